Context: an optimization exercise on an open-source flow, tuned for small area and a short achievable clock period. The choices shown serve that exercise and are no tape-out recipe. In this exercise RTL edits were held to simulation tests only and were not proved equivalent to the original. The runs stand in the order in which they began. Some may have run side by side, so a run need not build on the results above it, and the first need not be the original design. Some runs may be left out. An edit can pass the tests and still lose a function that they never use. Power and IR drop assume default switching activity.

## flow/config.mk

```make
export PLATFORM = sky130hd
export DESIGN_NAME = rv_execute_top
export DESIGN_NICKNAME = rv_execute_top
export VERILOG_FILES = /design/flow/design.v
export SDC_FILE = /design/flow/constraint.sdc
export NUM_CORES = 4
export LEC_CHECK = 0
export CAP_MARGIN = 20
export CORE_MARGIN = 2
export CORE_UTILIZATION = 40
export SLEW_MARGIN = 20
```

## flow/constraint.sdc

```tcl
create_clock -name core_clock -period 5.5 [get_ports {clk}]
set_input_delay 1.1000 -clock core_clock [delete_from_list [all_inputs] [get_ports {clk}]]
set_output_delay 1.1000 -clock core_clock [all_outputs]
set_load 0.01 [all_outputs]
```

## flow/design.v

```verilog
`default_nettype none
package rv_exec_pkg;
        typedef enum logic [6:0] {
                OP_LUI    = 7'b0110111,
                OP_AUIPC  = 7'b0010111,
                OP_JAL    = 7'b1101111,
                OP_JALR   = 7'b1100111,
                OP_BRANCH = 7'b1100011,
                OP_IMM    = 7'b0010011,
                OP_REG    = 7'b0110011
        } opcode_e;
        typedef enum logic [3:0] {
                ALU_ADD, ALU_SUB, ALU_SLL, ALU_SLT, ALU_SLTU,
                ALU_XOR, ALU_SRL, ALU_SRA, ALU_OR, ALU_AND
        } alu_op_e;
        typedef enum logic [2:0] {   
                BR_BEQ  = 3'b000,
                BR_BNE  = 3'b001,
                BR_BLT  = 3'b100,
                BR_BGE  = 3'b101,
                BR_BLTU = 3'b110,
                BR_BGEU = 3'b111
        } br_cond_e;
        typedef enum logic [1:0] {
                CTL_ALU,                 
                CTL_BRANCH,              
                CTL_JUMP                 
        } ctl_kind_e;
        typedef struct packed {
                logic [64-1:0]       pc;
                logic [32-1:0]       inst;
                logic [64-1:0]       rs1_val;
                logic [64-1:0]       rs2_val;
        } exec_req_t;
        typedef struct packed {
                ctl_kind_e              kind;
                alu_op_e                alu_op;
                br_cond_e               br_cond;
                logic [64-1:0]       opnd_a;
                logic [64-1:0]       opnd_b;
                logic [64-1:0]       target_base;   
                logic [64-1:0]       imm;
                logic [64-1:0]       link_val;      
                logic [5-1:0] rd;
        } dec_item_t;
        typedef struct packed {
                logic [5-1:0] rd;
                logic [64-1:0]       data;
        } wb_t;
        typedef struct packed {
                logic [64-1:0]       pc;
        } redirect_t;
endpackage
`default_nettype wire
`default_nettype none
module rv_decode_stage (
        input  logic                   clk,
        input  logic                   rst_i,
        input  logic                   valid_i,
        input  rv_exec_pkg::exec_req_t req_i,
        output logic                   dec_valid_o,
        output rv_exec_pkg::dec_item_t dec_o
);
        rv_exec_pkg::opcode_e                opcode;
        logic [2:0]             funct3;
        logic [6:0]             funct7;
        logic [5-1:0] rd;
        logic                   alt_op;          
        logic [64-1:0]       imm_i;
        logic [64-1:0]       imm_b;
        logic [64-1:0]       imm_u;
        logic [64-1:0]       imm_j;
        rv_exec_pkg::alu_op_e                alu_fn;
        rv_exec_pkg::dec_item_t              dec_next;
        logic                   op_known;
        assign opcode = rv_exec_pkg::opcode_e'(req_i.inst[6:0]);
        assign funct3 = req_i.inst[14:12];
        assign funct7 = req_i.inst[31:25];
        assign rd     = req_i.inst[11:7];
        assign imm_i = {{(64-12){req_i.inst[31]}}, req_i.inst[31:20]};
        assign imm_b = {{(64-13){req_i.inst[31]}}, req_i.inst[31], req_i.inst[7],
                        req_i.inst[30:25], req_i.inst[11:8], 1'b0};
        assign imm_u = {{(64-32){req_i.inst[31]}}, req_i.inst[31:12], 12'b0};
        assign imm_j = {{(64-21){req_i.inst[31]}}, req_i.inst[31], req_i.inst[19:12],
                        req_i.inst[20], req_i.inst[30:21], 1'b0};
        assign alt_op = funct7[5] & ((opcode == rv_exec_pkg::OP_REG) | (funct3 == 3'b101));
        always_comb begin
                case (funct3)
                        3'b000:  alu_fn = alt_op ? rv_exec_pkg::ALU_SUB : rv_exec_pkg::ALU_ADD;
                        3'b001:  alu_fn = rv_exec_pkg::ALU_SLL;
                        3'b010:  alu_fn = rv_exec_pkg::ALU_SLT;
                        3'b011:  alu_fn = rv_exec_pkg::ALU_SLTU;
                        3'b100:  alu_fn = rv_exec_pkg::ALU_XOR;
                        3'b101:  alu_fn = alt_op ? rv_exec_pkg::ALU_SRA : rv_exec_pkg::ALU_SRL;
                        3'b110:  alu_fn = rv_exec_pkg::ALU_OR;
                        default: alu_fn = rv_exec_pkg::ALU_AND;
                endcase
        end
        always_comb begin
                dec_next.kind        = rv_exec_pkg::CTL_ALU;
                dec_next.alu_op      = alu_fn;
                dec_next.br_cond     = rv_exec_pkg::br_cond_e'(funct3);
                dec_next.opnd_a      = req_i.rs1_val;
                dec_next.opnd_b      = req_i.rs2_val;
                dec_next.target_base = req_i.pc;
                dec_next.imm         = imm_i;
                dec_next.link_val    = req_i.pc + 64'(4);
                dec_next.rd          = rd;
                op_known             = 1'b1;
                case (opcode)
                        rv_exec_pkg::OP_REG: begin
                        end
                        rv_exec_pkg::OP_IMM: begin
                                dec_next.opnd_b = imm_i;         
                        end
                        rv_exec_pkg::OP_LUI: begin
                                dec_next.alu_op = rv_exec_pkg::ALU_ADD;
                                dec_next.opnd_a = '0;
                                dec_next.opnd_b = imm_u;
                        end
                        rv_exec_pkg::OP_AUIPC: begin
                                dec_next.alu_op = rv_exec_pkg::ALU_ADD;
                                dec_next.opnd_a = req_i.pc;
                                dec_next.opnd_b = imm_u;
                        end
                        rv_exec_pkg::OP_BRANCH: begin
                                dec_next.kind = rv_exec_pkg::CTL_BRANCH;
                                dec_next.imm  = imm_b;
                        end
                        rv_exec_pkg::OP_JAL: begin
                                dec_next.kind = rv_exec_pkg::CTL_JUMP;
                                dec_next.imm  = imm_j;
                        end
                        rv_exec_pkg::OP_JALR: begin
                                dec_next.kind        = rv_exec_pkg::CTL_JUMP;
                                dec_next.target_base = req_i.rs1_val;
                        end
                        default: op_known = 1'b0;        
                endcase
        end
        always_ff @(posedge clk) begin
                if (rst_i) begin
                        dec_valid_o <= 1'b0;
                end else begin
                        dec_valid_o <= valid_i & op_known;
                end
        end
        always_ff @(posedge clk) begin
                if (valid_i) begin
                        dec_o <= dec_next;
                end
        end
endmodule
`default_nettype wire
`default_nettype none
module rv_alu_branch_stage (
        input  logic                   clk,
        input  logic                   rst_i,
        input  logic                   dec_valid_i,
        input  rv_exec_pkg::dec_item_t dec_i,
        output logic                   wb_valid_o,
        output rv_exec_pkg::wb_t       wb_o,
        output logic                   redir_valid_o,
        output rv_exec_pkg::redirect_t redir_o
);
        logic [5:0]       shamt;
        logic             eq;
        logic             lt_s;
        logic             lt_u;
        logic             br_taken;
        logic [64-1:0] alu_res;
        logic [64-1:0] taken_tgt;
        logic [64-1:0] seq_tgt;
        rv_exec_pkg::wb_t              wb_next;
        rv_exec_pkg::redirect_t        redir_next;
        logic             has_wb;
        logic             has_redir;
        assign shamt = dec_i.opnd_b[5:0];
        assign eq    = (dec_i.opnd_a == dec_i.opnd_b);
        assign lt_s  = ($signed(dec_i.opnd_a) < $signed(dec_i.opnd_b));
        assign lt_u  = (dec_i.opnd_a < dec_i.opnd_b);
        always_comb begin
                case (dec_i.alu_op)
                        rv_exec_pkg::ALU_ADD:  alu_res = dec_i.opnd_a + dec_i.opnd_b;
                        rv_exec_pkg::ALU_SUB:  alu_res = dec_i.opnd_a - dec_i.opnd_b;
                        rv_exec_pkg::ALU_SLL:  alu_res = dec_i.opnd_a << shamt;
                        rv_exec_pkg::ALU_SLT:  alu_res = {{(64-1){1'b0}}, lt_s};
                        rv_exec_pkg::ALU_SLTU: alu_res = {{(64-1){1'b0}}, lt_u};
                        rv_exec_pkg::ALU_XOR:  alu_res = dec_i.opnd_a ^ dec_i.opnd_b;
                        rv_exec_pkg::ALU_SRL:  alu_res = dec_i.opnd_a >> shamt;
                        rv_exec_pkg::ALU_SRA:  alu_res = $signed(dec_i.opnd_a) >>> shamt;
                        rv_exec_pkg::ALU_OR:   alu_res = dec_i.opnd_a | dec_i.opnd_b;
                        rv_exec_pkg::ALU_AND:  alu_res = dec_i.opnd_a & dec_i.opnd_b;
                        default:  alu_res = '0;
                endcase
        end
        always_comb begin
                case (dec_i.br_cond)
                        rv_exec_pkg::BR_BEQ:  br_taken = eq;
                        rv_exec_pkg::BR_BNE:  br_taken = ~eq;
                        rv_exec_pkg::BR_BLT:  br_taken = lt_s;
                        rv_exec_pkg::BR_BGE:  br_taken = ~lt_s;
                        rv_exec_pkg::BR_BLTU: br_taken = lt_u;
                        rv_exec_pkg::BR_BGEU: br_taken = ~lt_u;
                        default: br_taken = 1'b0;        
                endcase
        end
        assign taken_tgt = dec_i.target_base + dec_i.imm;
        assign seq_tgt   = dec_i.target_base + 64'(4);
        always_comb begin
                wb_next.rd = dec_i.rd;
                if (dec_i.kind == rv_exec_pkg::CTL_JUMP) begin
                        wb_next.data   = dec_i.link_val;
                        redir_next.pc  = {taken_tgt[64-1:1], 1'b0};   
                end else begin
                        wb_next.data   = alu_res;
                        redir_next.pc  = br_taken ? taken_tgt : seq_tgt;
                end
        end
        assign has_wb    = (dec_i.kind == rv_exec_pkg::CTL_ALU) | (dec_i.kind == rv_exec_pkg::CTL_JUMP);
        assign has_redir = (dec_i.kind == rv_exec_pkg::CTL_BRANCH) | (dec_i.kind == rv_exec_pkg::CTL_JUMP);
        always_ff @(posedge clk) begin
                if (rst_i) begin
                        wb_valid_o    <= 1'b0;
                        redir_valid_o <= 1'b0;
                end else begin
                        wb_valid_o    <= dec_valid_i & has_wb;
                        redir_valid_o <= dec_valid_i & has_redir;
                end
        end
        always_ff @(posedge clk) begin
                if (dec_valid_i) begin
                        wb_o    <= wb_next;
                        redir_o <= redir_next;
                end
        end
endmodule
`default_nettype wire
`default_nettype none
module rv_execute_top (
        input  logic         clk,
        input  logic         rst_i,
        input  logic         valid_i,
        input  logic [223:0] req_i,              
        output logic         wb_valid_o,
        output logic [68:0]  wb_o,               
        output logic         redir_valid_o,
        output logic [63:0]  redir_o             
);
        logic      dec_valid;    
        rv_exec_pkg::dec_item_t dec_item;
        rv_exec_pkg::exec_req_t req;
        rv_exec_pkg::wb_t       wb;
        rv_exec_pkg::redirect_t redir;
        assign req     = rv_exec_pkg::exec_req_t'(req_i);
        assign wb_o    = wb;
        assign redir_o = redir;
        rv_decode_stage u_decode (
                .clk         (clk),
                .rst_i       (rst_i),
                .valid_i     (valid_i),
                .req_i       (req),
                .dec_valid_o (dec_valid),
                .dec_o       (dec_item)
        );
        rv_alu_branch_stage u_exec (
                .clk           (clk),
                .rst_i         (rst_i),
                .dec_valid_i   (dec_valid),
                .dec_i         (dec_item),
                .wb_valid_o    (wb_valid_o),
                .wb_o          (wb),
                .redir_valid_o (redir_valid_o),
                .redir_o       (redir)
        );
endmodule
`default_nettype wire
```

## flow/run.sh

```bash
#!/bin/bash
# synth_recipe.tcl (not shown) runs the flow's synth.tcl, then flattens the netlist and writes it again
# the make line also repeats each setting of config.mk as NAME=value (left out here)
make -C /OpenROAD-flow-scripts/flow DESIGN_CONFIG=/design/flow/config.mk WORK_HOME=/design/flow/orfs CLKGATE_MAP_FILE= SYNTH_SCRIPT=/design/flow/synth_recipe.tcl finish
```

==> results of run 1 <==
==> cell type report <==
class,count,share of cell area
diodes,11,0.000560
clock buffers,58,0.0269
clock inverters,40,0.0112
inverters,232,0.0178
multi-input cells,3995,0.543
flip-flops and latches,427,0.260
well taps,1380,0.0351
repair buffers,553,0.105
==> sequential cells by signal (all words and copies together) (netlist names) <==
| register | flops |
|---|---|
| u_exec.redir_valid_o | 1 |
| u_exec.redir_o | 64 |
| u_decode.dec_valid_o | 1 |
| u_exec.wb_valid_o | 1 |
| u_exec.wb_o | 69 |
| u_decode.dec_o | 291 |
==> power by group through the flow <==
stage / Sequential, uW / Combinational (uW) / Clock [uW]
after detailed placement: 4180 / 5270 / 0
final: 4120 / 5510 / 3810
after global routing: 4120 / 5780 / 3990
after global placement: 4180 / 5290 / 0
after floorplan: 4070 / 3250 / 0
after CTS: 4110 / 5300 / 3880
==> per-stage QoR <==
step / setup slack [ps] / cell area (um2) / total power (uW) / utilization
after floorplan: 500 / 41700 / 7320 / -
after global placement: 631 / 47300 / 9470 / 0.457
after detailed placement: 604 / 47300 / 9450 / 0.457
after CTS: 665 / 49100 / 13300 / 0.475
after global routing: 300 / 49100 / 13900 / 0.476
final: 425 / 49200 / 13400 / 0.476
==> worst paths after layout <==
path	from	end	cells past startpoint
hold / removal	u_decode.dec_o[4]$_DFFE_PP_	u_exec.wb_o[68]$_DFFE_PP_	0
hold reg to reg	u_decode.dec_o[4]$_DFFE_PP_	u_exec.wb_o[68]$_DFFE_PP_	0
setup / recovery	u_decode.dec_o[197]$_DFFE_PP_	u_exec.wb_o[14]$_DFFE_PP_	12
setup reg to reg	u_decode.dec_o[197]$_DFFE_PP_	u_exec.wb_o[14]$_DFFE_PP_	12
==> critical path, delay by kind of cell, from the launching register on <==
family          cells  cell delay (ps)
buf+inv             3             1010
fa+ha+maj           1              470
flops               1              440
simple gates        1              120
compound gates      5             1860
mux                 2              790
==> cells by family after synthesis <==
family          Yosys count
fa+ha+maj               268
xor+xnor                236
compound gates         1503
mux                     368
buf+inv                 574
simple gates           1620
flops                   427
==> placed cells by master, fill, tap and decap left out, types with 34 or more instances in the layout <==
master | netlist | final
nand2_1 | 554 | 553
nor2_1 | 523 | 520
a21oi_1 | 514 | 513
edfxtp_1 | 424 | 424
clkdlybuf4s50_1 | 0 | 359
o21ai_0 | 304 | 304
ha_1 | 265 | 264
inv_1 | 230 | 226
mux2i_1 | 207 | 207
buf_4 | 0 | 182
xnor2_1 | 153 | 153
mux2_2 | 128 | 128
a21o_1 | 102 | 102
nand3_1 | 95 | 94
xor2_1 | 83 | 83
a211oi_1 | 80 | 80
nand4_1 | 77 | 77
nand3b_1 | 68 | 68
nor3_1 | 69 | 68
clkbuf_16 | 0 | 52
o21bai_1 | 51 | 51
o211ai_1 | 45 | 45
a221oi_1 | 41 | 41
nor4_1 | 38 | 38
and3_1 | 38 | 37
o31ai_1 | 34 | 34
o221ai_1 | 34 | 34
==> routing by layer <==
layer  wire length [um]  share of wire  up-vias
met1              78900           0.39    20191
met3              16100          0.080      545
li1                   -              -    18941
met5                 17       0.000084        -
met4              18400          0.091        4
met2              88900           0.44     2352
==> reports/qor.yml, run 1 <==
floorplan:
  fp.dieH_um: 327
  die-area_um2: 107000
  ioPinCount: 362
  core_um2: 103000
  fp.dieW_um: 327
  rows: 118
  initial_utilization: 0.403
grt:
  top_usage_layer: "met2"
  grt_overflow: 0
  grt_max_degree: 148
  grt_pass1_wl_um: 284000
  grt.met3_usage: 0.0644
  antenna_found_initial: 11
  use_met2: 0.565
  first_global_vias: 39781
  met1_usage: 0.450
  gr-usage-all-layers: 0.364
sta:
  whs_ps: 422
  max_slew_margin: 0.225
  finalSetupTns_ps: 0
  rsz0062_at_grt: "no"
  worst_pin_slew_ps: 1160
  period_share: 0.923
  setup_viol: 0
  slew_violations: 0
  min_period_ps: 5080
  hold_viol_final: 0
  finClkSkew_ps: 60.3
  max_freq_ghz: 0.197
min_path:
  hp-class: "flip-flop to flip-flop"
synth:
  ys_ff_latch: 427
  synth_most_common_cell: "nand2_1"
  ys_warn_count: 2
  yosys.area_share.simple: 0.178
  synth_area_leader_cell: "edfxtp_1"
  synthTopCellsByArea: "edfxtp_1, ha_1, a21oi_1"
  yosysSeqAreaShare: 0.307
  synth_common_cells: "nand2_1, nor2_1, a21oi_1, edfxtp_1, o21ai_0"
  muxShareOfSynthArea: 0.102
  yosysTopAreaCellShare: 0.306
  synth_flop_cell: "edfxtp_1"
  synth_comb_area_leader: "compound AO/OA/AOI/OAI gates"
  synth-compound-area-share: 0.229
  synthCells: 4996
  synth.avg_cell_area_um2: 8.34
  synth_xor_area_frac: 0.0496
  synth_fa_ha_area_frac: 0.0810
  synth_area_um2: 41700
  synth_edf_count: 424
  synth.distinct_cells: 89
  async_flop_share: 0
  syn_nets: 5491
routing:
  first_iter_violations: 5383
  postRouteAntennaNets: 0
  drt_pass1_iterations: 6
  drc: 0
  wl_per_cell_um: 30.2
  vias_per_cell: 6.28
  via_count: 42033
  wl_um: 202000
clock_network:
  clock_latency_ps: 680
  cts_sinks: 427
  post_cts_resized: 0
  hold_buffers: 0
  cts_htree_levels: 2
  cts_tree: "done"
  cts_setup_buffers: 0
  path_clk_slew_ps: 60
  cts_root_buffer: "clkbuf_16"
  clockBufferDepth: 3
  cts_inserted_buffers: 52
final_layout:
  seq_area_um2: 12800
  multiInputGateArea_um2: 26700
  syn_to_final_growth_pct: 18.0
  fillers: 10279
  layout.cells.non_filler: 6696
  drive_above_1_share: 0.0937
  nets: 5756
critical_path:
  crit_path_start_kind: "flip-flop"
  r2r_slack_ps: 420
  arrival_ps: 5420
  path_max_fanout: 34
  setup.worst_path.class: "flip-flop to flip-flop"
  critPathMaxStageDelay_ps: 1030
  cp_cell_sequence: "buf_4 -> inv_1 -> ha_1 -> mux2i_1 -> mux2i_1 -> nand2_1 -> o21ai_0 -> buf_4 -> a22oi_1 -> o22ai_1 -> a221oi_1 -> o21ai_0"
  required_ps: 5840
  crit_slowest_cell: "a221oi_1"
  endpoint_kind: "flip-flop"
place:
  dp.cells: 6587
  hpwl_um: 160000
  io_buffers: 361
  gp_congestion: 1.11
power:
  clockPowerShare: 0.284
  p_switching_uw: 5410
  ir_worst_vdd_mv: 0.256
  pwr-share-comb: 0.410
  total_leakage_power_uw: 0.0193
  powerDensity_nw_per_um2: 273
  p_sw_frac: 0.403
  internal_power_uw: 8030
  seqPwrFrac: 0.306
run_status:
  status: "no timing/DRC/antenna violations"
run:
  cap_violations: 0
==> run 2, diff against run 1 <==
==> flow/design.v (replaced) <==
`default_nettype none
package rv_exec_pkg;
        localparam int XLEN = 64;
endpackage
`default_nettype wire
`default_nettype none
module rv_decode_stage (
        input  logic                   clk,
        input  logic                   rst_i,
        input  logic                   valid_i,
        input  logic [223:0]           req_i,
        output logic                   dec_valid_o,
        output logic [64-1:0]       a_o,         
        output logic [64-1:0]       b_o,         
        output logic                   cin_o,       
        output logic [2:0]             fsel_o,      
        output logic                   sra_o,
        output logic [64-1:0]       base_o,      
        output logic [31:0]            imm_o,       
        output logic                   clr0_o,      
        output logic                   wbv_o,
        output logic                   rdv_o,
        output logic [5-1:0] rd_o
);
        logic [63:0] pc, rs1, rs2;
        logic [31:0] inst;
        logic [6:0]  opcode;
        logic [2:0]  f3;
        assign pc   = req_i[223:160];
        assign inst = req_i[159:128];
        assign rs1  = req_i[127:64];
        assign rs2  = req_i[63:0];
        assign opcode = inst[6:0];
        assign f3     = inst[14:12];
        logic is_op, is_imm, is_lui, is_auipc, is_br, is_jal, is_jalr, is_alu;
        assign is_op    = (opcode == 7'b0110011);
        assign is_imm   = (opcode == 7'b0010011);
        assign is_lui   = (opcode == 7'b0110111);
        assign is_auipc = (opcode == 7'b0010111);
        assign is_br    = (opcode == 7'b1100011);
        assign is_jal   = (opcode == 7'b1101111);
        assign is_jalr  = (opcode == 7'b1100111);
        assign is_alu   = is_op | is_imm;
        logic alt, sub, flip, sll;
        assign alt  = inst[30] & (is_op | (f3 == 3'b101));
        assign sub  = is_alu & ((f3 == 3'b000 & alt) | (f3[2:1] == 2'b01));
        assign flip = is_alu & (f3 == 3'b010);
        assign sll  = is_alu & (f3 == 3'b001);
        logic [63:0] imm_i, imm_u;
        assign imm_i = {{52{inst[31]}}, inst[31:20]};
        assign imm_u = {{32{inst[31]}}, inst[31:12], 12'b0};
        logic        eq, lt, taken;
        logic [63:0] cx, cy;
        assign cx    = {rs1[63] ^ ~f3[1], rs1[62:0]};
        assign cy    = {rs2[63] ^ ~f3[1], rs2[62:0]};
        assign eq    = (rs1 == rs2);
        assign lt    = (cx < cy);
        always_comb begin
                case (f3)
                        3'b000:  taken = eq;
                        3'b001:  taken = ~eq;
                        3'b100,
                        3'b110:  taken = lt;
                        3'b101,
                        3'b111:  taken = ~lt;
                        default: taken = 1'b0;
                endcase
        end
        logic [63:0] a_src, b_src, rs1_rev;
        always_comb begin
                for (int i = 0; i < 64; i++) rs1_rev[i] = rs1[63-i];
        end
        always_comb begin
                if (is_lui)                           a_src = '0;
                else if (is_auipc | is_jal | is_jalr) a_src = pc;
                else if (sll)                         a_src = rs1_rev;
                else                                  a_src = rs1;
                a_src[63] = a_src[63] ^ flip;
        end
        always_comb begin
                if (is_imm)                b_src = imm_i;
                else if (is_lui | is_auipc) b_src = imm_u;
                else if (is_jal | is_jalr) b_src = 64'd4;
                else                       b_src = rs2;
                b_src[63] = b_src[63] ^ flip;
        end
        logic [31:0] imm_t;
        always_comb begin
                if (is_br)       imm_t = taken ? {{20{inst[31]}}, inst[7], inst[30:25], inst[11:8], 1'b0}
                                               : 32'd4;
                else if (is_jal) imm_t = {{12{inst[31]}}, inst[19:12], inst[20], inst[30:21], 1'b0};
                else             imm_t = {{20{inst[31]}}, inst[31:20]};
        end
        always_ff @(posedge clk) begin
                if (rst_i) dec_valid_o <= 1'b0;
                else       dec_valid_o <= valid_i;
        end
        always_ff @(posedge clk) begin
                a_o    <= a_src;
                b_o    <= b_src ^ {64{sub}};
                cin_o  <= sub;
                fsel_o <= is_alu ? f3 : 3'b000;
                sra_o  <= inst[30] & (f3 == 3'b101);
                base_o <= is_jalr ? rs1 : pc;
                imm_o  <= imm_t;
                clr0_o <= ~is_br;
                wbv_o  <= is_alu | is_lui | is_auipc | is_jal | is_jalr;
                rdv_o  <= is_br | is_jal | is_jalr;
                rd_o   <= inst[11:7];
        end
endmodule
`default_nettype wire
`default_nettype none
module rv_alu_branch_stage (
        input  logic                   clk,
        input  logic                   rst_i,
        input  logic                   dec_valid_i,
        input  logic [64-1:0]       a_i,
        input  logic [64-1:0]       b_i,
        input  logic                   cin_i,
        input  logic [2:0]             fsel_i,
        input  logic                   sra_i,
        input  logic [64-1:0]       base_i,
        input  logic [31:0]            imm_i,
        input  logic                   clr0_i,
        input  logic                   wbv_i,
        input  logic                   rdv_i,
        input  logic [5-1:0] rd_i,
        output logic                   wb_valid_o,
        output logic [68:0]            wb_o,
        output logic                   redir_valid_o,
        output logic [63:0]            redir_o
);
        logic [63:0] sum;
        logic        cout, lt;
        assign {cout, sum} = {1'b0, a_i} + {1'b0, b_i} + {64'b0, cin_i};
        assign lt = ~cout;
        logic [5:0]  shamt;
        logic [63:0] shr, shl;
        assign shamt = b_i[5:0];
        assign shr   = 64'($signed({sra_i & a_i[63], a_i}) >>> shamt);
        always_comb begin
                for (int i = 0; i < 64; i++) shl[i] = shr[63-i];
        end
        logic [63:0] alu_res;
        always_comb begin
                case (fsel_i)
                        3'b000:  alu_res = sum;
                        3'b001:  alu_res = shl;
                        3'b010,
                        3'b011:  alu_res = {63'b0, lt};
                        3'b100:  alu_res = a_i ^ b_i;
                        3'b101:  alu_res = shr;
                        3'b110:  alu_res = a_i | b_i;
                        default: alu_res = a_i & b_i;
                endcase
        end
        logic [63:0] tgt;
        assign tgt = base_i + {{32{imm_i[31]}}, imm_i};
        always_ff @(posedge clk) begin
                if (rst_i) begin
                        wb_valid_o    <= 1'b0;
                        redir_valid_o <= 1'b0;
                end else begin
                        wb_valid_o    <= dec_valid_i & wbv_i;
                        redir_valid_o <= dec_valid_i & rdv_i;
                end
        end
        always_ff @(posedge clk) begin
                wb_o    <= {rd_i, alu_res};
                redir_o <= {tgt[63:1], tgt[0] & ~clr0_i};
        end
endmodule
`default_nettype wire
`default_nettype none
module rv_execute_top (
        input  logic         clk,
        input  logic         rst_i,
        input  logic         valid_i,
        input  logic [223:0] req_i,              
        output logic         wb_valid_o,
        output logic [68:0]  wb_o,               
        output logic         redir_valid_o,
        output logic [63:0]  redir_o             
);
        logic                   dec_valid;
        logic [64-1:0]       a, b, base;
        logic                   cin, sra, clr0, wbv, rdv;
        logic [31:0]            imm;
        logic [2:0]             fsel;
        logic [5-1:0] rd;
        rv_decode_stage u_decode (
                .clk         (clk),
                .rst_i       (rst_i),
                .valid_i     (valid_i),
                .req_i       (req_i),
                .dec_valid_o (dec_valid),
                .a_o         (a),
                .b_o         (b),
                .cin_o       (cin),
                .fsel_o      (fsel),
                .sra_o       (sra),
                .base_o      (base),
                .imm_o       (imm),
                .clr0_o      (clr0),
                .wbv_o       (wbv),
                .rdv_o       (rdv),
                .rd_o        (rd)
        );
        rv_alu_branch_stage u_exec (
                .clk           (clk),
                .rst_i         (rst_i),
                .dec_valid_i   (dec_valid),
                .a_i           (a),
                .b_i           (b),
                .cin_i         (cin),
                .fsel_i        (fsel),
                .sra_i         (sra),
                .base_i        (base),
                .imm_i         (imm),
                .clr0_i        (clr0),
                .wbv_i         (wbv),
                .rdv_i         (rdv),
                .rd_i          (rd),
                .wb_valid_o    (wb_valid_o),
                .wb_o          (wb_o),
                .redir_valid_o (redir_valid_o),
                .redir_o       (redir_o)
        );
endmodule
`default_nettype wire
--- a/flow/config.mk
+++ b/flow/config.mk
@@ -8,4 +8,5 @@
 export CAP_MARGIN = 20
 export CORE_MARGIN = 2
 export CORE_UTILIZATION = 40
+export SETUP_SLACK_MARGIN = 3.0
 export SLEW_MARGIN = 20
==> run 2 against run 1 <==
Die area decreased by 31%. Largest cell class unchanged. Sequential share of layout area decreased by 8.6 points. Sequential cell count decreased by 65. Hold slack got worse by 100 ps. Combinational power decreased by 19%. Global-route usage decreased by 0.33 points. Highest routed layer unchanged. Final cell count decreased by 26%. Cell area decreased by 13%. First-iteration DRC count decreased by 30%. Largest power group unchanged. Non-clock buffer count increased by 160. Via count decreased by 26%. Count of clock-buffer cells in the layout decreased by 1.
==> reports/qor.yml, run 2 <==
clock_network:
  path_clk_slew_ps: 60  # about the same
  cts_inserted_buffers: 43  # was 52
  clock_latency_ps: 610  # was 680 ps
  cts_htree_levels: 2  # unchanged
  cts_sinks: 362  # was 427
  cts_root_buffer: "clkbuf_16"  # unchanged
  hold_buffers: 0  # unchanged
  clockBufferDepth: 3  # unchanged
  cts_tree: "done"  # unchanged
grt:
  grt_overflow: 0  # unchanged
  gr-usage-all-layers: 0.361  # was 0.364
  grt_pass1_wl_um: 199000  # was 284000 um
  antenna_found_initial: 12  # was 11
  first_global_vias: 29551  # was 39781
  grt_max_degree: 80  # was 148
routing:
  vias_per_cell: 6.24  # was 6.28
  wl_per_cell_um: 28.5  # was 30.2 um
  via_count: 31134  # was 42033
  first_iter_violations: 3775  # was 5383
  drc: 0  # unchanged
  wl_um: 142000  # was 202000 um
  postRouteAntennaNets: 0  # unchanged
  drt_pass1_iterations: 6  # unchanged
synth:
  synth_xor_area_frac: 0.0496  # about the same
  syn_nets: 3964  # was 5491
  synth_edf_count: 0  # was 424
  muxShareOfSynthArea: 0.143  # was 0.102
  yosysSeqAreaShare: 0.253  # was 0.307
  synth_fa_ha_area_frac: 0.114  # was 0.0810
  synth_comb_area_leader: "compound AO/OA/AOI/OAI gates"  # unchanged
  yosysTopAreaCellShare: 0.253  # was 0.306
  synthCells: 3479  # was 4996
  yosys.area_share.simple: 0.132  # was 0.178
  ys_ff_latch: 362  # was 427
  ys_warn_count: 2  # unchanged
  synth.avg_cell_area_um2: 8.23  # was 8.34 um2
  async_flop_share: 0  # unchanged
  synth-compound-area-share: 0.243  # was 0.229
  synth_common_cells: "dfxtp_1, a21oi_1, nand2_1, nor2_1, ha_1"  # was nand2_1, nor2_1, a21oi_1, edfxtp_1, o21ai_0
  synth_area_um2: 28600  # was 41700 um2
  synth.distinct_cells: 90  # was 89
  synth_most_common_cell: "dfxtp_1"  # was nand2_1
  synth_flop_cell: "dfxtp_1"  # was edfxtp_1
  synth_area_leader_cell: "dfxtp_1"  # was edfxtp_1
  synthTopCellsByArea: "dfxtp_1, ha_1, mux4_2"  # was edfxtp_1, ha_1, a21oi_1
sta:
  period_share: 0.595  # was 0.923
  slew_violations: 0  # unchanged
  max_freq_ghz: 0.306  # was 0.197 GHz
  finClkSkew_ps: 22.0  # was 60.3 ps
  max_slew_margin: 0.341  # was 0.225
  setup_viol: 0  # unchanged
  finalSetupTns_ps: 0  # unchanged
  whs_ps: 322  # was 422 ps
  min_period_ps: 3270  # was 5080 ps
  worst_pin_slew_ps: 988  # was 1160 ps
  rsz0062_at_grt: "yes"  # was no
  hold_viol_final: 0  # unchanged
power:
  total_leakage_power_uw: 0.0176  # was 0.0193 uW
  powerDensity_nw_per_um2: 249  # was 273 nW/um2
  ir_worst_vdd_mv: 0.233  # was 0.256 mV
critical_path:
  required_ps: 5960  # was 5840 ps
  endpoint_kind: "flip-flop"  # unchanged
  path_common_cell: "mux4_2"
  critPathMaxStageDelay_ps: 550  # was 1030 ps
  setup.worst_path.class: "flip-flop to flip-flop"  # unchanged
  arrival_ps: 3730  # was 5420 ps
  cp_cell_sequence: "buf_4 -> buf_16 -> mux4_2 -> mux2_4 -> mux4_2 -> mux2i_2 -> a21oi_1 -> a21o_1 -> a222oi_1 -> nor2_1"  # was buf_4 -> inv_1 -> ha_1 -> mux2i_1 -> mux2i_1 -> nand2_1 -> o21ai_0 -> buf_4 -> a22oi_1 -> o22ai_1 -> a221oi_1 -> o21ai_0
  path_buf_inv: 2  # was 3
  crit_path_start_kind: "flip-flop"  # unchanged
  critPathTopFamily: "multiplexers"  # was compound AO/OA/AOI/OAI gates
  path_max_fanout: 10  # was 34
  crit_slowest_cell: "mux4_2"  # was a221oi_1
final_layout:
  finalInstanceArea_um2: 42500  # was 49200 um2
  final_common_cell: "dfxtp_1"  # was nand2_1
  syn_to_final_growth_pct: 48.6  # was 18.0%
  final_util: 0.598  # was 0.476
  largest_reg_flops: 69  # was 291
  drive_above_1_share: 0.364  # was 0.0937
  final_cell_mix: "dfxtp_1, nand2_1, nor2_1"  # was nand2_1, nor2_1, a21oi_1
  fillers: 6185  # was 10279
  nets: 4486  # was 5756
  largest-register: "u_exec.wb_o"  # was u_decode.dec_o
place:
  hpwl_um: 98600  # was 160000 um
  io_buffers: 361  # unchanged
  place_area_um2: 33900  # was 47300 um2
  gp_congestion: 1.00  # was 1.11
floorplan:
  fp.dieW_um: 272  # was 327 um
  rows: 98  # was 118
  initial_utilization: 0.403  # about the same
  core_um2: 71100  # was 103000 um2
  die-area_um2: 73700  # was 107000 um2
  fp.dieH_um: 272  # was 327 um
  ioPinCount: 362  # unchanged
run:
  cap_violations: 0  # unchanged
min_path:
  hp-class: "flip-flop to flip-flop"  # unchanged
run_status:
  status: "no timing/DRC/antenna violations"  # unchanged
==> run 2: cell types whose count changed after synthesis, sizes merged, moves of 52 or more <==
cell,change
edfxtp,-424
nand2,-242
mux2i,-82
nor2,-236
dfxtp,+359
a21oi,-194
clkbuf,-75
o21ai,-121
mux4,+52
nand3b,-62
==> run 2: what timing repair did <==
action,CTS,global route
cloned,25,6
pin swaps,238,200
setup endpoints to repair,459,246
setup buffers,194,87
resized for setup,1075,464
==> run 2: stage by stage <==
step / cells / setup slack, ps / power (uW)
2_1_floorplan: 3479 / 2240 / 5280
3_3_place_gp: 4594 / 774 / 6790
3_5_place_dp: 4594 / 797 / 6770
4_1_cts: 4889 / 2240 / 10200
5_1_grt: 4983 / 2190 / 11000
6_report: 4987 / 2230 / 10600
==> run 2: worst paths after layout <==
kind	slack, ps	cells after the start	end	start
worst min-delay path	320	0	u_exec.wb_o[68]$_DFF_P_	u_decode.rd_o[4]$_DFF_P_
worst min register to register	320	0	u_exec.wb_o[68]$_DFF_P_	u_decode.rd_o[4]$_DFF_P_
worst max-delay path	2230	10	u_exec.wb_o[11]$_DFF_P_	u_decode.b_o[0]$_DFF_P_
worst max register to register	2230	10	u_exec.wb_o[11]$_DFF_P_	u_decode.b_o[0]$_DFF_P_
==> run 2: power breakdown <==
part           switching, uW  internal, uW
registers                219          2980
clock network           1260          1680
logic                   2430          2030
total                   3910          6680
==> run 2: kinds of logic (layout without fill, tap and decap cells) <==
family | after synthesis | count (layout)
mux | 292 | 292
other cells | 0 | 5
xor+xnor | 162 | 162
flops | 362 | 362
fa+ha+maj | 258 | 258
buf+inv | 478 | 1028
simple gates | 856 | 856
compound gates | 1071 | 1074
==> run 2: final cells by class <==
cell class | instances | area (um2) | area share
antenna | 5 | 12.5 | 0.000294
clock buffer | 57 | 1190 | 0.0279
inverter | 236 | 931 | 0.0219
sequential | 362 | 7430 | 0.175
tap | 950 | 1190 | 0.0279
multi-input combinational | 2642 | 24600 | 0.577
timing repair buffer | 713 | 6990 | 0.164
clock inverter | 19 | 228 | 0.00535
timing repair inverter | 3 | 26.3 | 0.000618
==> run 2: metal layers <==
metal	global-route usage	vias up	wire, um
met2	0.558	1960	61800
met4	0.195	12	10000
met1	0.475	15055	56700
li1	-	13654	-
met3	0.0673	453	13700
met5	0	-	74
==> run 3, diff against run 2 <==
--- a/flow/design.v
+++ b/flow/design.v
@@ -41,11 +41,12 @@
         assign is_jal   = (opcode == 7'b1101111);
         assign is_jalr  = (opcode == 7'b1100111);
         assign is_alu   = is_op | is_imm;
-        logic alt, sub, flip, sll;
-        assign alt  = inst[30] & (is_op | (f3 == 3'b101));
-        assign sub  = is_alu & ((f3 == 3'b000 & alt) | (f3[2:1] == 2'b01));
-        assign flip = is_alu & (f3 == 3'b010);
-        assign sll  = is_alu & (f3 == 3'b001);
+        logic o6, o5, o4, o3, o2;
+        assign {o6, o5, o4, o3, o2} = inst[6:2];
+        logic sub, flip, sll;
+        assign sub  = ~o2 & (((f3 == 3'b000) & inst[30] & o5) | (f3[2:1] == 2'b01));
+        assign flip = ~o2 & (f3 == 3'b010);
+        assign sll  = ~o2 & (f3 == 3'b001);
         logic [63:0] imm_i, imm_u;
         assign imm_i = {{52{inst[31]}}, inst[31:20]};
         assign imm_u = {{32{inst[31]}}, inst[31:12], 12'b0};
@@ -54,7 +55,10 @@
         assign cx    = {rs1[63] ^ ~f3[1], rs1[62:0]};
         assign cy    = {rs2[63] ^ ~f3[1], rs2[62:0]};
         assign eq    = (rs1 == rs2);
-        assign lt    = (cx < cy);
+        logic [63:0] cmp_s;
+        logic        ge;
+        rv_pfx_add #(.W(64)) u_cmp (.a(cx), .b(~cy), .cin(1'b1), .s(cmp_s), .cout(ge));
+        assign lt    = ~ge;
         always_comb begin
                 case (f3)
                         3'b000:  taken = eq;
@@ -70,26 +74,28 @@
         always_comb begin
                 for (int i = 0; i < 64; i++) rs1_rev[i] = rs1[63-i];
         end
-        always_comb begin
-                if (is_lui)                           a_src = '0;
-                else if (is_auipc | is_jal | is_jalr) a_src = pc;
-                else if (sll)                         a_src = rs1_rev;
-                else                                  a_src = rs1;
+        logic a_zero, a_pc;
+        assign a_zero = o2 & o4 & o5;
+        assign a_pc   = o2 & (o6 | ~o5);
+        always_comb begin
+                if (a_zero)    a_src = '0;
+                else if (a_pc) a_src = pc;
+                else if (sll)  a_src = rs1_rev;
+                else           a_src = rs1;
                 a_src[63] = a_src[63] ^ flip;
         end
         always_comb begin
-                if (is_imm)                b_src = imm_i;
-                else if (is_lui | is_auipc) b_src = imm_u;
-                else if (is_jal | is_jalr) b_src = 64'd4;
-                else                       b_src = rs2;
+                if (o2)      b_src = o4 ? imm_u : 64'd4;
+                else if (o5) b_src = rs2;
+                else         b_src = imm_i;
                 b_src[63] = b_src[63] ^ flip;
         end
         logic [31:0] imm_t;
         always_comb begin
-                if (is_br)       imm_t = taken ? {{20{inst[31]}}, inst[7], inst[30:25], inst[11:8], 1'b0}
-                                               : 32'd4;
-                else if (is_jal) imm_t = {{12{inst[31]}}, inst[19:12], inst[20], inst[30:21], 1'b0};
-                else             imm_t = {{20{inst[31]}}, inst[31:20]};
+                if (~o2)     imm_t = taken ? {{20{inst[31]}}, inst[7], inst[30:25], inst[11:8], 1'b0}
+                                           : 32'd4;
+                else if (o3) imm_t = {{12{inst[31]}}, inst[19:12], inst[20], inst[30:21], 1'b0};
+                else         imm_t = {{20{inst[31]}}, inst[31:20]};
         end
         always_ff @(posedge clk) begin
                 if (rst_i) dec_valid_o <= 1'b0;
@@ -99,11 +105,11 @@
                 a_o    <= a_src;
                 b_o    <= b_src ^ {64{sub}};
                 cin_o  <= sub;
-                fsel_o <= is_alu ? f3 : 3'b000;
+                fsel_o <= o2 ? 3'b000 : f3;
                 sra_o  <= inst[30] & (f3 == 3'b101);
-                base_o <= is_jalr ? rs1 : pc;
+                base_o <= (o2 & ~o3) ? rs1 : pc;
                 imm_o  <= imm_t;
-                clr0_o <= ~is_br;
+                clr0_o <= o2;
                 wbv_o  <= is_alu | is_lui | is_auipc | is_jal | is_jalr;
                 rdv_o  <= is_br | is_jal | is_jalr;
                 rd_o   <= inst[11:7];
@@ -133,7 +139,7 @@
 );
         logic [63:0] sum;
         logic        cout, lt;
-        assign {cout, sum} = {1'b0, a_i} + {1'b0, b_i} + {64'b0, cin_i};
+        rv_pfx_add #(.W(64)) u_add (.a(a_i), .b(b_i), .cin(cin_i), .s(sum), .cout(cout));
         assign lt = ~cout;
         logic [5:0]  shamt;
         logic [63:0] shr, shl;
@@ -142,21 +148,23 @@
         always_comb begin
                 for (int i = 0; i < 64; i++) shl[i] = shr[63-i];
         end
-        logic [63:0] alu_res;
+        logic [63:0] other, alu_res;
         always_comb begin
                 case (fsel_i)
-                        3'b000:  alu_res = sum;
-                        3'b001:  alu_res = shl;
-                        3'b010,
-                        3'b011:  alu_res = {63'b0, lt};
-                        3'b100:  alu_res = a_i ^ b_i;
-                        3'b101:  alu_res = shr;
-                        3'b110:  alu_res = a_i | b_i;
-                        default: alu_res = a_i & b_i;
+                        3'b001:  other = shl;
+                        3'b100:  other = a_i ^ b_i;
+                        3'b101:  other = shr;
+                        3'b110:  other = a_i | b_i;
+                        3'b111:  other = a_i & b_i;
+                        default: other = '0;
                 endcase
         end
+        rv_res_sel u_res (.sum(sum), .sel_sum(fsel_i == 3'b000), .lt(lt),
+                          .sel_lt(fsel_i[2:1] == 2'b01), .other(other), .y(alu_res));
         logic [63:0] tgt;
-        assign tgt = base_i + {{32{imm_i[31]}}, imm_i};
+        logic        tgt_co;
+        rv_pfx_add #(.W(64)) u_tgt (.a(base_i), .b({{32{imm_i[31]}}, imm_i}), .cin(1'b0),
+                                    .s(tgt), .cout(tgt_co));
         always_ff @(posedge clk) begin
                 if (rst_i) begin
                         wb_valid_o    <= 1'b0;
@@ -169,6 +177,48 @@
         always_ff @(posedge clk) begin
                 wb_o    <= {rd_i, alu_res};
                 redir_o <= {tgt[63:1], tgt[0] & ~clr0_i};
+        end
+endmodule
+module rv_res_sel (
+        input  logic [63:0] sum,
+        input  logic        sel_sum,
+        input  logic        lt,
+        input  logic        sel_lt,
+        input  logic [63:0] other,
+        output logic [63:0] y
+);
+        always_comb begin
+                y    = (sum & {64{sel_sum}}) | other;
+                y[0] = y[0] | (lt & sel_lt);
+        end
+endmodule
+module rv_pfx_add #(
+        parameter int W = 64
+) (
+        input  logic [W-1:0] a,
+        input  logic [W-1:0] b,
+        input  logic         cin,
+        output logic [W-1:0] s,
+        output logic         cout
+);
+        logic [W:0] G, P;
+        always_comb begin
+                G[0] = cin;
+                P[0] = 1'b0;
+                for (int i = 0; i < W; i++) begin
+                        G[i+1] = a[i] & b[i];
+                        P[i+1] = a[i] | b[i];
+                end
+                for (int l = 0; (1 << l) < W + 1; l++) begin
+                        for (int i = 0; i < W + 1; i++) begin
+                                if (((i >> l) & 1) == 1) begin
+                                        G[i] = G[i] | (P[i] & G[((i >> l) << l) - 1]);
+                                        P[i] = P[i] & P[((i >> l) << l) - 1];
+                                end
+                        end
+                end
+                for (int i = 0; i < W; i++) s[i] = a[i] ^ b[i] ^ G[i];
+                cout = G[W];
         end
 endmodule
 `default_nettype wire
==> flow/flow/run.sh (new file) <==
#!/bin/bash
set -uo pipefail
bash standard.sh "BUFFER_PORTS_ARGS=-buffer_cell sky130_fd_sc_hd__buf_2" finish > standard.log 2>&1
status=$?
tail -20 standard.log
exit $status
==> flow/standard.sh (new file) <==
#!/bin/bash
# synth_recipe.tcl (not shown) runs the flow's synth.tcl, then flattens the netlist and writes it again
# the make line also repeats each setting of config.mk as NAME=value (left out here)
make -C /OpenROAD-flow-scripts/flow DESIGN_CONFIG=/design/flow/config.mk WORK_HOME=/design/flow/orfs CLKGATE_MAP_FILE= SYNTH_SCRIPT=/design/flow/synth_recipe.tcl "${@:-finish}"
--- a/flow/config.mk
+++ b/flow/config.mk
@@ -5,8 +5,10 @@
 export SDC_FILE = /design/flow/constraint.sdc
 export NUM_CORES = 4
 export LEC_CHECK = 0
+export ABC_AREA = 1
 export CAP_MARGIN = 20
 export CORE_MARGIN = 2
-export CORE_UTILIZATION = 40
+export CORE_UTILIZATION = 60
+export CTS_BUF_LIST = sky130_fd_sc_hd__clkbuf_4 sky130_fd_sc_hd__clkbuf_8
 export SETUP_SLACK_MARGIN = 3.0
 export SLEW_MARGIN = 20
removed: flow/run.sh
==> run 3 against run 2 <==
Final cell count rose by 16%. Critical path depth rose by 3. Sequential power rose by 7.5%. Core utilization rose by 14 points. Register-to-register slack improved by 540 ps. Synthesized area rose by 6.8%. Count of clock-buffer cells in the layout rose by 33.
==> reports/qor.yml, run 3 <==
final_layout:
  fillers: 4103  # was 6185
  final_util: 0.735  # was 0.598
  final_common_cell: "nand2_1"  # was dfxtp_1
  syn_to_final_growth_pct: 20.8  # was 48.6%
  finalInstanceArea_um2: 36900  # was 42500 um2
  largest_reg_flops: 69  # unchanged
  drive_above_1_share: 0.205  # was 0.364
  nets: 5663  # was 4486
  final_cell_mix: "nand2_1, inv_1, nand3_1"  # was dfxtp_1, nand2_1, nor2_1
  layout.cells.non_filler: 5767  # was 4987
  largest-register: "u_exec.wb_o"  # unchanged
synth:
  synth_area_um2: 30600  # was 28600 um2
  synthCells: 4654  # was 3479
  synth_common_cells: "nand2_1, inv_1, nand3_1, ha_1, o21ai_0"  # was dfxtp_1, a21oi_1, nand2_1, nor2_1, ha_1
  synth-compound-area-share: 0.151  # was 0.243
  synth.distinct_cells: 62  # was 90
  yosysSeqAreaShare: 0.237  # was 0.253
  synth_flop_cell: "dfxtp_1"  # unchanged
  synth_area_leader_cell: "dfxtp_1"  # unchanged
  muxShareOfSynthArea: 0.00295  # was 0.143
  yosys.area_share.simple: 0.296  # was 0.132
  ys_warn_count: 4  # was 2
  synth_xor_area_frac: 0.0203  # was 0.0496
  synth_edf_count: 0  # unchanged
  synth.avg_cell_area_um2: 6.57  # was 8.23 um2
  synth_comb_area_leader: "simple AND/OR/NAND/NOR gates"  # was compound AO/OA/AOI/OAI gates
  synth_most_common_cell: "nand2_1"  # was dfxtp_1
  yosysTopAreaCellShare: 0.237  # was 0.253
  synth_fa_ha_area_frac: 0.171  # was 0.114
  async_flop_share: 0  # unchanged
  synthTopCellsByArea: "dfxtp_1, ha_1, nand2_1"  # was dfxtp_1, ha_1, mux4_2
  ys_ff_latch: 362  # unchanged
  syn_nets: 5291  # was 3964
floorplan:
  fp.dieH_um: 230  # was 272 um
  initial_utilization: 0.608  # was 0.403
  rows: 82  # was 98
  ioPinCount: 362  # unchanged
  core_um2: 50300  # was 71100 um2
  fp.dieW_um: 230  # was 272 um
  die-area_um2: 52800  # was 73700 um2
min_path:
  holdPathStages: 0  # unchanged
  hold-path-endpoint: "u_exec.wb_o[65]$_DFF_P_"  # was u_exec.wb_o[68]$_DFF_P_
  hp-class: "flip-flop to flip-flop"  # unchanged
  hp-start: "u_decode.rd_o[1]$_DFF_P_"  # was u_decode.rd_o[4]$_DFF_P_
critical_path:
  crit_slowest_cell: "fa_2"  # was mux4_2
  endpoint_kind: "flip-flop"  # unchanged
  crit_path_start_kind: "flip-flop"  # unchanged
  arrival_ps: 3300  # was 3730 ps
  critPathTopFamily: "buffers and inverters"  # was multiplexers
  path_max_fanout: 7  # was 10
  cp_cell_sequence: "clkinvlp_4 -> buf_6 -> clkbuf_16 -> ha_4 -> nor2_4 -> inv_4 -> nor4_4 -> buf_4 -> nand3_4 -> nand2_8 -> inv_1 -> fa_2 -> inv_1"  # was buf_4 -> buf_16 -> mux4_2 -> mux2_4 -> mux4_2 -> mux2i_2 -> a21oi_1 -> a21o_1 -> a222oi_1 -> nor2_1
  path_buf_inv: 7  # was 2
  r2r-start: "u_decode.imm_o[30]$_DFF_P_"  # was u_decode.b_o[0]$_DFF_P_
  regToRegEndpoint: "u_exec.redir_o[31]$_DFF_P_"  # was u_exec.wb_o[11]$_DFF_P_
  ff2ff_path_depth: 13  # was 10
  required_ps: 6070  # was 5960 ps
  setup.worst_path.class: "flip-flop to flip-flop"  # unchanged
  critPathMaxStageDelay_ps: 530  # was 550 ps
  path_common_cell: "inv_1"  # was mux4_2
  r2r_slack_ps: 2770  # was 2230 ps
clock_network:
  cts_sinks: 362  # unchanged
  cts_inserted_buffers: 66  # was 43
  hold_buffers: 0  # unchanged
  cts_tree: "done"  # unchanged
  path_clk_slew_ps: 70  # was 60 ps
  cts_htree_levels: 3  # was 2
  clock_latency_ps: 700  # was 610 ps
  clockBufferDepth: 3  # unchanged
  cts_root_buffer: "clkbuf_8"  # was clkbuf_16
sta:
  min_period_ps: 2730  # was 3270 ps
  max_freq_ghz: 0.366  # was 0.306 GHz
  max_slew_margin: 0.284  # was 0.341
  rsz0062_at_grt: "yes"  # unchanged
  finClkSkew_ps: 27.7  # was 22.0 ps
  setup_viol: 0  # unchanged
  hold_viol_final: 0  # unchanged
  finalSetupTns_ps: 0  # unchanged
  period_share: 0.497  # was 0.595
  worst_pin_slew_ps: 1060  # was 988 ps
  slew_violations: 0  # unchanged
place:
  place_area_um2: 33000  # was 33900 um2
  io_buffers: 361  # unchanged
  hpwl_um: 97200  # was 98600 um
  gp_congestion: 1.10  # was 1.00
  dp.cells: 5523  # was 4594
grt:
  first_global_vias: 31241  # was 29551
  grt_max_degree: 129  # was 80
  grt_pass1_wl_um: 187000  # was 199000 um
  gr-usage-all-layers: 0.467  # was 0.361
  grt_overflow: 0  # unchanged
  antenna_found_initial: 32  # was 12
routing:
  postRouteAntennaNets: 0  # unchanged
  wl_um: 136000  # was 142000 um
  via_count: 35211  # was 31134
  drt_pass1_iterations: 7  # was 6
  vias_per_cell: 6.11  # was 6.24
  first_iter_violations: 5189  # was 3775
  drc: 0  # unchanged
  wl_per_cell_um: 23.5  # was 28.5 um
power:
  p_sw_frac: 0.436  # was 0.369
  seqPwrFrac: 0.305  # was 0.302
  p_switching_uw: 4920  # was 3910 uW
  powerDensity_nw_per_um2: 305  # was 249 nW/um2
  pwr-share-comb: 0.442  # was 0.421
  ir_worst_vdd_mv: 0.277  # was 0.233 mV
  total_leakage_power_uw: 0.0192  # was 0.0176 uW
  internal_power_uw: 6360  # was 6680 uW
  clockPowerShare: 0.253  # was 0.277
run:
  cap_violations: 0  # unchanged
run_status:
  status: "no timing/DRC/antenna violations"  # unchanged
[run 3: cell type report]
| class | count | area, um2 | share of cell area |
|---|---|---|---|
| Inverter | 739 | 2840 | 0.0767 |
| Tap cell | 672 | 841 | 0.0228 |
| Timing Repair inverter | 1 | 5.00 | 0.000135 |
| Multi-Input combinational cell | 3352 | 21000 | 0.569 |
| Sequential cell | 362 | 7380 | 0.200 |
| Antenna cell | 18 | 45.0 | 0.00122 |
| Clock inverter | 29 | 229 | 0.00620 |
| Timing Repair Buffer | 504 | 3400 | 0.0921 |
| Clock buffer | 90 | 1200 | 0.0325 |
[run 3: cell families after synthesis]
| group | Yosys count |
|---|---|
| and+or+nand+nor | 2038 |
| buffers and inverters | 949 |
| AOI/OAI and AO/OA | 815 |
| adders and majority gates | 410 |
| DFF | 362 |
| xor gates and xnor gates | 71 |
| muxes | 9 |
[run 3: per-stage QoR]
| step | hold slack, ps | setup slack (ps) | power, uW |
|---|---|---|---|
| floorplan | 310 | 2110 | 6070 |
| global placement | 311 | 2140 | 7540 |
| detailed placement | 313 | 2030 | 7580 |
| CTS | 327 | 2980 | 10600 |
| global route | 335 | 2720 | 11700 |
| finish | 326 | 2770 | 11300 |
[run 3: how the worst max path moves through the flow]
stage                                from                          end  slack, ps  cells after the start
2_1_floorplan  u_decode.imm_o[30]$_DFF_P_   u_exec.redir_o[32]$_DFF_P_       2110                     13
3_5_place_dp                   req_i[130]  u_decode.a_o[17]$_SDFF_PP0_       2030                      9
5_1_grt        u_decode.imm_o[30]$_DFF_P_   u_exec.redir_o[31]$_DFF_P_       2720                     13
3_3_place_gp                   req_i[130]  u_decode.a_o[39]$_SDFF_PP0_       2140                      9
4_1_cts         u_decode.imm_o[1]$_DFF_P_   u_exec.redir_o[32]$_DFF_P_       2980                     12
6_report       u_decode.imm_o[30]$_DFF_P_   u_exec.redir_o[31]$_DFF_P_       2770                     13
[run 3: power groups by stage]
stage,Sequential [uW],Combinational (uW),Clock [uW]
after global placement,3470,4060,0
final,3440,4980,2860
after detailed placement,3480,4100,0
after floorplan,3450,2620,0
after global routing,3450,5300,2960
after CTS,3410,4390,2830
[run 3: per-layer routing]
layer,wire [um],up-vias,global-route usage
met2,55800,2736,0.702
met4,10700,26,0.281
met1,49500,15868,0.591
met3,19400,645,0.137
li1,-,15936,-
met5,182,-,0
[run 3: what timing repair did]
item / 4_1_cts / 5_1_grt
hold endpoints to repair: 0 / 0
resized for setup: 186 / 250
setup buffers: 34 / 50
pin swaps: 45 / 57
endpoints found under the setup margin: 183 / 195
cloned: 9 / 14
[run 3: worst reg2reg max path, stage by stage, from the launching register on]
cell,delay (ps)
dfxtp_4,430
clkinvlp_4,170
buf_6,160
clkbuf_16,170
ha_4,190
nor2_4,150
inv_4,70
nor4_4,220
buf_4,200
nand3_4,120
nand2_8,110
inv_1,60
fa_2,530
inv_1,60
==> run 4, diff against run 3 <==
--- a/flow/design.v
+++ b/flow/design.v
@@ -11,7 +11,8 @@
         input  logic [223:0]           req_i,
         output logic                   dec_valid_o,
         output logic [64-1:0]       a_o,         
-        output logic [64-1:0]       b_o,         
+        output logic [64-1:0]       x_o,         
+        output logic [5:0]             shamt_o,     
         output logic                   cin_o,       
         output logic [2:0]             fsel_o,      
         output logic                   sra_o,
@@ -103,7 +104,8 @@
         end
         always_ff @(posedge clk) begin
                 a_o    <= a_src;
-                b_o    <= b_src ^ {64{sub}};
+                x_o    <= a_src ^ b_src ^ {64{sub}};
+                shamt_o <= b_src[5:0];
                 cin_o  <= sub;
                 fsel_o <= o2 ? 3'b000 : f3;
                 sra_o  <= inst[30] & (f3 == 3'b101);
@@ -122,7 +124,8 @@
         input  logic                   rst_i,
         input  logic                   dec_valid_i,
         input  logic [64-1:0]       a_i,
-        input  logic [64-1:0]       b_i,
+        input  logic [64-1:0]       x_i,         
+        input  logic [5:0]             shamt_i,
         input  logic                   cin_i,
         input  logic [2:0]             fsel_i,
         input  logic                   sra_i,
@@ -139,11 +142,11 @@
 );
         logic [63:0] sum;
         logic        cout, lt;
-        rv_pfx_add #(.W(64)) u_add (.a(a_i), .b(b_i), .cin(cin_i), .s(sum), .cout(cout));
+        rv_pfx_addx #(.W(64)) u_add (.a(a_i), .x(x_i), .cin(cin_i), .s(sum), .cout(cout));
         assign lt = ~cout;
         logic [5:0]  shamt;
         logic [63:0] shr, shl;
-        assign shamt = b_i[5:0];
+        assign shamt = shamt_i;
         assign shr   = 64'($signed({sra_i & a_i[63], a_i}) >>> shamt);
         always_comb begin
                 for (int i = 0; i < 64; i++) shl[i] = shr[63-i];
@@ -152,10 +155,10 @@
         always_comb begin
                 case (fsel_i)
                         3'b001:  other = shl;
-                        3'b100:  other = a_i ^ b_i;
+                        3'b100:  other = x_i;
                         3'b101:  other = shr;
-                        3'b110:  other = a_i | b_i;
-                        3'b111:  other = a_i & b_i;
+                        3'b110:  other = a_i | x_i;
+                        3'b111:  other = a_i & ~x_i;
                         default: other = '0;
                 endcase
         end
@@ -221,6 +224,35 @@
                 cout = G[W];
         end
 endmodule
+module rv_pfx_addx #(
+        parameter int W = 64
+) (
+        input  logic [W-1:0] a,
+        input  logic [W-1:0] x,
+        input  logic         cin,
+        output logic [W-1:0] s,
+        output logic         cout
+);
+        logic [W:0] G, P;
+        always_comb begin
+                G[0] = cin;
+                P[0] = 1'b0;
+                for (int i = 0; i < W; i++) begin
+                        G[i+1] = a[i] & ~x[i];
+                        P[i+1] = a[i] | x[i];
+                end
+                for (int l = 0; (1 << l) < W + 1; l++) begin
+                        for (int i = 0; i < W + 1; i++) begin
+                                if (((i >> l) & 1) == 1) begin
+                                        G[i] = G[i] | (P[i] & G[((i >> l) << l) - 1]);
+                                        P[i] = P[i] & P[((i >> l) << l) - 1];
+                                end
+                        end
+                end
+                for (int i = 0; i < W; i++) s[i] = x[i] ^ G[i];
+                cout = G[W];
+        end
+endmodule
 `default_nettype wire
 `default_nettype none
 module rv_execute_top (
@@ -234,7 +266,8 @@
         output logic [63:0]  redir_o             
 );
         logic                   dec_valid;
-        logic [64-1:0]       a, b, base;
+        logic [64-1:0]       a, x, base;
+        logic [5:0]             shamt;
         logic                   cin, sra, clr0, wbv, rdv;
         logic [31:0]            imm;
         logic [2:0]             fsel;
@@ -246,7 +279,8 @@
                 .req_i       (req_i),
                 .dec_valid_o (dec_valid),
                 .a_o         (a),
-                .b_o         (b),
+                .x_o         (x),
+                .shamt_o     (shamt),
                 .cin_o       (cin),
                 .fsel_o      (fsel),
                 .sra_o       (sra),
@@ -262,7 +296,8 @@
                 .rst_i         (rst_i),
                 .dec_valid_i   (dec_valid),
                 .a_i           (a),
-                .b_i           (b),
+                .x_i           (x),
+                .shamt_i       (shamt),
                 .cin_i         (cin),
                 .fsel_i        (fsel),
                 .sra_i         (sra),
--- a/flow/config.mk
+++ b/flow/config.mk
@@ -10,5 +10,5 @@
 export CORE_MARGIN = 2
 export CORE_UTILIZATION = 60
 export CTS_BUF_LIST = sky130_fd_sc_hd__clkbuf_4 sky130_fd_sc_hd__clkbuf_8
-export SETUP_SLACK_MARGIN = 3.0
+export SETUP_SLACK_MARGIN = 2.8
 export SLEW_MARGIN = 20
==> run 4 against run 3 <==
Count of clock-buffer cells in the layout down 1. Die area down 1.7%. Synthesized cell count up 2.5%. Worst setup slack better by 3.4 ps. Critical path depth down 6. Largest power group unchanged. Still clean. Core utilization down 4.3 points. First-iteration DRC count down 1.5%. Synthesized area down 1.7%. Clock power up 2%. Routed wire length down 3.4%. Register-to-register slack about the same. Hold slack better by 3.3 ps.
==> reports/qor.yml, run 4 <==
run_status:
  status: "no timing/DRC/antenna violations"  # unchanged
final_layout:
  seq_area_um2: 7380  # about the same
  final_cell_mix: "nand2_1, inv_1, nand3_1"  # unchanged
  layout.cells.non_filler: 5799  # was 5767
  syn_to_final_growth_pct: 14.5  # was 20.8%
  largest_reg_flops: 69  # unchanged
  nets: 5566  # was 5663
  multiInputGateArea_um2: 19400  # was 21000 um2
  final_common_cell: "nand2_1"  # unchanged
  largest-register: "u_exec.wb_o"  # unchanged
  fillers: 4529  # was 4103
  drive_above_1_share: 0.152  # was 0.205
floorplan:
  die-area_um2: 51900  # was 52800 um2
  ioPinCount: 362  # unchanged
  fp.dieW_um: 228  # was 230 um
  initial_utilization: 0.604  # was 0.608
  core_um2: 49800  # was 50300 um2
  rows: 82  # unchanged
  fp.dieH_um: 228  # was 230 um
routing:
  via_count: 34724  # was 35211
  wl_per_cell_um: 22.6  # was 23.5 um
  drt_pass1_iterations: 8  # was 7
  first_iter_violations: 5112  # was 5189
  postRouteAntennaNets: 0  # unchanged
  wl_um: 131000  # was 136000 um
  vias_per_cell: 5.99  # was 6.11
  drc: 0  # unchanged
synth:
  synth_common_cells: "nand2_1, inv_1, nand3_1, o21ai_0, dfxtp_1"  # was nand2_1, inv_1, nand3_1, ha_1, o21ai_0
  synth.distinct_cells: 56  # was 62
  syn_nets: 5274  # was 5291
  synth_most_common_cell: "nand2_1"  # unchanged
  yosysTopAreaCellShare: 0.245  # was 0.237
  async_flop_share: 0  # unchanged
  ys_warn_count: 5  # was 4
  synth_area_um2: 30100  # was 30600 um2
  synthCells: 4772  # was 4654
  synth.avg_cell_area_um2: 6.30  # was 6.57 um2
  synth_flop_cell: "dfxtp_1"  # unchanged
  synthTopCellsByArea: "dfxtp_1, nand2_1, nand3_1"  # was dfxtp_1, ha_1, nand2_1
  synth_area_leader_cell: "dfxtp_1"  # unchanged
  yosysSeqAreaShare: 0.245  # was 0.237
  synth_edf_count: 0  # unchanged
  ys_ff_latch: 368  # was 362
min_path:
  hold-path-endpoint: "u_exec.wb_o[66]$_DFF_P_"  # was u_exec.wb_o[65]$_DFF_P_
  hp-start: "u_decode.rd_o[2]$_DFF_P_"  # was u_decode.rd_o[1]$_DFF_P_
  holdPathStages: 0  # unchanged
  hp-class: "flip-flop to flip-flop"  # unchanged
clock_network:
  clock_latency_ps: 710  # was 700 ps
  path_clk_slew_ps: 70  # about the same
  cts_htree_levels: 2  # was 3
  cts_tree: "done"  # unchanged
  cts_inserted_buffers: 60  # was 66
  cts_sinks: 368  # was 362
  clockBufferDepth: 3  # unchanged
  cts_root_buffer: "clkbuf_8"  # unchanged
sta:
  rsz0062_at_grt: "yes"  # unchanged
  finalSetupTns_ps: 0  # unchanged
  min_period_ps: 2730  # about the same
  hold_viol_final: 0  # unchanged
  max_slew_margin: 0.278  # was 0.284
  max_freq_ghz: 0.366  # about the same
  finClkSkew_ps: 34.5  # was 27.7 ps
  worst_pin_slew_ps: 1080  # was 1060 ps
  setup_viol: 0  # unchanged
  period_share: 0.497  # about the same
  slew_violations: 0  # unchanged
critical_path:
  critPathTopFamily: "buffers and inverters"  # unchanged
  endpoint_kind: "flip-flop"  # unchanged
  path_max_fanout: 42  # was 7
  crit_slowest_cell: "clkinvlp_2"  # was fa_2
  regToRegEndpoint: "u_exec.wb_o[55]$_DFF_P_"  # was u_exec.redir_o[31]$_DFF_P_
  r2r-start: "u_decode.fsel_o[0]$_SDFF_PP0_"  # was u_decode.imm_o[30]$_DFF_P_
  r2r_slack_ps: 2770  # about the same
  path_buf_inv: 2  # was 7
  critPathMaxStageDelay_ps: 710  # was 530 ps
  ff2ff_path_depth: 7  # was 13
  setup.worst_path.class: "flip-flop to flip-flop"  # unchanged
  crit_path_start_kind: "flip-flop"  # unchanged
  arrival_ps: 3360  # was 3300 ps
  required_ps: 6130  # was 6070 ps
  cp_cell_sequence: "nand2_1 -> nor2_2 -> buf_4 -> clkinvlp_2 -> nor2_1 -> nor2_1 -> nand2_1"  # was clkinvlp_4 -> buf_6 -> clkbuf_16 -> ha_4 -> nor2_4 -> inv_4 -> nor4_4 -> buf_4 -> nand3_4 -> nand2_8 -> inv_1 -> fa_2 -> inv_1
run:
  cap_violations: 0  # unchanged
power:
  internal_power_uw: 6380  # was 6360 uW
  ir_worst_vdd_mv: 0.272  # was 0.277 mV
  clockPowerShare: 0.261  # was 0.253
  p_sw_frac: 0.429  # was 0.436
  pwr-share-comb: 0.414  # was 0.442
  powerDensity_nw_per_um2: 325  # was 305 nW/um2
  total_leakage_power_uw: 0.0184  # was 0.0192 uW
  seqPwrFrac: 0.325  # was 0.305
  p_switching_uw: 4800  # was 4920 uW
place:
  hpwl_um: 99100  # was 97200 um
  io_buffers: 361  # unchanged
  gp_congestion: 1.10  # about the same
  dp.cells: 5630  # was 5523
grt:
  grt_pass1_wl_um: 188000  # was 187000 um
  gr-usage-all-layers: 0.475  # was 0.467
  grt_overflow: 0  # unchanged
  grt_max_degree: 129  # unchanged
  antenna_found_initial: 23  # was 32
  first_global_vias: 30904  # was 31241
-- run 4: cell types whose count changed in the layout (fill, tap and decap cells not counted), moves of 43 or more --
cell,change
o21bai_1,-43
o211ai_1,+48
nor2_1,+69
buf_4,-49
xor2_1,+89
ha_1,-80
nand2_1,+171
nand3_1,+54
o21ai_0,+62
dfxtp_1,+60
-- run 4: logic make-up (layout without fill, tap and decap cells) --
family | after synthesis | in the layout | share of synthesized area
DFF | 368 | 368 | 0.245
AOI/OAI and AO/OA | 783 | 783 | 0.145
buffers and inverters | 949 | 1281 | 0.126
xor gates and xnor gates | 141 | 141 | 0.0411
adders and majority gates | 275 | 275 | 0.116
muxes | 1 | 1 | 0.000333
and+or+nand+nor | 2255 | 2262 | 0.327
other | 0 | 16 | 0
-- run 4: final cells by class --
type,instances,share of cell area
Antenna cell,16,0.00116
Clock buffer,89,0.0329
Clock inverter,20,0.00938
Inverter,744,0.0826
Multi-Input combinational cell,3462,0.563
Sequential cell,368,0.214
Tap cell,672,0.0244
Timing Repair Buffer,425,0.0714
Timing Repair inverter,3,0.000509
-- run 4: what timing repair did --
| action | CTS | global route |
|---|---|---|
| cloned | 4 | 7 |
| setup buffers | 16 | 16 |
| resized for setup | 37 | 80 |
| pin swaps | 7 | 12 |
| hold buffers | 0 | 0 |
| endpoints found under the setup margin | 216 | 139 |
-- run 4: metrics by stage --
stage | power [uW] | util | hold slack, ps | area, um2 | setup slack [ps]
after floorplan | 6380 | - | 310 | 30200 | 2180
after detailed placement | 7880 | 0.645 | 319 | 32100 | 1800
after CTS | 10800 | 0.681 | 328 | 33900 | 2810
final | 11200 | 0.692 | 329 | 34400 | 2770
after global routing | 11700 | 0.691 | 335 | 34400 | 2750
after global placement | 7830 | 0.645 | 311 | 32100 | 1850
-- run 4: worst max-delay path by stage --
stage                             startpoint                    endpoint  slack (ps)  depth (start not counted)
2_1_floorplan     u_decode.imm_o[30]$_DFF_P_  u_exec.redir_o[31]$_DFF_P_        2180                         13
3_3_place_gp                      req_i[130]  u_decode.imm_o[18]$_DFF_P_        1850                          7
3_5_place_dp                      req_i[130]    u_decode.x_o[41]$_DFF_P_        1800                         10
4_1_cts           u_decode.imm_o[30]$_DFF_P_  u_exec.redir_o[45]$_DFF_P_        2810                         16
5_1_grt           u_decode.imm_o[30]$_DFF_P_  u_exec.redir_o[45]$_DFF_P_        2750                         16
6_report       u_decode.fsel_o[0]$_SDFF_PP0_     u_exec.wb_o[55]$_DFF_P_        2770                          7
-- run 4: power groups by stage --
stage | clock network [uW] | logic, uW | registers, uW
after floorplan | 0 | 2740 | 3640
after global placement | 0 | 4190 | 3640
after detailed placement | 0 | 4230 | 3640
after CTS | 2920 | 4330 | 3590
after global routing | 3030 | 4990 | 3650
final | 2920 | 4630 | 3630
-- run 4: worst register-to-register path: stages, from the launching register on --
cell and delay, ps:
dfxtp_1 630, nand2_1 180, nor2_2 110, buf_4 500, clkinvlp_2 740, nor2_1 350
nor2_1 90, nand2_1 70
-- run 4: routing by layer --
layer	share of wire	global-route usage	routed length (um)
met1	0.37	0.614	48100
met2	0.40	0.699	53000
met3	0.14	0.104	18000
met4	0.089	0.338	11700
met5	0.00057	0	75
==> run 5, diff against run 4 <==
--- a/flow/design.v
+++ b/flow/design.v
@@ -14,7 +14,7 @@
         output logic [64-1:0]       x_o,         
         output logic [5:0]             shamt_o,     
         output logic                   cin_o,       
-        output logic [2:0]             fsel_o,      
+        output logic [7:0]             fsel_o,      
         output logic                   sra_o,
         output logic [64-1:0]       base_o,      
         output logic [31:0]            imm_o,       
@@ -107,7 +107,7 @@
                 x_o    <= a_src ^ b_src ^ {64{sub}};
                 shamt_o <= b_src[5:0];
                 cin_o  <= sub;
-                fsel_o <= o2 ? 3'b000 : f3;
+                fsel_o <= 8'b1 << (o2 ? 3'b000 : f3);
                 sra_o  <= inst[30] & (f3 == 3'b101);
                 base_o <= (o2 & ~o3) ? rs1 : pc;
                 imm_o  <= imm_t;
@@ -127,7 +127,7 @@
         input  logic [64-1:0]       x_i,         
         input  logic [5:0]             shamt_i,
         input  logic                   cin_i,
-        input  logic [2:0]             fsel_i,
+        input  logic [7:0]             fsel_i,      
         input  logic                   sra_i,
         input  logic [64-1:0]       base_i,
         input  logic [31:0]            imm_i,
@@ -152,18 +152,13 @@
                 for (int i = 0; i < 64; i++) shl[i] = shr[63-i];
         end
         logic [63:0] other, alu_res;
-        always_comb begin
-                case (fsel_i)
-                        3'b001:  other = shl;
-                        3'b100:  other = x_i;
-                        3'b101:  other = shr;
-                        3'b110:  other = a_i | x_i;
-                        3'b111:  other = a_i & ~x_i;
-                        default: other = '0;
-                endcase
-        end
-        rv_res_sel u_res (.sum(sum), .sel_sum(fsel_i == 3'b000), .lt(lt),
-                          .sel_lt(fsel_i[2:1] == 2'b01), .other(other), .y(alu_res));
+        assign other = (shl           & {64{fsel_i[1]}}) |
+                       (x_i           & {64{fsel_i[4]}}) |
+                       (shr           & {64{fsel_i[5]}}) |
+                       ((a_i | x_i)   & {64{fsel_i[6]}}) |
+                       ((a_i & ~x_i)  & {64{fsel_i[7]}});
+        rv_res_sel u_res (.sum(sum), .sel_sum(fsel_i[0]), .lt(lt),
+                          .sel_lt(fsel_i[2] | fsel_i[3]), .other(other), .y(alu_res));
         logic [63:0] tgt;
         logic        tgt_co;
         rv_pfx_add #(.W(64)) u_tgt (.a(base_i), .b({{32{imm_i[31]}}, imm_i}), .cin(1'b0),
@@ -270,7 +265,7 @@
         logic [5:0]             shamt;
         logic                   cin, sra, clr0, wbv, rdv;
         logic [31:0]            imm;
-        logic [2:0]             fsel;
+        logic [7:0]             fsel;
         logic [5-1:0] rd;
         rv_decode_stage u_decode (
                 .clk         (clk),
--- a/flow/config.mk
+++ b/flow/config.mk
@@ -10,5 +10,7 @@
 export CORE_MARGIN = 2
 export CORE_UTILIZATION = 60
 export CTS_BUF_LIST = sky130_fd_sc_hd__clkbuf_4 sky130_fd_sc_hd__clkbuf_8
+export CTS_CLUSTER_DIAMETER = 50
+export CTS_CLUSTER_SIZE = 16
 export SETUP_SLACK_MARGIN = 2.8
 export SLEW_MARGIN = 20
==> run 5 against run 4 <==
Largest cell class unchanged. Synthesized cell count is 0.92% lower. Routed wire length is 0.91% lower. Sequential cell count is 5 higher. Clock power is 23% lower. Hold slack worse by 2.9 ps. First-iteration DRC count is 7.0% higher. Count of clock-buffer cells in the layout is 41 lower. Via count is 0.58% lower. Worst setup slack worse by 27 ps. Clock skew is 4.7 ps lower. Total power is 7.1% lower. Register-to-register slack worse by 20 ps. Critical endpoint is now u_decode.x_o[9]$_DFF_P_.
==> reports/qor.yml, run 5 <==
run_status:
  status: "no timing/DRC/antenna violations"  # unchanged
floorplan:
  fp.dieW_um: 227  # was 228 um
  core_um2: 49100  # was 49800 um2
  initial_utilization: 0.610  # was 0.604
  rows: 81  # was 82
  fp.dieH_um: 227  # was 228 um
  ioPinCount: 362  # unchanged
  die-area_um2: 51700  # was 51900 um2
critical_path:
  crit_path_start_kind: "input port"  # was flip-flop
  r2r-start: "u_decode.shamt_o[3]$_DFF_P_"  # was u_decode.fsel_o[0]$_SDFF_PP0_
  required_ps: 6060  # was 6130 ps
  cp_cell_sequence: "buf_2 -> nor2_4 -> nand2_1 -> nor2_4 -> buf_4 -> buf_6 -> o21ai_0 -> o21bai_1 -> inv_1 -> xor2_1"  # was nand2_1 -> nor2_2 -> buf_4 -> clkinvlp_2 -> nor2_1 -> nor2_1 -> nand2_1
  setup.worst_path.class: "input port to flip-flop"  # was flip-flop to flip-flop
  regToRegEndpoint: "u_exec.wb_o[62]$_DFF_P_"  # was u_exec.wb_o[55]$_DFF_P_
  critPathMaxStageDelay_ps: 320  # was 710 ps
  endpoint_kind: "flip-flop"  # unchanged
  path_common_cell: "nor2_4"
  r2r_slack_ps: 2750  # was 2770 ps
  crit_slowest_cell: "o21bai_1"  # was clkinvlp_2
  path_max_fanout: 26  # was 42
  arrival_ps: 3320  # was 3360 ps
  crit_start: "req_i[141]"  # was u_decode.fsel_o[0]$_SDFF_PP0_
  ff2ff_path_depth: 8  # was 7
power:
  internal_power_uw: 5700  # was 6380 uW
  pwr-share-comb: 0.429  # was 0.414
  clockPowerShare: 0.216  # was 0.261
  p_sw_frac: 0.451  # was 0.429
  powerDensity_nw_per_um2: 307  # was 325 nW/um2
  seqPwrFrac: 0.355  # was 0.325
  ir_worst_vdd_mv: 0.335  # was 0.272 mV
  total_leakage_power_uw: 0.0177  # was 0.0184 uW
  p_switching_uw: 4680  # was 4800 uW
grt:
  gr-usage-all-layers: 0.483  # was 0.475
  antenna_found_initial: 21  # was 23
  grt_pass1_wl_um: 185000  # was 188000 um
  grt_max_degree: 82  # was 129
  grt_overflow: 0  # unchanged
  first_global_vias: 30534  # was 30904
final_layout:
  final_cell_mix: "nand2_1, inv_1, nand3_1"  # unchanged
  largest_reg_flops: 69  # unchanged
  syn_to_final_growth_pct: 13.0  # was 14.5%
  largest-register: "u_exec.wb_o"  # unchanged
  fillers: 4522  # was 4529
  layout.cells.non_filler: 5702  # was 5799
  final_common_cell: "nand2_1"  # unchanged
  nets: 5491  # was 5566
  drive_above_1_share: 0.140  # was 0.152
routing:
  postRouteAntennaNets: 0  # unchanged
  vias_per_cell: 6.05  # was 5.99
  drc: 0  # unchanged
  first_iter_violations: 5471  # was 5112
  via_count: 34521  # was 34724
  drt_pass1_iterations: 10  # was 8
  wl_um: 130000  # was 131000 um
  wl_per_cell_um: 22.7  # was 22.6 um
synth:
  synth_most_common_cell: "nand2_1"  # unchanged
  synthTopCellsByArea: "dfxtp_1, nand2_1, ha_1"  # was dfxtp_1, nand2_1, nand3_1
  synth.distinct_cells: 64  # was 56
  async_flop_share: 0  # unchanged
  yosysSeqAreaShare: 0.249  # was 0.245
  synth_edf_count: 0  # unchanged
  synth_area_leader_cell: "dfxtp_1"  # unchanged
  syn_nets: 5230  # was 5274
  synth_common_cells: "nand2_1, inv_1, nand3_1, o21ai_0, dfxtp_1"  # unchanged
  ys_ff_latch: 373  # was 368
  synthCells: 4728  # was 4772
  yosysTopAreaCellShare: 0.249  # was 0.245
  synth.avg_cell_area_um2: 6.33  # was 6.30 um2
  synth_flop_cell: "dfxtp_1"  # unchanged
  ys_warn_count: 5  # unchanged
  synth_area_um2: 29900  # was 30100 um2
sta:
  period_share: 0.502  # was 0.497
  min_period_ps: 2760  # was 2730 ps
  finalSetupTns_ps: 0  # unchanged
  max_slew_margin: 0.329  # was 0.278
  rsz0062_at_grt: "yes"  # unchanged
  slew_violations: 0  # unchanged
  hold_viol_final: 0  # unchanged
  worst_pin_slew_ps: 1010  # was 1080 ps
  whs_ps: 326  # was 329 ps
  setup_viol: 0  # unchanged
  max_freq_ghz: 0.363  # was 0.366 GHz
  finClkSkew_ps: 29.8  # was 34.5 ps
clock_network:
  clock_latency_ps: 690  # was 710 ps
  cts_root_buffer: "clkbuf_8"  # unchanged
  cts_inserted_buffers: 43  # was 60
  cts_htree_levels: 2  # unchanged
  path_clk_slew_ps: 90  # was 70 ps
  cts_tree: "done"  # unchanged
  cts_sinks: 373  # was 368
  clockBufferDepth: 3  # unchanged
run:
  cap_violations: 0  # unchanged
min_path:
  hold-path-endpoint: "u_exec.wb_o[68]$_DFF_P_"  # was u_exec.wb_o[66]$_DFF_P_
  hp-start: "u_decode.rd_o[4]$_DFF_P_"  # was u_decode.rd_o[2]$_DFF_P_
  holdPathStages: 0  # unchanged
  hp-class: "flip-flop to flip-flop"  # unchanged
place:
  gp_congestion: 1.14  # was 1.10
  io_buffers: 361  # unchanged
  dp.cells: 5573  # was 5630
  hpwl_um: 96700  # was 99100 um
[run 5: layout make-up]
| cell class | instances | area (um2) | area share |
|---|---|---|---|
| antenna | 17 | 42.5 | 0.00126 |
| sequential | 373 | 7480 | 0.221 |
| inverter | 696 | 2650 | 0.0785 |
| timing repair buffer | 420 | 2420 | 0.0717 |
| tap | 664 | 831 | 0.0246 |
| timing repair inverter | 1 | 7.51 | 0.000222 |
| clock inverter | 29 | 372 | 0.0110 |
| clock buffer | 48 | 642 | 0.0190 |
| multi-input combinational | 3454 | 19400 | 0.573 |
[run 5: power by group through the flow]
| stage | registers, uW | logic (uW) | clock network [uW] |
|---|---|---|---|
| global placement | 3690 | 4050 | 0 |
| CTS | 3640 | 4150 | 2250 |
| detailed placement | 3700 | 4100 | 0 |
| global route | 3720 | 4830 | 2350 |
| floorplan | 3710 | 2610 | 0 |
| finish | 3690 | 4450 | 2240 |
[run 5: what timing repair did]
action	in CTS	in global routing
pin swaps	3	8
setup buffers	10	16
resized for setup	22	106
gates cloned	3	6
endpoints found under the setup margin	169	262
hold buffers	0	0
[run 5: worst max-delay path, delay by kind of cell]
family          cells  cell delay, ps
xor+xnor            1             200
buf+inv             4             820
compound gates      2             530
simple gates        3             640
[run 5: kinds of logic (layout without fill, tap and decap cells)]
logic type      Yosys count  count (layout)  synth area share
compound gates          827             827             0.150
xor+xnor                150             150            0.0439
simple gates           2192            2197             0.320
fa+ha+maj               275             275             0.116
buf+inv                 906            1194             0.119
flops                   373             373             0.249
mux                       5               5           0.00167
other cells               0              17                 0
[run 5: how the worst max path moves through the flow]
| stage | to | slack (ps) | cells after the start |
|---|---|---|---|
| 2_1_floorplan | u_exec.redir_o[31]$_DFF_P_ | 2180 | 13 |
| 3_5_place_dp | u_decode.x_o[21]$_DFF_P_ | 1760 | 8 |
| 6_report | u_decode.x_o[9]$_DFF_P_ | 2740 | 10 |
| 4_1_cts | u_exec.redir_o[61]$_DFF_P_ | 2780 | 17 |
| 5_1_grt | u_exec.redir_o[41]$_DFF_P_ | 2780 | 15 |
| 3_3_place_gp | u_decode.x_o[22]$_DFF_P_ | 1720 | 10 |
[run 5: layer usage]
metal	part of all wire	GRT usage	vias up
met1	0.36	0.612	15490
met2	0.39	0.678	2598
met4	0.098	0.386	10
met3	0.14	0.145	636
met5	0.00057	0	-
li1	-	-	15787
[run 5: metrics by stage]
step	setup WS (ps)	total power, uW	utilization	cell area, um2
after global placement	1720	7740	0.652	32000
after detailed placement	1760	7790	0.652	32000
after global routing	2780	10900	0.689	33800
after floorplan	2180	6330	-	30000
after CTS	2780	10000	0.677	33200
final	2740	10400	0.689	33800
==> run 6, diff against run 5 <==
--- a/flow/config.mk
+++ b/flow/config.mk
@@ -6,11 +6,11 @@
 export NUM_CORES = 4
 export LEC_CHECK = 0
 export ABC_AREA = 1
-export CAP_MARGIN = 20
+export CAP_MARGIN = 10
 export CORE_MARGIN = 2
 export CORE_UTILIZATION = 60
 export CTS_BUF_LIST = sky130_fd_sc_hd__clkbuf_4 sky130_fd_sc_hd__clkbuf_8
 export CTS_CLUSTER_DIAMETER = 50
 export CTS_CLUSTER_SIZE = 16
 export SETUP_SLACK_MARGIN = 2.8
-export SLEW_MARGIN = 20
+export SLEW_MARGIN = 10
==> run 6 against run 5 <==
Still clean. Non-clock buffer count did not move. Maximum frequency shrank 5.1%. Sequential cell count stayed put. Sequential power about the same. Cell area is essentially flat. Via count shrank 0.11%. Worst setup slack got worse by 150 ps. Clock power is essentially flat. Clock skew increased by 1.3 ps. Routed wire length is 0.20% higher. Synthesized cell count did not move. Critical endpoint is now u_decode.a_o[11]$_DFF_P_.
==> reports/qor.yml, run 6 <==
sta:
  setup_viol: 0  # unchanged
  finalSetupTns_ps: 0  # unchanged
  max_slew_margin: 0.315  # was 0.329
  rsz0062_at_grt: "yes"  # unchanged
  worst_slack_ps: 2590  # was 2740 ps
  period_share: 0.529  # was 0.502
  hold_viol_final: 0  # unchanged
  worst_pin_slew_ps: 1030  # was 1010 ps
  min_period_ps: 2910  # was 2760 ps
  slew_violations: 0  # unchanged
  finClkSkew_ps: 31.1  # was 29.8 ps
  max_freq_ghz: 0.344  # was 0.363 GHz
  whs_ps: 327  # was 326 ps
floorplan:
  fp.dieH_um: 227  # unchanged
  die-area_um2: 51700  # unchanged
  initial_utilization: 0.610  # unchanged
  rows: 81  # unchanged
  core_um2: 49100  # unchanged
  fp.dieW_um: 227  # unchanged
  ioPinCount: 362  # unchanged
critical_path:
  endpoint_kind: "flip-flop"  # unchanged
  crit_slowest_cell: "o21ai_0"  # was o21bai_1
  crit_path_start_kind: "input port"  # unchanged
  cp_cell_sequence: "buf_2 -> nor2_4 -> nand2_1 -> nor2_4 -> buf_4 -> buf_4 -> o21ai_0 -> o21ai_0 -> inv_1"  # was buf_2 -> nor2_4 -> nand2_1 -> nor2_4 -> buf_4 -> buf_6 -> o21ai_0 -> o21bai_1 -> inv_1 -> xor2_1
  arrival_ps: 3400  # was 3320 ps
  r2r-start: "u_decode.shamt_o[0]$_DFF_P_"  # was u_decode.shamt_o[3]$_DFF_P_
  path_max_fanout: 26  # unchanged
  crit_start: "req_i[141]"  # unchanged
  required_ps: 5990  # was 6060 ps
  critPathTopFamily: "buffers and inverters"  # unchanged
  critPathMaxStageDelay_ps: 540  # was 320 ps
  path_buf_inv: 4  # unchanged
  setup.worst_path.class: "input port to flip-flop"  # unchanged
final_layout:
  final_cell_mix: "nand2_1, inv_1, nand3_1"  # unchanged
  multiInputGateArea_um2: 19400  # about the same
  largest-register: "u_exec.wb_o"  # unchanged
  fillers: 4528  # was 4522
  nets: 5492  # was 5491
  syn_to_final_growth_pct: 13.0  # about the same
  seq_area_um2: 7480  # about the same
  final_common_cell: "nand2_1"  # unchanged
  drive_above_1_share: 0.140  # about the same
  largest_reg_flops: 69  # unchanged
clock_network:
  cts_sinks: 373  # unchanged
  path_clk_slew_ps: 90  # about the same
  clockBufferDepth: 3  # unchanged
  clock_latency_ps: 690  # about the same
  cts_root_buffer: "clkbuf_8"  # unchanged
  cts_tree: "done"  # unchanged
  cts_inserted_buffers: 43  # unchanged
  cts_htree_levels: 2  # unchanged
synth:
  synth_most_common_cell: "nand2_1"  # unchanged
  synth_area_um2: 29900  # unchanged
  synth_flop_cell: "dfxtp_1"  # unchanged
  async_flop_share: 0  # unchanged
  ys_warn_count: 5  # unchanged
  synth.avg_cell_area_um2: 6.33  # unchanged
  synthCells: 4728  # unchanged
  yosysTopAreaCellShare: 0.249  # unchanged
  syn_nets: 5230  # unchanged
  synth_area_leader_cell: "dfxtp_1"  # unchanged
  synthTopCellsByArea: "dfxtp_1, nand2_1, ha_1"  # unchanged
  synth.distinct_cells: 64  # unchanged
  synth_common_cells: "nand2_1, inv_1, nand3_1, o21ai_0, dfxtp_1"  # unchanged
  ys_ff_latch: 373  # unchanged
  yosysSeqAreaShare: 0.249  # unchanged
  synth_edf_count: 0  # unchanged
routing:
  first_iter_violations: 5514  # was 5471
  drc: 0  # unchanged
  wl_um: 130000  # about the same
  wl_per_cell_um: 22.8  # was 22.7 um
  via_count: 34484  # was 34521
  postRouteAntennaNets: 0  # unchanged
  vias_per_cell: 6.05  # about the same
  drt_pass1_iterations: 12  # was 10
run_status:
  status: "no timing/DRC/antenna violations"  # unchanged
grt:
  first_global_vias: 30534  # unchanged
  grt_overflow: 0  # unchanged
  antenna_found_initial: 21  # unchanged
  grt_pass1_wl_um: 185000  # unchanged
  grt_max_degree: 82  # unchanged
  gr-usage-all-layers: 0.483  # unchanged
min_path:
  hp-class: "flip-flop to flip-flop"  # unchanged
  hp-start: "u_decode.rd_o[4]$_DFF_P_"  # unchanged
place:
  io_buffers: 361  # unchanged
  dp_slack_ps: 1760  # unchanged
  hpwl_um: 96700  # unchanged
  gp_congestion: 1.14  # unchanged
run:
  cap_violations: 0  # unchanged
power:
  seqPwrFrac: 0.355  # about the same
  internal_power_uw: 5700  # unchanged
  clockPowerShare: 0.216  # about the same
  total_leakage_power_uw: 0.0177  # about the same
  powerDensity_nw_per_um2: 307  # about the same
  pwr-share-comb: 0.429  # about the same
  p_switching_uw: 4680  # about the same
  ir_worst_vdd_mv: 0.335  # about the same
  p_sw_frac: 0.451  # about the same
run 6: worst paths after layout:
check	end	slack, ps	depth (start not counted)
min reg2reg	u_exec.wb_o[68]$_DFF_P_	330	0
min	u_exec.wb_o[68]$_DFF_P_	330	0
max reg2reg	u_exec.wb_o[46]$_DFF_P_	2740	11
max	u_decode.a_o[11]$_DFF_P_	2590	9
run 6: cells by family (layout without fill, tap and decap cells):
logic type,Yosys count,in the layout,share of synthesized area
AO/OA/AOI/OAI,827,827,0.150
XOR/XNOR,150,150,0.0439
adder cells (fa/ha/maj),275,275,0.116
buffers and inverters,906,1195,0.119
flip-flops,373,373,0.249
multiplexers,5,5,0.00167
other,0,15,0
AND/OR/NAND/NOR,2192,2197,0.320
run 6: power groups by stage:
stage               logic [uW]  registers, uW  clock network [uW]
global route              4830           3720                2350
detailed placement        4100           3700                   0
floorplan                 2610           3710                   0
CTS                       4150           3640                2250
global placement          4050           3690                   0
finish                    4450           3680                2250
run 6: timing repair:
item,4_1_cts,5_1_grt
hold buffers,0,0
endpoints found under the setup margin,169,194
cloned,3,7
resized for setup,22,104
setup buffers,10,16
pin swaps,3,8
run 6: metrics by stage:
step                      instances  power, uW   util  cell area [um2]
after floorplan                4728       6330      -            30000
after global routing           5689      10900  0.689            33800
after detailed placement       5573       7790  0.652            32000
after global placement         5573       7740  0.652            32000
after CTS                      5663      10000  0.677            33200
final                          5701      10400  0.689            33800
run 6: final cells by class:
| type | count | area share |
|---|---|---|
| timing repair buffer | 420 | 0.0717 |
| clock buffer | 48 | 0.0190 |
| clock inverter | 29 | 0.0110 |
| timing repair inverter | 2 | 0.000370 |
| inverter | 696 | 0.0785 |
| multi-input combinational | 3454 | 0.573 |
| sequential | 373 | 0.221 |
| tap | 664 | 0.0246 |
| antenna | 15 | 0.00111 |
run 6: per-layer routing:
| metal | track usage | routed length (um) | up-vias |
|---|---|---|---|
| met1 | 0.612 | 47300 | 15432 |
| met2 | 0.678 | 50900 | 2592 |
| met5 | 0 | 64 | - |
| met4 | 0.386 | 13100 | 10 |
| li1 | - | - | 15785 |
| met3 | 0.145 | 18600 | 665 |

## static timing again, ports no longer ideal
No port has a modelled driver above. Below, the same layouts with a new extraction and two added sets of constraints.
Step 1: set_driving_cell puts a clkbuf_16 on clk and a buf_2 on each other input, an assumption about the parent block.
Step 2 moves the port delays by t, midway between the first and last clock arrival at a register: inputs arrive t later, outputs are due t later. That takes back most of the time a late clock gives input paths.
Slacks: ideal ports / drivers / drivers and shift; pairs: ideal ports / drivers.
run	shift t [ns]	setup slack, ns	worst setup path after step 2	worst slew at a driven data input, ns	pins driven straight from the clock port
run 1	0.732	0.425 / 0.425 / 0.425	register to register	0.09	1
run 2	0.667	2.227 / 2.227 / 1.594	input to register	0.11	1
run 3	0.748	2.765 / 2.765 / 2.190	input to register	0.14	1
run 4	0.758	2.769 / 2.769 / 2.064	input to register	0.11	1
run 5	0.736	2.742 / 2.687 / 2.043	input to register	0.12	1
run 6	0.736	2.592 / 2.635 / 1.900	input to register	0.12	1
After both steps setup and hold are still met in every run listed. For run 4, which loses most, drivers alone change the setup slack by 0.000 ns; drivers and shift together by -0.705 ns.
